This is an optimization exercise on Yosys and OpenROAD, whose aim is small area, not a production implementation. Only simulation tests tie the RTL to the original design; equivalence was not proved. The runs stand in the order in which they began. Some may have run side by side, so a run need not build on the results above it, and the first need not be the original design. Some runs may be left out. An edit can pass the tests and still lose a function that they never use.

## flow/run.sh

```bash
#!/bin/bash
# synth_recipe.tcl (not shown) runs the flow's synth.tcl, then flattens the netlist and writes it again
# the make line also repeats each setting of config.mk as NAME=value (left out here)
make -C /OpenROAD-flow-scripts/flow DESIGN_CONFIG=/design/flow/config.mk WORK_HOME=/design/flow/orfs CLKGATE_MAP_FILE= SYNTH_SCRIPT=/design/flow/synth_recipe.tcl finish
```

## flow/config.mk

```make
export PLATFORM = sky130hd
export DESIGN_NAME = aurora_lite_top
export DESIGN_NICKNAME = aurora_lite_top
export VERILOG_FILES = /design/flow/design.v
export SDC_FILE = /design/flow/constraint.sdc
export NUM_CORES = 4
export LEC_CHECK = 0
export CAP_MARGIN = 20
export CORE_MARGIN = 2
export CORE_UTILIZATION = 40
export SLEW_MARGIN = 20
```

## flow/constraint.sdc

```tcl
create_clock -name core_clock -period 10.0 [get_ports {clk160}]
set_input_delay 2.0000 -clock core_clock [delete_from_list [all_inputs] [get_ports {clk160}]]
set_output_delay 2.0000 -clock core_clock [all_outputs]
set_load 0.01 [all_outputs]
```

## flow/design.v

```verilog
package aurora_lite_pkg;
    localparam logic [1:0] hdr_data = 2'b01;
    localparam logic [1:0] hdr_ctrl = 2'b10;
    localparam int scr_state_w = 58;
    function automatic logic [scr_state_w+64-1:0] scramble_step(
        input logic [64-1:0] din,
        input logic [scr_state_w-1:0]   state_in
    );
        logic [scr_state_w-1:0]   s;
        logic [64-1:0] dout;
        s = state_in;
        for (int i = 64 - 1; i >= 0; i--) begin
            dout[i] = din[i] ^ s[38] ^ s[57];
            s = {s[scr_state_w-2:0], dout[i]};
        end
        scramble_step = {s, dout};
    endfunction
    function automatic logic [scr_state_w+64-1:0] descramble_step(
        input logic [64-1:0] din,
        input logic [scr_state_w-1:0]   state_in
    );
        logic [scr_state_w-1:0]   s;
        logic [64-1:0] dout;
        s = state_in;
        for (int i = 64 - 1; i >= 0; i--) begin
            dout[i] = din[i] ^ s[38] ^ s[57];
            s = {s[scr_state_w-2:0], din[i]};
        end
        descramble_step = {s, dout};
    endfunction
endpackage
`timescale 1ns/1ps
module tx_encoder (
    input  logic                     clk160,
    input  logic                     rst,
    input  logic [1:0]               pattern_sel,
    input  logic [64-1:0] user_word,
    input  logic                     block_next,
    output logic [66-1:0]   block
);
    logic [64-1:0] count;
    logic [64-1:0] payload;
    logic [1:0]               header;
    logic [64-1:0] scr_word;
    logic [aurora_lite_pkg::scr_state_w-1:0]   scr_state;
    logic [aurora_lite_pkg::scr_state_w-1:0]   scr_state_nx;
    always_comb begin
        case (pattern_sel)
            2'd1: begin
                payload = count;
                header  = aurora_lite_pkg::hdr_data;
            end
            2'd2: begin
                payload = user_word;
                header  = aurora_lite_pkg::hdr_data;
            end
            default: begin
                payload = 64'hB0B5_C0CA_C01A_CAFE;
                header  = aurora_lite_pkg::hdr_ctrl;
            end
        endcase
    end
    assign {scr_state_nx, scr_word} = aurora_lite_pkg::scramble_step(payload, scr_state);
    always_ff @(posedge clk160) begin
        if (rst) begin
            count     <= '0;
            scr_state <= '1;
        end else if (block_next) begin
            scr_state <= scr_state_nx;
            if (pattern_sel == 2'd1) begin
                count <= count + 64'(1);
            end
        end
    end
    always_ff @(posedge clk160) begin
        if (block_next) begin
            block <= {header, scr_word};
        end
    end
endmodule
`timescale 1ns/1ps
module tx_gearbox (
    input  logic                   clk160,
    input  logic                   rst,
    input  logic [66-1:0] block,
    output logic                   block_next,
    output logic [32-1:0]  tx_data
);
    localparam int buf_w = 66 + 32;
    localparam int seq_n = 33;
    logic [buf_w-1:0] res_q;
    logic [buf_w-1:0] merged;
    logic [5:0]       seq;
    logic [5:0]       seq_ahead;
    logic [6:0]       cnt;
    logic             load;
    function automatic logic [6:0] res_bits(input logic [5:0] s);
        logic [11:0] prod;
        prod = 12'(s) * 12'(66 - 32);
        res_bits = 7'(prod % 12'(66));
    endfunction
    assign cnt  = res_bits(seq);
    assign load = (cnt < 7'(32));
    assign seq_ahead = (seq >= 6'(seq_n - 2)) ? seq - 6'(seq_n - 2) : seq + 6'd2;
    always_comb begin
        merged = res_q;
        if (load) begin
            merged = res_q | ({block, {32{1'b0}}} >> cnt);
        end
    end
    always_ff @(posedge clk160) begin
        if (rst) begin
            seq        <= 6'd31;
            res_q      <= '0;
            tx_data    <= '0;
            block_next <= 1'b0;
        end else begin
            seq        <= (seq == 6'(seq_n - 1)) ? 6'd0 : seq + 6'd1;
            tx_data    <= merged[buf_w-1 -: 32];
            res_q      <= merged << 32;
            block_next <= (res_bits(seq_ahead) < 7'(32));
        end
    end
endmodule
`timescale 1ns/1ps
module rx_gearbox (
    input  logic                  clk160,
    input  logic                  rst,
    input  logic [32-1:0] rx_data,
    input  logic                  slip,
    output logic [66-1:0] block,
    output logic                  block_valid
);
    localparam int buf_w = 66 + 32;
    logic [buf_w-1:0] acc_q;
    logic [buf_w-1:0] merged;
    logic [buf_w-1:0] aligned;
    logic [6:0]       cnt_q;
    logic [6:0]       total;
    logic [6:0]       avail;
    logic             full;
    always_comb begin
        merged = acc_q | ({rx_data, {66{1'b0}}} >> cnt_q);
        total  = cnt_q + 7'(32);
        if (slip) begin
            aligned = merged << 1;
            avail   = total - 7'd1;
        end else begin
            aligned = merged;
            avail   = total;
        end
    end
    assign full = (avail >= 7'(66));
    always_ff @(posedge clk160) begin
        if (rst) begin
            acc_q           <= '0;
            cnt_q           <= '0;
            block_valid <= 1'b0;
        end else begin
            block_valid <= full;
            if (full) begin
                acc_q <= aligned << 66;
                cnt_q <= avail - 7'(66);
            end else begin
                acc_q <= aligned;
                cnt_q <= avail;
            end
        end
    end
    always_ff @(posedge clk160) begin
        if (full) begin
            block <= aligned[buf_w-1 -: 66];
        end
    end
endmodule
`timescale 1ns/1ps
module block_sync (
    input  logic clk160,
    input  logic rst,
    input  logic [66-1:0] block,
    input  logic block_valid,
    output logic slip,
    output logic locked
);
    localparam int sh_w   = $clog2(64);
    localparam int inv_w  = $clog2(16 + 1);
    localparam int wait_w = $clog2(8 + 1);
    logic [sh_w-1:0]   sh_cnt;
    logic [inv_w-1:0]  inv_cnt;
    logic [wait_w-1:0] wait_cnt;
    logic [1:0]        header;
    logic              hdr_ok;
    logic              window_end;
    logic              inv_limit;
    assign header     = block[66-1 -: 2];
    assign hdr_ok     = (header == aurora_lite_pkg::hdr_data) || (header == aurora_lite_pkg::hdr_ctrl);
    assign window_end = (sh_cnt == sh_w'(64 - 1));
    assign inv_limit  = (inv_cnt == inv_w'(16 - 1));
    always_ff @(posedge clk160) begin
        if (rst) begin
            locked <= 1'b0;
            slip   <= 1'b0;
            sh_cnt     <= '0;
            inv_cnt    <= '0;
            wait_cnt   <= '0;
        end else begin
            slip <= 1'b0;
            if (block_valid) begin
                if (wait_cnt != '0) begin
                    wait_cnt <= wait_cnt - 1'b1;
                end else if (!locked) begin
                    if (!hdr_ok) begin
                        slip <= 1'b1;
                        sh_cnt   <= '0;
                        wait_cnt <= wait_w'(8);
                    end else if (window_end) begin
                        locked <= 1'b1;
                        sh_cnt     <= '0;
                        inv_cnt    <= '0;
                    end else begin
                        sh_cnt <= sh_cnt + 1'b1;
                    end
                end else begin
                    if (!hdr_ok && inv_limit) begin
                        locked <= 1'b0;
                        slip   <= 1'b1;
                        sh_cnt     <= '0;
                        inv_cnt    <= '0;
                        wait_cnt   <= wait_w'(8);
                    end else if (window_end) begin
                        sh_cnt  <= '0;
                        inv_cnt <= '0;
                    end else begin
                        sh_cnt <= sh_cnt + 1'b1;
                        if (!hdr_ok) begin
                            inv_cnt <= inv_cnt + 1'b1;
                        end
                    end
                end
            end
        end
    end
endmodule
`timescale 1ns/1ps
module rx_checker (
    input  logic                     clk160,
    input  logic                     rst,
    input  logic [66-1:0]   block,
    input  logic                     block_valid,
    input  logic                     locked,
    output logic [64-1:0] rx_word,
    output logic                     rx_word_valid,
    output logic [32-1:0] ber_cnt
);
    logic [aurora_lite_pkg::scr_state_w-1:0]   dsc_state;
    logic [aurora_lite_pkg::scr_state_w-1:0]   dsc_state_nx;
    logic [64-1:0] dsc_word;
    logic [32-1:0] err_bits;
    logic [1:0]               header;
    logic                     primed;
    logic                     take;
    assign header = block[66-1 -: 2];
    assign take   = block_valid && locked;
    assign {dsc_state_nx, dsc_word} = aurora_lite_pkg::descramble_step(block[64-1:0], dsc_state);
    assign err_bits = 32'($countones(dsc_word ^ 64'hB0B5_C0CA_C01A_CAFE));
    always_ff @(posedge clk160) begin
        if (rst) begin
            dsc_state     <= '1;
            primed        <= 1'b0;
            rx_word_valid <= 1'b0;
            ber_cnt       <= '0;
        end else begin
            rx_word_valid <= 1'b0;
            if (!locked) begin
                dsc_state <= '1;
                primed    <= 1'b0;
            end else if (block_valid) begin
                dsc_state <= dsc_state_nx;
                primed    <= 1'b1;
                if (primed && header == aurora_lite_pkg::hdr_data) begin
                    rx_word_valid <= 1'b1;
                end
                if (primed && header == aurora_lite_pkg::hdr_ctrl) begin
                    ber_cnt <= ber_cnt + err_bits;
                end
            end
        end
    end
    always_ff @(posedge clk160) begin
        if (take && header == aurora_lite_pkg::hdr_data) begin
            rx_word <= dsc_word;
        end
    end
endmodule
`timescale 1ns/1ps
module aurora_lite_top (
    input  logic                     clk160,
    input  logic                     rst,
    input  logic [1:0]               pattern_sel,
    input  logic [64-1:0] user_word,
    output logic [32-1:0]    tx_data,
    input  logic [32-1:0]    rx_data,
    output logic                     rx_locked,
    output logic [64-1:0] rx_word,
    output logic                     rx_word_valid,
    output logic [32-1:0] ber_cnt
);
    logic [66-1:0] tx_block;
    logic                   tx_block_next;
    logic [66-1:0] rx_block;
    logic                   rx_block_valid;
    logic                   rx_slip;
    tx_encoder u_tx_encoder (
        .clk160      (clk160),
        .rst         (rst),
        .pattern_sel (pattern_sel),
        .user_word   (user_word),
        .block_next  (tx_block_next),
        .block       (tx_block)
    );
    tx_gearbox u_tx_gearbox (
        .clk160     (clk160),
        .rst        (rst),
        .block      (tx_block),
        .block_next (tx_block_next),
        .tx_data    (tx_data)
    );
    rx_gearbox u_rx_gearbox (
        .clk160  (clk160),
        .rst     (rst),
        .rx_data (rx_data),
        .slip        (rx_slip),
        .block       (rx_block),
        .block_valid (rx_block_valid)
    );
    block_sync u_block_sync (
        .clk160 (clk160),
        .rst    (rst),
        .block       (rx_block),
        .block_valid (rx_block_valid),
        .slip        (rx_slip),
        .locked      (rx_locked)
    );
    rx_checker u_rx_checker (
        .clk160        (clk160),
        .rst           (rst),
        .block         (rx_block),
        .block_valid   (rx_block_valid),
        .locked        (rx_locked),
        .rx_word       (rx_word),
        .rx_word_valid (rx_word_valid),
        .ber_cnt       (ber_cnt)
    );
endmodule
```

==> summary.md, run 1 <==
| Metric | Value |
|---|---|
| Critical path capture point type | `flip-flop` |
| Share of layout cells above drive strength 1 | `7.86%` |
| Post-Route WL | `120 mm` |
| Vias per cell | `approximately 5.7` |
| Vias in the first global route | `29,300` |
| Diode count | `0` |
| R2r startpoint | `u_tx_gearbox.seq[2]` |
| Synth Register Bits | `about 640` |
| Via count | `31,500` |
| First-pass GRT wire length | `181 mm` |
| Post-CTS sizing | `0` |
| Worst r2r dst | `u_tx_gearbox.res_q[90]` |
| Worst-Skew Late Latency | `0.65 ns` |
| Die height | `314 um` |
| Synth cell types | `112` |
| Fin util | `46.3%` |
| # rows | `113` |
| Critical Path Sink | `u_tx_gearbox.res_q[90]` |
| Yosys warns | `5` |
| CORE AREA | `about 95,000 um2` |
| Fin crit period | `8.63 ns` |
| Final Hold Fails | `0` |
| Relative slew slack | `a little over a quarter` |
| Synth area leader | `dfxtp_1` |
| R2R depth | `21` |
| Synth Instances | `4,099` |
| Initial Util | `40.4%` |
| Pin count of the biggest net entering global routing | `78` |
| Initial antenna violation count | `6` |
| RSZ-0062 raised after global routing | `no` |
| Hold Buf Count CTS | `0` |
| Synthesized area per cell | `9.38 um2` |
| Residual DRC count | `0` |
| Crit-path max FO | `38` |
| GRT overflow | `0` |
| Final Skew | `0.0273 ns` |
| EDFF count, synth | `196` |
| Required time worst endpoint | `approximately 11 ns` |
| Routed Antenna Nets | `0` |
| CTS tree | `built` |
| Status | `no timing/DRC/antenna violations` |
| Detailed Route Iter0 Violations | `3,406` |
| Final nets | `4,412` |
| Worst Path Arrival | `9.14 ns` |
| Max Fclk | `0.116 GHz` |
| Max-cap violations | `0` |
| Total CTS buffers | `74` |
| Top cell type's share of synthesized area | `23.0%` |
| Final period util | `86.3%` |
| Clock buffer depth | `3` |
| Final TNS setup | `0 ns` |
| Die X | `between 300 and 400 um` |
| DP HPWL | `89.3 mm` |
| Wire per inst | `about 22 um` |
| Gp weighted congestion | `0.952` |
| Post-CTS setup buffer count | `0` |
| Total track usage | `23.6%` |
| Clock sinks | `between 600 and 700` |
| Hold crit path type | `flip-flop to flip-flop` |
| Final setup viols | `0` |
| H-tree levels | `3` |
| # IOs | `230` |
| Sequential element share of the synthesized area | `38.3%` |
| Mapped cell area | `about 38,000 um2` |
| Main synth FF type | `dfxtp_1` |
| Slew @ Worst Pin | `1.09 ns` |
| P&R area growth vs syn | `14.6%` |
| Synth area leaders | `dfxtp_1 (23%), edfxtp_1 (15%), mux2i_1 (8.6%)` |
| Ys async rst share | `0%` |
| R2R Setup Slk | `1.37 ns` |
| Max Slew Vio Count | `0` |
| Startpoint types | `flip-flop` |
| Drt pass-1 iters | `8` |
| CTS clk-pin slew, worst paths | `about 0.06 ns` |
| CP Class | `flip-flop to flip-flop` |
| Total Die Area | `98,600 um2` |
| Port Buffers | `229` |
| CP startpoint | `u_tx_gearbox.seq[2]` |
| Root Driver | `clkbuf_16` |
## through the flow
stage                     setup slack (ns)  instances  hold slack [ns]  cell area, um2
after floorplan                       2.24       4100            0.409           38400
after global placement                1.53       5378            0.417           41600
after detailed placement              1.47       5378            0.422           41600
after CTS                             1.47       5512            0.437           44000
after global routing                 0.771       5512            0.449           44000
final                                 1.37       5512            0.435           44000
## cells in the final DEF, fill, tap and decap left out, types with 16 or more instances in the layout
cell / instances
nand2_1: 430
nor3_1: 75
nand3_1: 85
xor2_1: 89
nand2b_1: 19
ha_1: 63
edfxtp_1: 196
nor2_1: 411
fa_1: 57
nor2b_1: 21
o211ai_1: 34
clkbuf_1: 16
and3_1: 43
a221oi_1: 34
mux2_2: 41
o22ai_1: 19
a211oi_1: 35
mux2i_1: 332
a22oi_1: 60
a31oi_1: 27
buf_4: 47
o21ai_0: 130
clkdlybuf4s50_1: 228
nand4_1: 28
dfxtp_1: 435
a21oi_1: 231
clkbuf_16: 77
mux4_2: 54
and2_1: 91
o221ai_1: 34
inv_1: 121
xnor2_1: 276
o31ai_1: 17
or3_1: 42
## logic make-up after synthesis
family	count (synthesis)	synth area share (%)
AOI/OAI and AO/OA	835	15.0
xor gates and xnor gates	368	8.47
adders and majority gates	123	5.12
buffers and inverters	391	4.30
DFF	638	38.3
muxes	427	13.0
other	1	0.00975
and+or+nand+nor	1316	15.7
## area by class of cell
class / count / area [um2]
Inverter: 128 / 484
Multi-Input combinational cell: 3071 / 22100
Clock buffer: 103 / 2120
Fill cell: 9011 / 51100
Tap cell: 1265 / 1580
Sequential cell: 638 / 14800
Clock inverter: 31 / 344
Timing Repair Buffer: 276 / 2650
## sequential cells by signal, indices dropped and copies added, names as in the netlist
register,count
u_tx_gearbox.seq,6
u_block_sync.slip,1
u_block_sync.wait_cnt,4
u_rx_checker.primed,1
u_tx_encoder.count,64
u_rx_gearbox.block,66
u_rx_gearbox.block_valid,1
u_rx_checker.rx_word,64
u_tx_encoder.scr_state,58
u_block_sync.sh_cnt,6
u_tx_gearbox.tx_data,32
u_tx_encoder.block,66
u_tx_gearbox.res_q,66
u_tx_gearbox.block_next,1
u_rx_checker.ber_cnt,32
u_block_sync.inv_cnt,5
u_rx_gearbox.cnt_q,7
u_rx_gearbox.acc_q,98
u_rx_checker.dsc_state,58
u_rx_checker.rx_word_valid,1
u_block_sync.locked,1
## worst min-delay path by stage
stage | startpoint | to | cells past startpoint
6_report | u_tx_gearbox.res_q[43] | u_tx_gearbox.res_q[75] | 2
2_1_floorplan | u_tx_gearbox.res_q[39] | u_tx_gearbox.res_q[71] | 2
5_1_grt | u_tx_gearbox.res_q[50] | u_tx_gearbox.res_q[82] | 1
4_1_cts | u_tx_gearbox.res_q[43] | u_tx_gearbox.res_q[75] | 2
3_3_place_gp | u_tx_gearbox.res_q[80] | u_tx_gearbox.tx_data[14] | 2
3_5_place_dp | u_tx_gearbox.res_q[80] | u_tx_gearbox.tx_data[14] | 2
## critical path, stage by stage (launching register included)
cell	delay (ns)
dfxtp_1	0.73
clkinv_1	0.58
fa_1	0.75
and3b_1	0.48
xnor2_4	0.23
and4b_1	0.24
a311oi_1	0.13
or3_1	0.54
a311oi_1	0.57
or2_1	0.32
o22ai_1	0.18
and4_1	0.33
a311o_1	0.43
nand2_2	0.09
inv_1	0.07
ha_4	0.66
clkinv_1	0.44
nor3_1	0.40
a31oi_4	0.19
o221ai_1	0.53
mux2i_1	0.18
a221o_1	0.35
## synth_stat cells, types with 12 or more instances
library cell  count
a211oi_1         35
a21o_1           12
a21oi_1         231
a221oi_1         34
a22oi_1          60
a31oi_1          27
and2_1           91
and3_1           44
buf_1            43
buf_2            31
buf_4            17
clkbuf_1        161
dfxtp_1         442
edfxtp_1        196
fa_1             57
ha_1             66
inv_1           122
mux2_2           41
mux2i_1         332
mux4_2           54
nand2_1         431
nand2b_1         19
nand3_1          85
nand4_1          28
nor2_1          413
nor2b_1          21
nor3_1           75
nor4_1           14
o211ai_1         34
o21ai_0         130
o221ai_1         34
o22ai_1          19
o2bb2ai_1        15
o31ai_1          17
or3_1            42
xnor2_1         276
xor2_1           89
## metal layers
| metal | GRT usage (%) | up-vias | share of wire (%) |
|---|---|---|---|
| met1 | 35.2 | 15100 | 47 |
| li1 | - | 14900 | - |
| met5 | 0 | - | 0.0075 |
| met2 | 34.6 | 1302 | 42 |
| met3 | 5.00 | 181 | 8.8 |
| met4 | 6.21 | 2 | 2.3 |
Power of run 1 is left out: the tool's default activity adds up to more than one toggle a clock period on the data nets, which glitch-free logic cannot reach.
==> run 2, diff against run 1 <==
--- a/flow/design.v
+++ b/flow/design.v
@@ -42,8 +42,7 @@
     logic [64-1:0] payload;
     logic [1:0]               header;
     logic [64-1:0] scr_word;
-    logic [aurora_lite_pkg::scr_state_w-1:0]   scr_state;
-    logic [aurora_lite_pkg::scr_state_w-1:0]   scr_state_nx;
+    logic [aurora_lite_pkg::scr_state_w-1:0] scr_state_nx;
     always_comb begin
         case (pattern_sel)
             2'd1: begin
@@ -60,21 +59,24 @@
             end
         endcase
     end
-    assign {scr_state_nx, scr_word} = aurora_lite_pkg::scramble_step(payload, scr_state);
+    assign {scr_state_nx, scr_word} = aurora_lite_pkg::scramble_step(payload, block[aurora_lite_pkg::scr_state_w-1:0]);
     always_ff @(posedge clk160) begin
         if (rst) begin
-            count     <= '0;
-            scr_state <= '1;
-        end else if (block_next) begin
-            scr_state <= scr_state_nx;
-            if (pattern_sel == 2'd1) begin
-                count <= count + 64'(1);
-            end
+            count <= '0;
+        end else if (block_next && pattern_sel == 2'd1) begin
+            count <= count + 64'(1);
         end
     end
     always_ff @(posedge clk160) begin
         if (block_next) begin
-            block <= {header, scr_word};
+            block[66-1:aurora_lite_pkg::scr_state_w] <= {header, scr_word[64-1:aurora_lite_pkg::scr_state_w]};
+        end
+    end
+    always_ff @(posedge clk160) begin
+        if (rst) begin
+            block[aurora_lite_pkg::scr_state_w-1:0] <= '1;
+        end else if (block_next) begin
+            block[aurora_lite_pkg::scr_state_w-1:0] <= scr_word[aurora_lite_pkg::scr_state_w-1:0];
         end
     end
 endmodule
@@ -86,39 +88,53 @@
     output logic                   block_next,
     output logic [32-1:0]  tx_data
 );
-    localparam int buf_w = 66 + 32;
-    localparam int seq_n = 33;
-    logic [buf_w-1:0] res_q;
-    logic [buf_w-1:0] merged;
-    logic [5:0]       seq;
-    logic [5:0]       seq_ahead;
-    logic [6:0]       cnt;
-    logic             load;
-    function automatic logic [6:0] res_bits(input logic [5:0] s);
-        logic [11:0] prod;
-        prod = 12'(s) * 12'(66 - 32);
-        res_bits = 7'(prod % 12'(66));
-    endfunction
-    assign cnt  = res_bits(seq);
-    assign load = (cnt < 7'(32));
-    assign seq_ahead = (seq >= 6'(seq_n - 2)) ? seq - 6'(seq_n - 2) : seq + 6'd2;
+    logic [3:0]  j;
+    logic        odd;
+    logic        last;
+    logic        clear;
+    logic [29:0] tail;
+    logic [95:0] cat;
+    logic [63:0] win_a;
+    logic [63:0] win_b;
+    logic [31:0] win;
+    assign block_next = (odd && j != 4'd0) || last;
+    always_ff @(posedge clk160) begin
+        tail <= block[29:0];
+    end
+    assign cat   = {tail, block};
+    assign win_a = odd ? cat[63:0] : cat[95:32];
     always_comb begin
-        merged = res_q;
-        if (load) begin
-            merged = res_q | ({block, {32{1'b0}}} >> cnt);
-        end
+        win_b = win_a << {j, 1'b0};
+        win   = win_b[63:32];
+        if (last) win = block[31:0];
     end
     always_ff @(posedge clk160) begin
         if (rst) begin
-            seq        <= 6'd31;
-            res_q      <= '0;
-            tx_data    <= '0;
-            block_next <= 1'b0;
+            j     <= 4'd0;
+            odd   <= 1'b1;
+            last  <= 1'b0;
+            clear <= 1'b1;
+        end else begin
+            if (last) begin
+                j     <= 4'd15;
+                odd   <= 1'b0;
+                last  <= 1'b0;
+                clear <= 1'b0;
+            end else if (!odd) begin
+                odd <= 1'b1;
+            end else if (j == 4'd0) begin
+                last <= 1'b1;
+            end else begin
+                j   <= j - 4'd1;
+                odd <= 1'b0;
+            end
+        end
+    end
+    always_ff @(posedge clk160) begin
+        if (rst || clear) begin
+            tx_data <= '0;
         end else begin
-            seq        <= (seq == 6'(seq_n - 1)) ? 6'd0 : seq + 6'd1;
-            tx_data    <= merged[buf_w-1 -: 32];
-            res_q      <= merged << 32;
-            block_next <= (res_bits(seq_ahead) < 7'(32));
+            tx_data <= win;
         end
     end
 endmodule
@@ -131,45 +147,34 @@
     output logic [66-1:0] block,
     output logic                  block_valid
 );
-    localparam int buf_w = 66 + 32;
-    logic [buf_w-1:0] acc_q;
-    logic [buf_w-1:0] merged;
-    logic [buf_w-1:0] aligned;
-    logic [6:0]       cnt_q;
-    logic [6:0]       total;
-    logic [6:0]       avail;
-    logic             full;
-    always_comb begin
-        merged = acc_q | ({rx_data, {66{1'b0}}} >> cnt_q);
-        total  = cnt_q + 7'(32);
-        if (slip) begin
-            aligned = merged << 1;
-            avail   = total - 7'd1;
-        end else begin
-            aligned = merged;
-            avail   = total;
-        end
+    localparam int hist_w = 66 - 1;
+    logic [hist_w-1:0]               hist;
+    logic [hist_w+32-1:0]    line;
+    logic [6:0]                      cnt_q;
+    logic [6:0]                      avail;
+    logic [6:0]                      rest;
+    logic [4:0]                      off;
+    logic                            full;
+    assign line  = {hist, rx_data};
+    assign avail = cnt_q + 7'(32) - {6'd0, slip};
+    assign rest  = avail - 7'(66);
+    assign full  = !rest[6];
+    assign off   = rest[4:0];
+    always_ff @(posedge clk160) begin
+        hist <= line[hist_w-1:0];
     end
-    assign full = (avail >= 7'(66));
     always_ff @(posedge clk160) begin
         if (rst) begin
-            acc_q           <= '0;
-            cnt_q           <= '0;
+            cnt_q       <= '0;
             block_valid <= 1'b0;
         end else begin
             block_valid <= full;
-            if (full) begin
-                acc_q <= aligned << 66;
-                cnt_q <= avail - 7'(66);
-            end else begin
-                acc_q <= aligned;
-                cnt_q <= avail;
-            end
+            cnt_q       <= full ? rest : avail;
         end
     end
     always_ff @(posedge clk160) begin
         if (full) begin
-            block <= aligned[buf_w-1 -: 66];
+            block <= 66'(line >> off);
         end
     end
 endmodule
@@ -184,49 +189,44 @@
 );
     localparam int sh_w   = $clog2(64);
     localparam int inv_w  = $clog2(16 + 1);
-    localparam int wait_w = $clog2(8 + 1);
     logic [sh_w-1:0]   sh_cnt;
     logic [inv_w-1:0]  inv_cnt;
-    logic [wait_w-1:0] wait_cnt;
     logic [1:0]        header;
     logic              hdr_ok;
     logic              window_end;
     logic              inv_limit;
     assign header     = block[66-1 -: 2];
-    assign hdr_ok     = (header == aurora_lite_pkg::hdr_data) || (header == aurora_lite_pkg::hdr_ctrl);
+    assign hdr_ok     = header[1] ^ header[0];
     assign window_end = (sh_cnt == sh_w'(64 - 1));
     assign inv_limit  = (inv_cnt == inv_w'(16 - 1));
     always_ff @(posedge clk160) begin
         if (rst) begin
-            locked <= 1'b0;
-            slip   <= 1'b0;
-            sh_cnt     <= '0;
-            inv_cnt    <= '0;
-            wait_cnt   <= '0;
+            locked  <= 1'b0;
+            slip    <= 1'b0;
+            sh_cnt  <= '0;
+            inv_cnt <= '0;
         end else begin
             slip <= 1'b0;
             if (block_valid) begin
-                if (wait_cnt != '0) begin
-                    wait_cnt <= wait_cnt - 1'b1;
-                end else if (!locked) begin
-                    if (!hdr_ok) begin
-                        slip <= 1'b1;
-                        sh_cnt   <= '0;
-                        wait_cnt <= wait_w'(8);
+                if (!locked) begin
+                    if (inv_cnt != '0) begin
+                        inv_cnt <= inv_cnt - 1'b1;
+                    end else if (!hdr_ok) begin
+                        slip    <= 1'b1;
+                        sh_cnt  <= '0;
+                        inv_cnt <= inv_w'(8);
                     end else if (window_end) begin
                         locked <= 1'b1;
-                        sh_cnt     <= '0;
-                        inv_cnt    <= '0;
+                        sh_cnt <= '0;
                     end else begin
                         sh_cnt <= sh_cnt + 1'b1;
                     end
                 end else begin
                     if (!hdr_ok && inv_limit) begin
-                        locked <= 1'b0;
-                        slip   <= 1'b1;
-                        sh_cnt     <= '0;
-                        inv_cnt    <= '0;
-                        wait_cnt   <= wait_w'(8);
+                        locked  <= 1'b0;
+                        slip    <= 1'b1;
+                        sh_cnt  <= '0;
+                        inv_cnt <= inv_w'(8);
                     end else if (window_end) begin
                         sh_cnt  <= '0;
                         inv_cnt <= '0;
@@ -259,24 +259,29 @@
     logic [1:0]               header;
     logic                     primed;
     logic                     take;
+    logic                     took;
     assign header = block[66-1 -: 2];
     assign take   = block_valid && locked;
     assign {dsc_state_nx, dsc_word} = aurora_lite_pkg::descramble_step(block[64-1:0], dsc_state);
+    assign rx_word = dsc_word;
     assign err_bits = 32'($countones(dsc_word ^ 64'hB0B5_C0CA_C01A_CAFE));
     always_ff @(posedge clk160) begin
+        took <= take;
+        if (took) begin
+            dsc_state <= block[aurora_lite_pkg::scr_state_w-1:0];
+        end
+    end
+    always_ff @(posedge clk160) begin
         if (rst) begin
-            dsc_state     <= '1;
             primed        <= 1'b0;
             rx_word_valid <= 1'b0;
             ber_cnt       <= '0;
         end else begin
             rx_word_valid <= 1'b0;
             if (!locked) begin
-                dsc_state <= '1;
-                primed    <= 1'b0;
+                primed <= 1'b0;
             end else if (block_valid) begin
-                dsc_state <= dsc_state_nx;
-                primed    <= 1'b1;
+                primed <= 1'b1;
                 if (primed && header == aurora_lite_pkg::hdr_data) begin
                     rx_word_valid <= 1'b1;
                 end
@@ -286,11 +291,6 @@
             end
         end
     end
-    always_ff @(posedge clk160) begin
-        if (take && header == aurora_lite_pkg::hdr_data) begin
-            rx_word <= dsc_word;
-        end
-    end
 endmodule
 `timescale 1ns/1ps
 module aurora_lite_top (
==> run 2 against run 1 <==
Still clean on timing, DRC and antenna; worst setup slack better by 0.71 ns; synthesized cell count shrank 32%; clock skew fell by 0.0014 ns; sequential cell count shrank 194; core utilization up 1.1 points; via count down 30%; fmax increased by 9.0%; worst hold slack got worse by 0.029 ns; die area shrank 27%.
==> summary.md, run 2 <==
| Metric | Value |
|---|---|
| Die height | `268 um (was 314 um)` |
| Synth area leader | `dfxtp_1 (unchanged)` |
| CTS clk-pin slew, worst paths | `0.06 ns (about the same)` |
| Port Buffers | `229 (unchanged)` |
| Final period util | `79.2% (was 86.3%)` |
| Total track usage | `24.7% (was 23.6%)` |
| Most frequent cell after synthesis | `nand2_1 (was dfxtp_1)` |
| Vias in the first global route | `21,400 (was 29,300)` |
| Worst r2r dst | `u_rx_checker.ber_cnt[28] (was u_tx_gearbox.res_q[90])` |
| Final Hold Fails | `0 (unchanged)` |
| Commonest non-fill, non-tap cell in the layout | `nand2_1 (was dfxtp_1)` |
| Fillers | `6,320 (was 9,011)` |
| Clock buffer depth | `3 (unchanged)` |
| Worst-Skew Late Latency | `0.62 ns (was 0.65 ns)` |
| Initial Util | `40.5% (was 40.4%)` |
| CP startpoint | `u_rx_gearbox.block[63] (was u_tx_gearbox.seq[2])` |
| CTS tree | `built (unchanged)` |
| Worst Path Arrival | `8.36 ns (was 9.14 ns)` |
| Hold crit path type | `flip-flop to flip-flop (unchanged)` |
| CP Class | `flip-flop to flip-flop (unchanged)` |
| Largest registers | `u_rx_gearbox.block: 66 flops, u_tx_encoder.block: 66 flops, u_rx_gearbox.hist: 65 flops` |
| Clock sinks | `444 (was 638)` |
| Hold Buf Count CTS | `0 (unchanged)` |
| Main synth FF type | `dfxtp_1 (unchanged)` |
| Max Fclk | `0.126 GHz (was 0.116 GHz)` |
| Post-CTS setup buffer count | `0 (unchanged)` |
| Relative slew slack | `29.4% (was 27.3%)` |
| Synth Instances | `2,772 (was 4,099)` |
| Die X | `268 um (was 314 um)` |
| H-tree levels | `2 (was 3)` |
| Wire per inst | `23.2 um (was 21.7 um)` |
| Mapped cell area | `27,900 um2 (was 38,400 um2)` |
| Total Die Area | `71,800 um2 (was 98,600 um2)` |
| Required time worst endpoint | `10.45 ns (was 10.51 ns)` |
| GRT overflow | `0 (unchanged)` |
| Top cell type's share of synthesized area | `22.4% (was 23.0%)` |
| Routed Antenna Nets | `0 (unchanged)` |
| R2R Setup Slk | `2.08 ns (was 1.37 ns)` |
| Slew @ Worst Pin | `1.06 ns (was 1.09 ns)` |
| Share of layout cells above drive strength 1 | `12.2% (was 7.86%)` |
| Diode count | `0 (unchanged)` |
| Post-Route WL | `89.9 mm (was 120 mm)` |
| Critical path capture point type | `flip-flop (unchanged)` |
| Post-CTS sizing | `0 (unchanged)` |
| Max Slew Vio Count | `0 (unchanged)` |
| Total CTS buffers | `51 (was 74)` |
| Final setup viols | `0 (unchanged)` |
| Yosys warns | `5 (unchanged)` |
| Startpoint types | `flip-flop (unchanged)` |
| Most frequent cells in the layout | `nand2_1 (380), dfxtp_1 (306), xnor2_1 (230), clkdlybuf4s50_1 (228), nor2_1 (199) (was dfxtp_1 (435), nand2_1 (430), nor2_1 (411), mux2i_1 (332), xnor2_1 (276))` |
| Synth Register Bits | `444 (was 638)` |
| Status | `no timing/DRC/antenna violations (unchanged)` |
| Vias per cell | `5.73 (was 5.71)` |
| # IOs | `230 (unchanged)` |
| Drt pass-1 iters | `5 (was 8)` |
| Root Driver | `clkbuf_16 (unchanged)` |
| Max-cap violations | `0 (unchanged)` |
| Gp weighted congestion | `0.934 (was 0.952)` |
| Sequential element share of the synthesized area | `36.7% (was 38.3%)` |
| CORE AREA | `68,800 um2 (was 95,200 um2)` |
| Final nets | `3,110 (was 4,412)` |
| Critical Path Sink | `u_rx_checker.ber_cnt[28] (was u_tx_gearbox.res_q[90])` |
| Final TNS setup | `0 ns (unchanged)` |
| # rows | `96 (was 113)` |
| Via count | `22,200 (was 31,500)` |
| First-pass GRT wire length | `134 mm (was 181 mm)` |
| Top post-synthesis cells by count | `nand2_1 (380), dfxtp_1 (312), xnor2_1 (234) (was dfxtp_1 (442), nand2_1 (431), nor2_1 (413))` |
| Pin count of the biggest net entering global routing | `88 (was 78)` |
| EDFF count, synth | `132 (was 196)` |
| Final Skew | `0.0258 ns (was 0.0273 ns)` |
| Synth cell types | `64 (was 112)` |
| Ys async rst share | `0% (unchanged)` |
| P&R area growth vs syn | `17.0% (was 14.6%)` |
| Synth area leaders | `dfxtp_1 (22%), edfxtp_1 (14%), mux4_2 (12%) (was dfxtp_1 (23%), edfxtp_1 (15%), mux2i_1 (8.6%))` |
| Detailed Route Iter0 Violations | `2,369 (was 3,406)` |
| Synthesized area per cell | `10.0 um2 (was 9.38 um2)` |
| RSZ-0062 raised after global routing | `no (unchanged)` |
| Initial antenna violation count | `2 (was 6)` |
| R2r startpoint | `u_rx_gearbox.block[63] (was u_tx_gearbox.seq[2])` |
| R2R depth | `23 (was 21)` |
| Crit-path max FO | `9 (was 38)` |
| DP HPWL | `68.1 mm (was 89.3 mm)` |
| Residual DRC count | `0 (unchanged)` |
| Fin crit period | `7.92 ns (was 8.63 ns)` |
## run 2: cell types whose count changed after synthesis, moves of 34 or more
cell | previous run | this run
a21oi_1 | 231 | 87
nand2_1 | 431 | 380
nor2_1 | 413 | 199
edfxtp_1 | 196 | 132
xnor2_1 | 276 | 234
o21ai_0 | 130 | 90
o221ai_1 | 34 | 0
and2_1 | 91 | 10
mux4_2 | 54 | 150
mux2i_1 | 332 | 154
dfxtp_1 | 442 | 312
## run 2: worst min path at each step
| stage | start | endpoint | slack (ns) | cells past startpoint |
|---|---|---|---|---|
| CTS | u_rx_gearbox.hist[29] | u_rx_gearbox.hist[61] | 0.40 | 0 |
| detailed placement | u_rx_gearbox.hist[29] | u_rx_gearbox.hist[61] | 0.39 | 0 |
| global placement | u_rx_gearbox.hist[29] | u_rx_gearbox.hist[61] | 0.39 | 0 |
| finish | u_rx_gearbox.hist[28] | u_rx_gearbox.hist[60] | 0.41 | 0 |
| global route | u_rx_gearbox.hist[29] | u_rx_gearbox.hist[61] | 0.42 | 0 |
| floorplan | u_rx_gearbox.hist[0] | u_rx_gearbox.hist[32] | 0.36 | 0 |
## run 2: worst max-delay path, stage by stage, from the launching register on
cell      delay [ns]
edfxtp_1        0.45
xnor2_1         0.23
xor2_1          0.24
ha_1            0.27
inv_1           0.07
fa_1            0.44
fa_1            0.52
fa_1            0.52
fa_1            0.56
inv_1           0.06
fa_1            0.55
inv_1           0.06
fa_1            0.61
fa_1            0.46
fa_1            0.54
inv_1           0.04
ha_1            0.23
fa_1            0.43
a211oi_1        0.34
o21bai_1        0.29
a211o_1         0.48
nand4_1         0.16
xor2_1          0.15
nor2_1          0.05
## run 2: cell families (layout without fill, tap and decap cells)
kind of cell               Yosys count  in the layout  share of synthesized area [%]
muxes                              357            357                           19.8
and+or+nand+nor                    840            840                           13.6
adders and majority gates          111            111                           6.50
AOI/OAI and AO/OA                  389            389                           9.19
buffers and inverters              315            481                           4.33
DFF                                444            444                           36.7
xor gates and xnor gates           316            316                           9.94
## run 2: through the flow
step / worst slack (ns) / area (um2) / utilization (%) / std cells / hold WS, ns
6_report: 2.08 / 32600 / 47.3 / 3869 / 0.407
3_5_place_dp: 2.13 / 30900 / 44.9 / 3776 / 0.392
3_3_place_gp: 2.24 / 30900 / 44.9 / 3776 / 0.387
2_1_floorplan: 2.68 / 27900 / - / 2772 / 0.364
5_1_grt: 1.68 / 32600 / 47.3 / 3869 / 0.416
4_1_cts: 2.08 / 32500 / 47.3 / 3868 / 0.400
## run 2: metal layers
layer / vias to the layer above / wire length [um] / part of all wire (%) / GRT usage (%)
met4: 4 / 2910 / 3.2 / 7.93
li1: 10200 / - / - / -
met3: 167 / 7240 / 8.0 / 4.76
met5: - / 29 / 0.032 / 0
met2: 911 / 41300 / 46 / 39.0
met1: 10900 / 38400 / 43 / 34.0
## run 2: area by class of cell
type                       instances  area (um2)  area share, %
sequential                       444       10200           31.4
timing repair buffer             255        2500           7.69
inverter                         134         503           1.54
clock inverter                    26         246          0.756
multi-input combinational       2013       16500           50.7
tap                              931        1160           3.57
clock buffer                      66        1420           4.37
Power of run 2 is left out for the same reason.
==> run 3, diff against run 2 <==
--- a/flow/design.v
+++ b/flow/design.v
@@ -38,47 +38,60 @@
     input  logic                     block_next,
     output logic [66-1:0]   block
 );
+    localparam int sw = aurora_lite_pkg::scr_state_w;
     logic [64-1:0] count;
+    logic [64-1:0] count_nx;
     logic [64-1:0] payload;
-    logic [1:0]               header;
+    logic                     data;
     logic [64-1:0] scr_word;
-    logic [aurora_lite_pkg::scr_state_w-1:0] scr_state_nx;
+    logic [sw-1:0]            scr_state_nx;
+    logic                     data_q;
+    logic [64-1:0] word_q;
     always_comb begin
         case (pattern_sel)
-            2'd1: begin
-                payload = count;
-                header  = aurora_lite_pkg::hdr_data;
-            end
-            2'd2: begin
-                payload = user_word;
-                header  = aurora_lite_pkg::hdr_data;
-            end
-            default: begin
-                payload = 64'hB0B5_C0CA_C01A_CAFE;
-                header  = aurora_lite_pkg::hdr_ctrl;
-            end
+            2'd1:    payload = count;
+            2'd2:    payload = user_word;
+            default: payload = 64'hB0B5_C0CA_C01A_CAFE;
         endcase
     end
-    assign {scr_state_nx, scr_word} = aurora_lite_pkg::scramble_step(payload, block[aurora_lite_pkg::scr_state_w-1:0]);
+    assign data = pattern_sel[0] ^ pattern_sel[1];
+    assign {scr_state_nx, scr_word} = aurora_lite_pkg::scramble_step(payload, word_q[sw-1:0]);
+    always_comb begin
+        logic [64-1:0] below;
+        logic                     grp;
+        logic                     run;
+        grp = 1'b1;
+        for (int g = 0; g < 64; g += 8) begin
+            run = grp;
+            for (int i = g; i < g + 8; i++) begin
+                below[i] = run;
+                run      = run & count[i];
+            end
+            grp = grp & (&count[g +: 8]);
+        end
+        count_nx = count ^ (below & {64{block_next && pattern_sel == 2'd1}});
+    end
     always_ff @(posedge clk160) begin
         if (rst) begin
             count <= '0;
-        end else if (block_next && pattern_sel == 2'd1) begin
-            count <= count + 64'(1);
+        end else begin
+            count <= count_nx;
         end
     end
     always_ff @(posedge clk160) begin
         if (block_next) begin
-            block[66-1:aurora_lite_pkg::scr_state_w] <= {header, scr_word[64-1:aurora_lite_pkg::scr_state_w]};
+            data_q             <= data;
+            word_q[64-1:sw] <= scr_word[64-1:sw];
         end
     end
     always_ff @(posedge clk160) begin
         if (rst) begin
-            block[aurora_lite_pkg::scr_state_w-1:0] <= '1;
+            word_q[sw-1:0] <= '1;
         end else if (block_next) begin
-            block[aurora_lite_pkg::scr_state_w-1:0] <= scr_word[aurora_lite_pkg::scr_state_w-1:0];
+            word_q[sw-1:0] <= scr_word[sw-1:0];
         end
     end
+    assign block = {!data_q, data_q, word_q};
 endmodule
 `timescale 1ns/1ps
 module tx_gearbox (
@@ -95,7 +108,9 @@
     logic [29:0] tail;
     logic [95:0] cat;
     logic [63:0] win_a;
-    logic [63:0] win_b;
+    logic [47:0] w16;
+    logic [39:0] w8;
+    logic [35:0] w4;
     logic [31:0] win;
     assign block_next = (odd && j != 4'd0) || last;
     always_ff @(posedge clk160) begin
@@ -104,8 +119,10 @@
     assign cat   = {tail, block};
     assign win_a = odd ? cat[63:0] : cat[95:32];
     always_comb begin
-        win_b = win_a << {j, 1'b0};
-        win   = win_b[63:32];
+        w16 = j[3] ? win_a[47:0] : win_a[63:16];
+        w8  = j[2] ? w16[39:0]   : w16[47:8];
+        w4  = j[1] ? w8[35:0]    : w8[39:4];
+        win = j[0] ? w4[33:2]    : w4[35:4];
         if (last) win = block[31:0];
     end
     always_ff @(posedge clk160) begin
@@ -149,20 +166,32 @@
 );
     localparam int hist_w = 66 - 1;
     logic [hist_w-1:0]               hist;
+    logic [32-1:0]           lane;
+    logic                            lane_lsb;
     logic [hist_w+32-1:0]    line;
     logic [6:0]                      cnt_q;
     logic [6:0]                      avail;
     logic [6:0]                      rest;
     logic [4:0]                      off;
     logic                            full;
-    assign line  = {hist, rx_data};
+    logic [66+13:0]         cut16;
+    logic [66+5:0]          cut8;
+    logic [66+1:0]          cut4;
+    logic [66-1:0]          cut;
     assign avail = cnt_q + 7'(32) - {6'd0, slip};
     assign rest  = avail - 7'(66);
     assign full  = !rest[6];
     assign off   = rest[4:0];
+    assign lane = avail[0] ? {lane_lsb, rx_data[32-1:1]} : rx_data;
+    assign line = {hist, lane};
     always_ff @(posedge clk160) begin
-        hist <= line[hist_w-1:0];
+        hist     <= line[hist_w-1:0];
+        lane_lsb <= rx_data[0];
     end
+    assign cut16 = off[4] ? line[66+29:16] : line[66+13:0];
+    assign cut8  = off[3] ? cut16[66+13:8] : cut16[66+5:0];
+    assign cut4  = off[2] ? cut8[66+5:4]   : cut8[66+1:0];
+    assign cut   = off[1] ? cut4[66+1:2]   : cut4[66-1:0];
     always_ff @(posedge clk160) begin
         if (rst) begin
             cnt_q       <= '0;
@@ -174,7 +203,7 @@
     end
     always_ff @(posedge clk160) begin
         if (full) begin
-            block <= 66'(line >> off);
+            block <= cut;
         end
     end
 endmodule
@@ -255,7 +284,7 @@
     logic [aurora_lite_pkg::scr_state_w-1:0]   dsc_state;
     logic [aurora_lite_pkg::scr_state_w-1:0]   dsc_state_nx;
     logic [64-1:0] dsc_word;
-    logic [32-1:0] err_bits;
+    logic [32-1:0] ber_sum;
     logic [1:0]               header;
     logic                     primed;
     logic                     take;
@@ -264,7 +293,11 @@
     assign take   = block_valid && locked;
     assign {dsc_state_nx, dsc_word} = aurora_lite_pkg::descramble_step(block[64-1:0], dsc_state);
     assign rx_word = dsc_word;
-    assign err_bits = 32'($countones(dsc_word ^ 64'hB0B5_C0CA_C01A_CAFE));
+    ber_add u_ber_add (
+        .bits (dsc_word ^ 64'hB0B5_C0CA_C01A_CAFE),
+        .acc  (ber_cnt),
+        .sum  (ber_sum)
+    );
     always_ff @(posedge clk160) begin
         took <= take;
         if (took) begin
@@ -286,13 +319,205 @@
                     rx_word_valid <= 1'b1;
                 end
                 if (primed && header == aurora_lite_pkg::hdr_ctrl) begin
-                    ber_cnt <= ber_cnt + err_bits;
+                    ber_cnt <= ber_sum;
                 end
             end
         end
     end
 endmodule
 `timescale 1ns/1ps
+module ber_add (
+    input  logic [63:0] bits,
+    input  logic [31:0] acc,
+    output logic [31:0] sum
+);
+    logic t1, t2, t3, t4, t5, t6, t7, t8, t9, t10, t11, t12, t13, t14, t15, t16, t17, t18, t19, t20, t21, t22, t23, t24, t25, t26, t27, t28, t29, t30, t31, t32, t33, t34, t35, t36, t37, t38, t39, t40, t41, t42, t43, t44, t45, t46, t47, t48, t49, t50, t51, t52, t53, t54, t55, t56, t57, t58, t59, t60, t61, t62, t63, t64, t65, t66, t67, t68, t69, t70, t71, t72, t73, t74, t75, t76, t77, t78, t79, t80, t81, t82, t83, t84, t85, t86, t87, t88, t89, t90, t91, t92, t93, t94, t95, t96, t97, t98, t99, t100, t101, t102, t103, t104, t105, t106, t107, t108, t109, t110, t111, t112, t113, t114, t115, t116, t117, t118, t119, t120, t121, t122, t123, t124, t125, t126, t127, t128, t129, t130, t131, t132, t133, t134, t135, t136, t137, t138, t139, t140, t141, t142, t143, t144, t145, t146, t147, t148, t149, t150, t151, t152;
+    assign t1 = bits[0] ^ bits[1] ^ bits[2];
+    assign t2 = (bits[0] & bits[1]) | (bits[0] & bits[2]) | (bits[1] & bits[2]);
+    assign t3 = bits[3] ^ bits[4] ^ bits[5];
+    assign t4 = (bits[3] & bits[4]) | (bits[3] & bits[5]) | (bits[4] & bits[5]);
+    assign t5 = bits[6] ^ bits[7] ^ bits[8];
+    assign t6 = (bits[6] & bits[7]) | (bits[6] & bits[8]) | (bits[7] & bits[8]);
+    assign t7 = bits[9] ^ bits[10] ^ bits[11];
+    assign t8 = (bits[9] & bits[10]) | (bits[9] & bits[11]) | (bits[10] & bits[11]);
+    assign t9 = bits[12] ^ bits[13] ^ bits[14];
+    assign t10 = (bits[12] & bits[13]) | (bits[12] & bits[14]) | (bits[13] & bits[14]);
+    assign t11 = bits[15] ^ bits[16] ^ bits[17];
+    assign t12 = (bits[15] & bits[16]) | (bits[15] & bits[17]) | (bits[16] & bits[17]);
+    assign t13 = bits[18] ^ bits[19] ^ bits[20];
+    assign t14 = (bits[18] & bits[19]) | (bits[18] & bits[20]) | (bits[19] & bits[20]);
+    assign t15 = bits[21] ^ bits[22] ^ bits[23];
+    assign t16 = (bits[21] & bits[22]) | (bits[21] & bits[23]) | (bits[22] & bits[23]);
+    assign t17 = bits[24] ^ bits[25] ^ bits[26];
+    assign t18 = (bits[24] & bits[25]) | (bits[24] & bits[26]) | (bits[25] & bits[26]);
+    assign t19 = bits[27] ^ bits[28] ^ bits[29];
+    assign t20 = (bits[27] & bits[28]) | (bits[27] & bits[29]) | (bits[28] & bits[29]);
+    assign t21 = bits[30] ^ bits[31] ^ bits[32];
+    assign t22 = (bits[30] & bits[31]) | (bits[30] & bits[32]) | (bits[31] & bits[32]);
+    assign t23 = bits[33] ^ bits[34] ^ bits[35];
+    assign t24 = (bits[33] & bits[34]) | (bits[33] & bits[35]) | (bits[34] & bits[35]);
+    assign t25 = bits[36] ^ bits[37] ^ bits[38];
+    assign t26 = (bits[36] & bits[37]) | (bits[36] & bits[38]) | (bits[37] & bits[38]);
+    assign t27 = bits[39] ^ bits[40] ^ bits[41];
+    assign t28 = (bits[39] & bits[40]) | (bits[39] & bits[41]) | (bits[40] & bits[41]);
+    assign t29 = bits[42] ^ bits[43] ^ bits[44];
+    assign t30 = (bits[42] & bits[43]) | (bits[42] & bits[44]) | (bits[43] & bits[44]);
+    assign t31 = bits[45] ^ bits[46] ^ bits[47];
+    assign t32 = (bits[45] & bits[46]) | (bits[45] & bits[47]) | (bits[46] & bits[47]);
+    assign t33 = bits[48] ^ bits[49] ^ bits[50];
+    assign t34 = (bits[48] & bits[49]) | (bits[48] & bits[50]) | (bits[49] & bits[50]);
+    assign t35 = bits[51] ^ bits[52] ^ bits[53];
+    assign t36 = (bits[51] & bits[52]) | (bits[51] & bits[53]) | (bits[52] & bits[53]);
+    assign t37 = bits[54] ^ bits[55] ^ bits[56];
+    assign t38 = (bits[54] & bits[55]) | (bits[54] & bits[56]) | (bits[55] & bits[56]);
+    assign t39 = bits[57] ^ bits[58] ^ bits[59];
+    assign t40 = (bits[57] & bits[58]) | (bits[57] & bits[59]) | (bits[58] & bits[59]);
+    assign t41 = bits[60] ^ bits[61] ^ bits[62];
+    assign t42 = (bits[60] & bits[61]) | (bits[60] & bits[62]) | (bits[61] & bits[62]);
+    assign t43 = t1 ^ t3 ^ t5;
+    assign t44 = (t1 & t3) | (t1 & t5) | (t3 & t5);
+    assign t45 = t7 ^ t9 ^ t11;
+    assign t46 = (t7 & t9) | (t7 & t11) | (t9 & t11);
+    assign t47 = t13 ^ t15 ^ t17;
+    assign t48 = (t13 & t15) | (t13 & t17) | (t15 & t17);
+    assign t49 = t19 ^ t21 ^ t23;
+    assign t50 = (t19 & t21) | (t19 & t23) | (t21 & t23);
+    assign t51 = t25 ^ t27 ^ t29;
+    assign t52 = (t25 & t27) | (t25 & t29) | (t27 & t29);
+    assign t53 = t31 ^ t33 ^ t35;
+    assign t54 = (t31 & t33) | (t31 & t35) | (t33 & t35);
+    assign t55 = t37 ^ t39 ^ t41;
+    assign t56 = (t37 & t39) | (t37 & t41) | (t39 & t41);
+    assign t57 = t2 ^ t4 ^ t6;
+    assign t58 = (t2 & t4) | (t2 & t6) | (t4 & t6);
+    assign t59 = t8 ^ t10 ^ t12;
+    assign t60 = (t8 & t10) | (t8 & t12) | (t10 & t12);
+    assign t61 = t14 ^ t16 ^ t18;
+    assign t62 = (t14 & t16) | (t14 & t18) | (t16 & t18);
+    assign t63 = t20 ^ t22 ^ t24;
+    assign t64 = (t20 & t22) | (t20 & t24) | (t22 & t24);
+    assign t65 = t26 ^ t28 ^ t30;
+    assign t66 = (t26 & t28) | (t26 & t30) | (t28 & t30);
+    assign t67 = t32 ^ t34 ^ t36;
+    assign t68 = (t32 & t34) | (t32 & t36) | (t34 & t36);
+    assign t69 = t38 ^ t40 ^ t42;
+    assign t70 = (t38 & t40) | (t38 & t42) | (t40 & t42);
+    assign t71 = t43 ^ t45 ^ t47;
+    assign t72 = (t43 & t45) | (t43 & t47) | (t45 & t47);
+    assign t73 = t49 ^ t51 ^ t53;
+    assign t74 = (t49 & t51) | (t49 & t53) | (t51 & t53);
+    assign t75 = t55 ^ bits[63] ^ acc[0];
+    assign t76 = (t55 & bits[63]) | (t55 & acc[0]) | (bits[63] & acc[0]);
+    assign t77 = t44 ^ t46 ^ t48;
+    assign t78 = (t44 & t46) | (t44 & t48) | (t46 & t48);
+    assign t79 = t50 ^ t52 ^ t54;
+    assign t80 = (t50 & t52) | (t50 & t54) | (t52 & t54);
+    assign t81 = t56 ^ t57 ^ t59;
+    assign t82 = (t56 & t57) | (t56 & t59) | (t57 & t59);
+    assign t83 = t61 ^ t63 ^ t65;
+    assign t84 = (t61 & t63) | (t61 & t65) | (t63 & t65);
+    assign t85 = t67 ^ t69 ^ acc[1];
+    assign t86 = (t67 & t69) | (t67 & acc[1]) | (t69 & acc[1]);
+    assign t87 = t58 ^ t60 ^ t62;
+    assign t88 = (t58 & t60) | (t58 & t62) | (t60 & t62);
+    assign t89 = t64 ^ t66 ^ t68;
+    assign t90 = (t64 & t66) | (t64 & t68) | (t66 & t68);
+    assign t91 = t71 ^ t73 ^ t75;
+    assign t92 = (t71 & t73) | (t71 & t75) | (t73 & t75);
+    assign t93 = t72 ^ t74 ^ t76;
+    assign t94 = (t72 & t74) | (t72 & t76) | (t74 & t76);
+    assign t95 = t77 ^ t79 ^ t81;
+    assign t96 = (t77 & t79) | (t77 & t81) | (t79 & t81);
+    assign t97 = t78 ^ t80 ^ t82;
+    assign t98 = (t78 & t80) | (t78 & t82) | (t80 & t82);
+    assign t99 = t84 ^ t86 ^ t87;
+    assign t100 = (t84 & t86) | (t84 & t87) | (t86 & t87);
+    assign t101 = t89 ^ t70 ^ acc[2];
+    assign t102 = (t89 & t70) | (t89 & acc[2]) | (t70 & acc[2]);
+    assign t103 = t88 ^ t90 ^ acc[3];
+    assign t104 = (t88 & t90) | (t88 & acc[3]) | (t90 & acc[3]);
+    assign t105 = t92 ^ t93 ^ t95;
+    assign t106 = (t92 & t93) | (t92 & t95) | (t93 & t95);
+    assign t107 = t94 ^ t96 ^ t97;
+    assign t108 = (t94 & t96) | (t94 & t97) | (t96 & t97);
+    assign t109 = t98 ^ t100 ^ t102;
+    assign t110 = (t98 & t100) | (t98 & t102) | (t100 & t102);
+    assign t111 = t105 ^ t83 ^ t85;
+    assign t112 = (t105 & t83) | (t105 & t85) | (t83 & t85);
+    assign t113 = t106 ^ t107 ^ t99;
+    assign t114 = (t106 & t107) | (t106 & t99) | (t107 & t99);
+    assign t115 = t108 ^ t109 ^ t103;
+    assign t116 = (t108 & t109) | (t108 & t103) | (t109 & t103);
+    assign t117 = t110 ^ t104 ^ acc[4];
+    assign t118 = (t110 & t104) | (t110 & acc[4]) | (t104 & acc[4]);
+    assign t119 = t112 ^ t113 ^ t101;
+    assign t120 = (t112 & t113) | (t112 & t101) | (t113 & t101);
+    assign t121 = t120 ^ t114 ^ t115;
+    assign t122 = (t120 & t114) | (t120 & t115) | (t114 & t115);
+    assign t123 = t122 ^ t116 ^ t117;
+    assign t124 = (t122 & t116) | (t122 & t117) | (t116 & t117);
+    assign t125 = t124 ^ t118 ^ acc[5];
+    assign t126 = (t124 & t118) | (t124 & acc[5]) | (t118 & acc[5]);
+    assign sum[0] = t91;
+    assign sum[1] = t111;
+    assign sum[2] = t119;
+    assign sum[3] = t121;
+    assign sum[4] = t123;
+    assign sum[5] = t125;
+    assign sum[6] = t126 ^ acc[6];
+    assign t127 = t126 & acc[6];
+    assign sum[7] = acc[7] ^ (t127 & 1'b1);
+    assign t128 = acc[7];
+    assign sum[8] = acc[8] ^ (t127 & t128);
+    assign t129 = t128 & acc[8];
+    assign sum[9] = acc[9] ^ (t127 & t129);
+    assign t130 = t129 & acc[9];
+    assign sum[10] = acc[10] ^ (t127 & t130);
+    assign t131 = t130 & acc[10];
+    assign sum[11] = acc[11] ^ (t127 & t131);
+    assign t132 = t131 & acc[11];
+    assign sum[12] = acc[12] ^ (t127 & t132);
+    assign t133 = t132 & acc[12];
+    assign sum[13] = acc[13] ^ (t127 & t133);
+    assign t134 = t133 & acc[13];
+    assign sum[14] = acc[14] ^ (t127 & t134);
+    assign t135 = t134 & acc[14];
+    assign sum[15] = acc[15] ^ (t127 & t135);
+    assign t136 = t135 & acc[15];
+    assign sum[16] = acc[16] ^ (t127 & t136);
+    assign t137 = t136 & acc[16];
+    assign sum[17] = acc[17] ^ (t127 & t137);
+    assign t138 = t137 & acc[17];
+    assign sum[18] = acc[18] ^ (t127 & t138);
+    assign t139 = t138 & acc[18];
+    assign sum[19] = acc[19] ^ (t127 & t139);
+    assign t140 = t139 & acc[19];
+    assign sum[20] = acc[20] ^ (t127 & t140);
+    assign t141 = t140 & acc[20];
+    assign sum[21] = acc[21] ^ (t127 & t141);
+    assign t142 = t141 & acc[21];
+    assign sum[22] = acc[22] ^ (t127 & t142);
+    assign t143 = t142 & acc[22];
+    assign sum[23] = acc[23] ^ (t127 & t143);
+    assign t144 = t143 & acc[23];
+    assign sum[24] = acc[24] ^ (t127 & t144);
+    assign t145 = t144 & acc[24];
+    assign sum[25] = acc[25] ^ (t127 & t145);
+    assign t146 = t145 & acc[25];
+    assign sum[26] = acc[26] ^ (t127 & t146);
+    assign t147 = t146 & acc[26];
+    assign sum[27] = acc[27] ^ (t127 & t147);
+    assign t148 = t147 & acc[27];
+    assign sum[28] = acc[28] ^ (t127 & t148);
+    assign t149 = t148 & acc[28];
+    assign sum[29] = acc[29] ^ (t127 & t149);
+    assign t150 = t149 & acc[29];
+    assign sum[30] = acc[30] ^ (t127 & t150);
+    assign t151 = t150 & acc[30];
+    assign sum[31] = acc[31] ^ (t127 & t151);
+    assign t152 = t151 & acc[31];
+endmodule
+`timescale 1ns/1ps
 module aurora_lite_top (
     input  logic                     clk160,
     input  logic                     rst,
==> flow/flow/run.sh (new file) <==
#!/bin/bash
# The standard layout, with two changes: the port buffers are buf_1 instead of the
# default delay buffer, and clock tree synthesis clusters up to 25 sinks within 100 um
# and adds no dummy loads. The whole make run is logged to standard_flow.log here.
set -euo pipefail
bash standard.sh \
  "BUFFER_PORTS_ARGS=-buffer_cell sky130_fd_sc_hd__buf_1" \
  "CTS_ARGS=-sink_clustering_enable -repair_clock_nets -sink_clustering_size 25 -sink_clustering_max_diameter 100 -dont_use_dummy_load" \
  finish > standard_flow.log 2>&1
==> flow/standard.sh (new file) <==
#!/bin/bash
# synth_recipe.tcl (not shown) runs the flow's synth.tcl, then flattens the netlist and writes it again
# the make line also repeats each setting of config.mk as NAME=value (left out here)
make -C /OpenROAD-flow-scripts/flow DESIGN_CONFIG=/design/flow/config.mk WORK_HOME=/design/flow/orfs CLKGATE_MAP_FILE= SYNTH_SCRIPT=/design/flow/synth_recipe.tcl "${@:-finish}"
removed: flow/run.sh
==> run 3 against run 2 <==
Die area shrank 9.6%; routed wire length decreased by 18%; area after synthesis is 9.8% lower; fmax increased by 2.0%; via count is 15% lower; non-clock buffer count is 3 lower; clock skew rose by 0.033 ns; still clean on timing, DRC and antenna; critical path depth down 1; global-route usage shrank 2.7 points; worst hold slack lost 0.084 ns; critical path type unchanged; clock-buffer cell count down 42; core utilization is 3.3 points lower.
==> summary.md, run 3 <==
| Metric | Value |
|---|---|
| Status | `no timing/DRC/antenna violations (unchanged)` |
| Synth area leaders | `dfxtp_1 (25%), edfxtp_1 (16%), mux2i_1 (9.1%) (was dfxtp_1 (22%), edfxtp_1 (14%), mux4_2 (12%))` |
| Fin crit period | `7.76 ns (was 7.92 ns)` |
| Residual DRC count | `0 (unchanged)` |
| Final TNS setup | `0 ns (unchanged)` |
| Top post-synthesis cells by count | `dfxtp_1 (312), nor2_1 (268), xnor2_1 (234) (was nand2_1 (380), dfxtp_1 (312), xnor2_1 (234))` |
| Synth cell types | `70 (was 64)` |
| Worst Path Arrival | `8.20 ns (was 8.36 ns)` |
| Pin count of the biggest net entering global routing | `97 (was 88)` |
| Final Hold Fails | `0 (unchanged)` |
| R2R Setup Slk | `2.24 ns (was 2.08 ns)` |
| Vias in the first global route | `18,100 (was 21,400)` |
| Routed Antenna Nets | `0 (unchanged)` |
| Synthesized area per cell | `10.1 um2 (was 10.0 um2)` |
| Ys async rst share | `0% (unchanged)` |
| Share of layout cells above drive strength 1 | `7.35% (was 12.2%)` |
| Main synth FF type | `dfxtp_1 (unchanged)` |
| Gp weighted congestion | `0.948 (was 0.934)` |
| Hold crit path type | `flip-flop to flip-flop (unchanged)` |
| Root Driver | `clkbuf_16 (unchanged)` |
| Max Fclk | `0.129 GHz (was 0.126 GHz)` |
| Wire per inst | `21.2 um (was 23.2 um)` |
| R2r startpoint | `u_rx_gearbox.block[61] (was u_rx_gearbox.block[63])` |
| # IOs | `230 (unchanged)` |
| DP HPWL | `55.8 mm (was 68.1 mm)` |
| Synth area leader | `dfxtp_1 (unchanged)` |
| Critical path capture point type | `flip-flop (unchanged)` |
| # rows | `91 (was 96)` |
| Required time worst endpoint | `10.44 ns (was 10.45 ns)` |
| Mapped cell area | `25,100 um2 (was 27,900 um2)` |
| Max-cap violations | `0 (unchanged)` |
| Most frequent cells in the layout | `dfxtp_1 (309), nor2_1 (268), xnor2_1 (233), mux2i_1 (229), buf_1 (228) (was nand2_1 (380), dfxtp_1 (306), xnor2_1 (230), clkdlybuf4s50_1 (228), nor2_1 (199))` |
| Post-CTS setup buffer count | `0 (unchanged)` |
| Die X | `255 um (was 268 um)` |
| R2R depth | `22 (was 23)` |
| Yosys warns | `5 (unchanged)` |
| Post-Route WL | `73.4 mm (was 89.9 mm)` |
| Max Slew Vio Count | `0 (unchanged)` |
| Clock buffer depth | `3 (unchanged)` |
| Sequential element share of the synthesized area | `40.5% (was 36.7%)` |
| CP Class | `flip-flop to flip-flop (unchanged)` |
| Total track usage | `22.0% (was 24.7%)` |
| Most frequent cell after synthesis | `dfxtp_1 (was nand2_1)` |
| Total Die Area | `64,800 um2 (was 71,800 um2)` |
| Relative slew slack | `29.6% (was 29.4%)` |
| Clock sinks | `443 (was 444)` |
| CORE AREA | `61,900 um2 (was 68,800 um2)` |
| Final nets | `2,794 (was 3,110)` |
| Synth Instances | `2,483 (was 2,772)` |
| Synth Register Bits | `443 (was 444)` |
| Largest Register | `u_rx_gearbox.block` |
| Startpoint types | `flip-flop (unchanged)` |
| Slew @ Worst Pin | `1.06 ns (about the same)` |
| Worst r2r dst | `u_rx_checker.ber_cnt[31] (was u_rx_checker.ber_cnt[28])` |
| Total CTS buffers | `24 (was 51)` |
| Hold Buf Count CTS | `0 (unchanged)` |
| GRT overflow | `0 (unchanged)` |
| Final setup viols | `0 (unchanged)` |
| First-pass GRT wire length | `109 mm (was 134 mm)` |
| Commonest non-fill, non-tap cell in the layout | `dfxtp_1 (was nand2_1)` |
| CTS clk-pin slew, worst paths | `0.10 ns (was 0.06 ns)` |
| Drt pass-1 iters | `6 (was 5)` |
| CP startpoint | `u_rx_gearbox.block[61] (was u_rx_gearbox.block[63])` |
| Vias per cell | `5.45 (was 5.73)` |
| CTS tree | `built (unchanged)` |
| Crit-path max FO | `10 (was 9)` |
| Worst hold path stage count | `0 (unchanged)` |
| Final Skew | `0.0592 ns (was 0.0258 ns)` |
| Initial antenna violation count | `8 (was 2)` |
| Final period util | `77.6% (was 79.2%)` |
| Port Buffers | `229 (unchanged)` |
| Critical Path Sink | `u_rx_checker.ber_cnt[31] (was u_rx_checker.ber_cnt[28])` |
| Top cell type's share of synthesized area | `24.9% (was 22.4%)` |
| RSZ-0062 raised after global routing | `no (unchanged)` |
| Worst-Skew Late Latency | `0.59 ns (was 0.62 ns)` |
| Initial Util | `40.6% (was 40.5%)` |
| Die height | `255 um (was 268 um)` |
| Detailed Route Iter0 Violations | `1,683 (was 2,369)` |
| Number of flip-flops in the largest register | `66` |
| H-tree levels | `1 (was 2)` |
| Via count | `18,800 (was 22,200)` |
| EDFF count, synth | `131 (was 132)` |
| Post-CTS sizing | `0 (unchanged)` |
| P&R area growth vs syn | `8.64% (was 17.0%)` |
[run 3: through the flow]
step / utilization [%] / std cells / cell area, um2 / worst slack, ns / hold WS [ns]
after floorplan: - / 2483 / 25100 / 2.93 / 0.350
after global placement: 43.1 / 3424 / 26700 / 2.29 / 0.359
after detailed placement: 43.1 / 3424 / 26700 / 2.16 / 0.363
after CTS: 44.0 / 3448 / 27300 / 2.17 / 0.320
after global routing: 44.1 / 3453 / 27300 / 1.74 / 0.323
final: 44.1 / 3454 / 27300 / 2.24 / 0.322
[run 3: worst max-delay path: stages, from the launching register on]
cell and delay (ns):
edfxtp_1 0.50, xnor2_1 0.29, xor2_1 0.45, fa_1 0.52, fa_1 0.54, fa_1 0.53, fa_1 0.47, fa_1 0.46
fa_1 0.57, fa_1 0.21, fa_1 0.18, inv_1 0.06, fa_1 0.45, fa_1 0.42, inv_1 0.07, ha_1 0.15
and3_1 0.17, nand4_1 0.23, nor4_2 0.77, nand4_1 0.24, nor2_1 0.16, xnor2_1 0.13, nor2_1 0.05
[run 3: layout make-up]
class	instances	area [um2]
inverters	149	559
multi-input cells	1743	13900
clock buffers	24	601
repair buffers	252	1040
flip-flops and latches	443	10200
fillers	5966	34600
diodes	6	15.0
well taps	837	1050
[run 3: how the worst min path moves through the flow]
stage                          startpoint                     to  slack [ns]
finish              u_rx_gearbox.hist[23]  u_rx_gearbox.hist[55]        0.32
detailed placement  u_rx_gearbox.hist[22]  u_rx_gearbox.hist[54]        0.36
CTS                 u_rx_gearbox.hist[23]  u_rx_gearbox.hist[55]        0.32
global route        u_rx_gearbox.hist[23]  u_rx_gearbox.hist[55]        0.32
floorplan            u_rx_gearbox.hist[8]  u_rx_gearbox.hist[40]        0.35
global placement     u_rx_gearbox.hist[8]  u_rx_gearbox.hist[40]        0.36
[run 3: routing by layer]
metal	track usage, %	share of wire, %	up-vias	routed length [um]
met2	37.2	48	594	35400
met4	6.93	3.0	0	2210
li1	-	-	8861	-
met1	28.8	42	9278	31100
met5	1.43	0	-	0
met3	3.31	6.4	90	4670
[run 3: cells by family after synthesis]
family          Yosys count  share of synthesized area, %
compound gates          400                          10.4
xor+xnor                343                          12.0
fa+ha+maj                81                          5.85
buf+inv                 297                          4.59
flops                   443                          40.5
mux                     328                          15.8
simple gates            591                          10.9
Power of run 3 is left out for the same reason.
==> run 4, diff against run 3 <==
==> flow/flow/run.sh (replaced) <==
#!/bin/bash
# The standard layout, with two changes: the port buffers are buf_1 instead of the
# default delay buffer, and clock tree synthesis clusters up to 20 sinks within 80 um
# and adds no dummy loads. The whole make run is logged to standard_flow.log here.
set -euo pipefail
bash standard.sh \
  "BUFFER_PORTS_ARGS=-buffer_cell sky130_fd_sc_hd__buf_1" \
  "CTS_ARGS=-sink_clustering_enable -repair_clock_nets -sink_clustering_size 20 -sink_clustering_max_diameter 80 -dont_use_dummy_load" \
  finish > standard_flow.log 2>&1
==> run 4 against run 3 <==
Design area grew 0.56%; clock skew shrank 0.0088 ns; synthesized cell count did not move; global-route usage is 0.15 points higher; critical path depth stayed put; first-iteration DRC count up 0.42%; critical endpoint unchanged; die area stayed put.
==> summary.md, run 4 <==
| Metric | Value |
|---|---|
| Status | `no timing/DRC/antenna violations (unchanged)` |
| Worst-Skew Late Latency | `0.62 ns (was 0.59 ns)` |
| Most frequent cells in the layout | `dfxtp_1 (309), nor2_1 (268), xnor2_1 (233), mux2i_1 (229), buf_1 (228) (unchanged)` |
| Max Slew Vio Count | `0 (unchanged)` |
| Max Fclk | `0.129 GHz (about the same)` |
| DP HPWL | `55.8 mm (unchanged)` |
| Fin crit period | `7.78 ns (was 7.76 ns)` |
| Compound-gate portion of the synthesized area | `10.4% (unchanged)` |
| Commonest non-fill, non-tap cell in the layout | `dfxtp_1 (unchanged)` |
| Drt pass-1 iters | `6 (unchanged)` |
| Max-cap violations | `0 (unchanged)` |
| Gp weighted congestion | `0.948 (unchanged)` |
| Adder-cell share of the synthesized area | `5.85% (unchanged)` |
| Required time worst endpoint | `10.45 ns (was 10.44 ns)` |
| Sequential element share of the synthesized area | `40.5% (unchanged)` |
| Largest family of logic cells by synthesized area | `multiplexers (unchanged)` |
| H-tree levels | `1 (unchanged)` |
| CP max stage delay | `0.77 ns (about the same)` |
| Final Hold Fails | `0 (unchanged)` |
| Mapped cell area | `25,100 um2 (unchanged)` |
| Total Die Area | `64,800 um2 (unchanged)` |
| Relative slew slack | `29.0% (was 29.6%)` |
| Final setup viols | `0 (unchanged)` |
| Final nets | `2,800 (was 2,794)` |
| Initial antenna violation count | `7 (was 8)` |
| Synth cell types | `70 (unchanged)` |
| Final Skew | `0.0504 ns (was 0.0592 ns)` |
| CORE AREA | `61,900 um2 (unchanged)` |
| Total CTS buffers | `30 (was 24)` |
| Bufs and invs on worst path | `2 (unchanged)` |
| Total track usage | `22.1% (was 22.0%)` |
| CP cell instances | `xnor2_1, xor2_1, fa_1, fa_1, fa_1, fa_1, fa_1, fa_1, fa_1, fa_1, inv_1, fa_1, fa_1, inv_1, ha_1, and3_1, nand4_1, nor4_2, nand4_1, nor2_1, xnor2_1, nor2_1 (unchanged)` |
| Slowest CP cell | `nor4_2 (unchanged)` |
| Synth area leaders | `dfxtp_1 (25%), edfxtp_1 (16%), mux2i_1 (9.1%) (unchanged)` |
| Post-CTS sizing | `0 (unchanged)` |
| Top cell type's share of synthesized area | `24.9% (unchanged)` |
| EDFF count, synth | `131 (unchanged)` |
| Critical path capture point type | `flip-flop (unchanged)` |
| RSZ-0062 raised after global routing | `no (unchanged)` |
| Post-synthesis mux area share | `15.8% (unchanged)` |
| Routed Antenna Nets | `0 (unchanged)` |
| Die X | `255 um (unchanged)` |
| Via count | `18,800 (about the same)` |
| Synth Register Bits | `443 (unchanged)` |
| Largest delay share family, worst path | `adder cells (unchanged)` |
| CP Class | `flip-flop to flip-flop (unchanged)` |
| Synth Instances | `2,483 (unchanged)` |
| Vias per cell | `5.43 (was 5.45)` |
| Most used cell, CP | `fa_1 (unchanged)` |
| Post-CTS setup buffer count | `0 (unchanged)` |
| Vias in the first global route | `18,100 (about the same)` |
| Worst slack at placement | `2.16 ns (unchanged)` |
| First-pass GRT wire length | `109 mm (about the same)` |
| Slew @ Worst Pin | `1.06 ns (about the same)` |
| P&R area growth vs syn | `9.25% (was 8.64%)` |
| Synthesized area per cell | `10.1 um2 (unchanged)` |
| Synth area leader | `dfxtp_1 (unchanged)` |
| Die height | `255 um (unchanged)` |
| Clock buffer depth | `3 (unchanged)` |
| Pin count of the biggest net entering global routing | `97 (unchanged)` |
| Ys async rst share | `0% (unchanged)` |
| Hold crit path type | `flip-flop to flip-flop (unchanged)` |
| Root Driver | `clkbuf_16 (unchanged)` |
| Final WS setup | `2.22 ns (was 2.24 ns)` |
| Wire per inst | `21.3 um (was 21.2 um)` |
| CTS clk-pin slew, worst paths | `0.09 ns (was 0.10 ns)` |
| R2R Setup Slk | `2.22 ns (was 2.24 ns)` |
| Detailed Route Iter0 Violations | `1,690 (was 1,683)` |
| Startpoint types | `flip-flop (unchanged)` |
| Initial Util | `40.6% (unchanged)` |
| Hold Buf Count CTS | `0 (unchanged)` |
| Final TNS setup | `0 ns (unchanged)` |
| Main synth FF type | `dfxtp_1 (unchanged)` |
| Most frequent cell after synthesis | `dfxtp_1 (unchanged)` |
| Share of layout cells above drive strength 1 | `7.57% (was 7.35%)` |
| CTS tree | `built (unchanged)` |
| XOR/XNOR Fraction of Synth Area | `12.0% (unchanged)` |
| Port Buffers | `229 (unchanged)` |
| Largest Register | `u_rx_gearbox.block (unchanged)` |
| Residual DRC count | `0 (unchanged)` |
| Top post-synthesis cells by count | `dfxtp_1 (312), nor2_1 (268), xnor2_1 (234) (unchanged)` |
| Simple-gate share of the synthesized area | `10.9% (unchanged)` |
| Post-Route WL | `73.7 mm (was 73.4 mm)` |
| Crit-path max FO | `10 (unchanged)` |
| Worst Path Arrival | `8.22 ns (was 8.20 ns)` |
| # IOs | `230 (unchanged)` |
| Number of flip-flops in the largest register | `66 (unchanged)` |
| Clock sinks | `443 (unchanged)` |
| Yosys warns | `5 (unchanged)` |
| Final period util | `77.8% (was 77.6%)` |
| # rows | `91 (unchanged)` |
| GRT overflow | `0 (unchanged)` |
==> run 4: cell counts after synthesis <==
No cell type changed its count.
==> run 4: stage by stage <==
step | util [%] | hold WS [ns] | instance area, um2 | std cells
floorplan | - | 0.350 | 25100 | 2483
global placement | 43.1 | 0.359 | 26700 | 3424
detailed placement | 43.1 | 0.363 | 26700 | 3424
CTS | 44.3 | 0.325 | 27400 | 3454
global route | 44.3 | 0.335 | 27500 | 3459
finish | 44.3 | 0.340 | 27500 | 3461
==> run 4: final timing paths <==
path                               start                  endpoint  cells past startpoint
hold / removal     u_rx_gearbox.hist[23]     u_rx_gearbox.hist[55]                      0
setup reg to reg  u_rx_gearbox.block[61]  u_rx_checker.ber_cnt[31]                     22
setup / recovery  u_rx_gearbox.block[61]  u_rx_checker.ber_cnt[31]                     22
hold reg to reg    u_rx_gearbox.hist[23]     u_rx_gearbox.hist[55]                      0
==> run 4: area by class of cell <==
type / count / area, um2
Multi-Input combinational cell: 1743 / 13900
Tap cell: 837 / 1050
Sequential cell: 443 / 10200
Inverter: 149 / 559
Fill cell: 5960 / 34500
Timing Repair Buffer: 252 / 1040
Antenna cell: 7 / 17.5
Clock buffer: 30 / 751
==> run 4: cell families (layout without fill, tap and decap cells) <==
| kind of cell | after synthesis | after routing |
|---|---|---|
| XOR/XNOR | 343 | 343 |
| multiplexers | 328 | 328 |
| AND/OR/NAND/NOR | 591 | 591 |
| buffers and inverters | 297 | 431 |
| other | 0 | 7 |
| flip-flops | 443 | 443 |
| AO/OA/AOI/OAI | 400 | 400 |
| adder cells (fa/ha/maj) | 81 | 81 |
==> run 4: per-layer routing <==
metal	track usage, %	vias to the layer above	share of wire (%)	wire [um]
met5	1.43	-	0	0
met4	7.00	0	3.2	2370
met3	3.49	102	6.4	4720
met2	37.4	588	48	35500
met1	28.9	9225	42	31100
li1	-	8895	-	-
==> run 4: worst register-to-register path: stages (launching register included) <==
cell,delay (ns)
edfxtp_1,0.51
xnor2_1,0.29
xor2_1,0.45
fa_1,0.52
fa_1,0.54
fa_1,0.53
fa_1,0.47
fa_1,0.46
fa_1,0.57
fa_1,0.21
fa_1,0.18
inv_1,0.06
fa_1,0.45
fa_1,0.42
inv_1,0.07
ha_1,0.15
and3_1,0.17
nand4_1,0.23
nor4_2,0.77
nand4_1,0.24
nor2_1,0.16
xnor2_1,0.13
nor2_1,0.05
Power of run 4 is left out for the same reason.
==> run 5, diff against run 4 <==
==> flow/flow/run.sh (replaced) <==
#!/bin/bash
# The standard layout with three changes:
# - synthesis is synth_recipe.tcl unchanged except that abc maps the logic between the
#   registers with flow/abc_area.script, an area-oriented mapping, instead of ORFS's
#   speed script; the registers, their names and cells are those of the standard synthesis
# - the port buffers are buf_1 instead of the default delay buffer
# - clock tree synthesis clusters up to 25 sinks within 100 um and adds no dummy loads
# The whole make run is logged to standard_flow.log here; each tool's log is under orfs/logs.
set -euo pipefail
work=$PWD
cat > "$work/area_synth.tcl" <<TCL
proc abc {args} {
  set i [lsearch -exact \$args -script]
  if {\$i >= 0} { lset args [expr {\$i + 1}] {$work/flow/abc_area.script} }
  puts "area_synth.tcl: abc runs with [lindex \$args [expr {\$i + 1}]]"
  yosys abc {*}\$args
}
source {$work/synth_recipe.tcl}
TCL
bash standard.sh \
  "SYNTH_SCRIPT=$work/area_synth.tcl" \
  "BUFFER_PORTS_ARGS=-buffer_cell sky130_fd_sc_hd__buf_1" \
  "CTS_ARGS=-sink_clustering_enable -repair_clock_nets -sink_clustering_size 25 -sink_clustering_max_diameter 100 -dont_use_dummy_load" \
  finish > standard_flow.log 2>&1
==> flow/flow/abc_area.script (new file) <==
&get -n
&st
&dch
&nf -a
&st
&syn2
&if -g -K 6
&synch2
&nf -a
&st
&dch -f
&nf -a -R 1000
&put
==> run 5 against run 4 <==
Critical path depth rose by 9; critical path type unchanged; critical endpoint unchanged; global-route usage rose by 1.0 points; worst setup slack got worse by 0.92 ns; highest routed layer is now met5; via count rose by 3.1%; core utilization rose by 0.59 points; first-iteration DRC count fell by 3.4%; register-to-register slack got worse by 0.92 ns.
==> summary.md, run 5 <==
| Metric | Value |
|---|---|
| Status | `no timing/DRC/antenna violations (unchanged)` |
| Worst hold path stage count | `0 (unchanged)` |
| Final Skew | `0.0472 ns (was 0.0504 ns)` |
| Worst r2r dst | `u_rx_checker.ber_cnt[31] (unchanged)` |
| Largest Register | `u_rx_gearbox.block (unchanged)` |
| First-pass GRT wire length | `108 mm (was 109 mm)` |
| R2R depth | `31 (was 22)` |
| Final Hold Fails | `0 (unchanged)` |
| Bufs and invs on worst path | `6 (was 2)` |
| CTS tree | `built (unchanged)` |
| Worst-Skew Late Latency | `0.60 ns (was 0.62 ns)` |
| Die height | `247 um (was 255 um)` |
| Residual DRC count | `0 (unchanged)` |
| Hold endpoint | `u_rx_gearbox.hist[63] (was u_rx_gearbox.hist[55])` |
| P&R area growth vs syn | `11.6% (was 9.25%)` |
| Worst Path Arrival | `9.23 ns (was 8.22 ns)` |
| Post-CTS sizing | `0 (unchanged)` |
| Final WS setup | `1.30 ns (was 2.22 ns)` |
| Final nets | `2,951 (was 2,800)` |
| RSZ-0062 raised after global routing | `no (unchanged)` |
| R2r startpoint | `u_rx_gearbox.block[27] (was u_rx_gearbox.block[61])` |
| Post-Route WL | `72.4 mm (was 73.7 mm)` |
| Commonest non-fill, non-tap cell in the layout | `dfxtp_1 (unchanged)` |
| GRT overflow | `0 (unchanged)` |
| Vias in the first global route | `17,900 (was 18,100)` |
| Die X | `247 um (was 255 um)` |
| Synth Instances | `2,488 (was 2,483)` |
| R2R Setup Slk | `1.30 ns (was 2.22 ns)` |
| Mapped cell area | `23,700 um2 (was 25,100 um2)` |
| Main synth FF type | `dfxtp_1 (unchanged)` |
| Share of layout cells above drive strength 1 | `2.46% (was 7.57%)` |
| Drt pass-1 iters | `7 (was 6)` |
| Pin count of the biggest net entering global routing | `100 (was 97)` |
| Max Slew Vio Count | `0 (unchanged)` |
| EDFF count, synth | `131 (unchanged)` |
| CP max stage delay | `0.58 ns (was 0.77 ns)` |
| Routed Antenna Nets | `0 (unchanged)` |
| Fin crit period | `8.70 ns (was 7.78 ns)` |
| Slew @ Worst Pin | `0.968 ns (was 1.06 ns)` |
| Clock buffer depth | `3 (unchanged)` |
| Yosys warns | `5 (unchanged)` |
| CP Class | `flip-flop to flip-flop (unchanged)` |
| Synth cell types | `49 (was 70)` |
| # rows | `89 (was 91)` |
| Critical path capture point type | `flip-flop (unchanged)` |
| Clock sinks | `443 (unchanged)` |
| DP HPWL | `55.2 mm (was 55.8 mm)` |
| Slowest CP cell | `fa_1 (was nor4_2)` |
| Root Driver | `clkbuf_16 (unchanged)` |
| Startpoint types | `flip-flop (unchanged)` |
| Synth area leaders | `dfxtp_1 (26%), edfxtp_1 (17%), mux2i_1 (7.7%) (was dfxtp_1 (25%), edfxtp_1 (16%), mux2i_1 (9.1%))` |
| CORE AREA | `58,800 um2 (was 61,900 um2)` |
| Wire per inst | `20.4 um (was 21.3 um)` |
| Relative slew slack | `35.5% (was 29.0%)` |
| Hold Buf Count CTS | `0 (unchanged)` |
| Port Buffers | `229 (unchanged)` |
| Initial antenna violation count | `5 (was 7)` |
| Most frequent cell after synthesis | `dfxtp_1 (unchanged)` |
| Final period util | `87.0% (was 77.8%)` |
| Required time worst endpoint | `10.53 ns (was 10.45 ns)` |
| Sequential element share of the synthesized area | `43.0% (was 40.5%)` |
| Final TNS setup | `0 ns (unchanged)` |
| CTS clk-pin slew, worst paths | `0.10 ns (was 0.09 ns)` |
| Synth Register Bits | `443 (unchanged)` |
| Top cell type's share of synthesized area | `26.4% (was 24.9%)` |
| Min-delay src | `u_rx_gearbox.hist[31] (was u_rx_gearbox.hist[23])` |
| Number of flip-flops in the largest register | `66 (unchanged)` |
| Top post-synthesis cells by count | `dfxtp_1 (312), nor2_1 (293), a21oi_1 (266) (was dfxtp_1 (312), nor2_1 (268), xnor2_1 (234))` |
| Synthesized area per cell | `9.51 um2 (was 10.1 um2)` |
| Post-CTS setup buffer count | `0 (unchanged)` |
| Vias per cell | `5.47 (was 5.43)` |
| Total Die Area | `61,100 um2 (was 64,800 um2)` |
| Hold crit path type | `flip-flop to flip-flop (unchanged)` |
| Most used cell, CP | `fa_1 (unchanged)` |
| Ys async rst share | `0% (unchanged)` |
| Initial Util | `40.2% (was 40.6%)` |
| Total track usage | `23.2% (was 22.1%)` |
| Max Fclk | `0.115 GHz (was 0.129 GHz)` |
| Max-cap violations | `0 (unchanged)` |
| Worst slack at placement | `1.29 ns (was 2.16 ns)` |
| Detailed Route Iter0 Violations | `1,632 (was 1,690)` |
| Most frequent cells in the layout | `dfxtp_1 (308), nor2_1 (293), a21oi_1 (265), buf_1 (229), o21ai_0 (219) (was dfxtp_1 (309), nor2_1 (268), xnor2_1 (233), mux2i_1 (229), buf_1 (228))` |
| Final setup viols | `0 (unchanged)` |
| Crit-path max FO | `6 (was 10)` |
| # IOs | `230 (unchanged)` |
| H-tree levels | `1 (unchanged)` |
| Via count | `19,400 (was 18,800)` |
| Diode count | `0 (was 7)` |
| Total CTS buffers | `25 (was 30)` |
| Largest delay share family, worst path | `adder cells (unchanged)` |
| Synth area leader | `dfxtp_1 (unchanged)` |
| Gp weighted congestion | `0.920 (was 0.948)` |
## run 5: worst reg2reg max path, delay by kind of cell, from the launching register on
family	cells	cell delay, ns
buffers and inverters	6	0.55
xor gates and xnor gates	2	0.44
DFF	1	0.43
and+or+nand+nor	10	2.55
AOI/OAI and AO/OA	2	0.18
adders and majority gates	11	4.50
## run 5: worst max-delay path by stage
stage	start	to	slack, ns	cells after the start
after floorplan	u_rx_gearbox.cnt_q[0]	u_rx_gearbox.block[4]	0.99	13
after CTS	u_rx_gearbox.block[27]	u_rx_checker.ber_cnt[31]	1.22	31
after global placement	u_rx_gearbox.block[27]	u_rx_checker.ber_cnt[31]	1.29	31
final	u_rx_gearbox.block[27]	u_rx_checker.ber_cnt[31]	1.30	31
after detailed placement	u_rx_checker.dsc_state[21]	u_rx_checker.ber_cnt[31]	1.29	31
after global routing	u_rx_gearbox.block[27]	u_rx_checker.ber_cnt[31]	0.61	31
## run 5: cell families after synthesis
logic type	after synthesis	share of synthesized area, %
and+or+nand+nor	652	12.0
adders and majority gates	82	6.26
muxes	235	10.3
xor gates and xnor gates	285	10.5
DFF	443	43.0
AOI/OAI and AO/OA	647	15.5
buffers and inverters	144	2.28
## run 5: metrics by stage
step / hold WS, ns / instance area, um2 / instances / util, %
5_1_grt: 0.308 / 26400 / 3541 / 44.9
2_1_floorplan: 0.346 / 23700 / 2488 / -
4_1_cts: 0.302 / 26400 / 3540 / 44.9
6_report: 0.316 / 26400 / 3541 / 44.9
3_5_place_dp: 0.359 / 25800 / 3515 / 43.8
3_3_place_gp: 0.360 / 25800 / 3514 / 43.8
## run 5: final cells by class
| class | instances | area, um2 |
|---|---|---|
| Clock buffer | 25 | 626 |
| Fill cell | 5760 | 32400 |
| Inverter | 144 | 541 |
| Multi-Input combinational cell | 1901 | 13000 |
| Sequential cell | 443 | 10200 |
| Tap cell | 773 | 967 |
| Timing Repair Buffer | 255 | 1050 |
## run 5: per-layer routing
metal	vias up	GRT usage (%)	wire (um)
met5	-	0	52
met4	8	5.58	1660
met3	85	3.46	4260
met2	531	35.8	31900
met1	9375	33.9	34500
li1	9385	-	-
Power of run 5 is left out for the same reason.
==> run 6, diff against run 5 <==
--- a/flow/design.v
+++ b/flow/design.v
@@ -162,7 +162,8 @@
     input  logic [32-1:0] rx_data,
     input  logic                  slip,
     output logic [66-1:0] block,
-    output logic                  block_valid
+    output logic                  block_valid,
+    output logic                  block_load
 );
     localparam int hist_w = 66 - 1;
     logic [hist_w-1:0]               hist;
@@ -182,6 +183,7 @@
     assign rest  = avail - 7'(66);
     assign full  = !rest[6];
     assign off   = rest[4:0];
+    assign block_load = full;
     assign lane = avail[0] ? {lane_lsb, rx_data[32-1:1]} : rx_data;
     assign line = {hist, lane};
     always_ff @(posedge clk160) begin
@@ -276,6 +278,7 @@
     input  logic                     rst,
     input  logic [66-1:0]   block,
     input  logic                     block_valid,
+    input  logic                     block_load,
     input  logic                     locked,
     output logic [64-1:0] rx_word,
     output logic                     rx_word_valid,
@@ -288,7 +291,6 @@
     logic [1:0]               header;
     logic                     primed;
     logic                     take;
-    logic                     took;
     assign header = block[66-1 -: 2];
     assign take   = block_valid && locked;
     assign {dsc_state_nx, dsc_word} = aurora_lite_pkg::descramble_step(block[64-1:0], dsc_state);
@@ -299,8 +301,7 @@
         .sum  (ber_sum)
     );
     always_ff @(posedge clk160) begin
-        took <= take;
-        if (took) begin
+        if (block_load) begin
             dsc_state <= block[aurora_lite_pkg::scr_state_w-1:0];
         end
     end
@@ -534,6 +535,7 @@
     logic                   tx_block_next;
     logic [66-1:0] rx_block;
     logic                   rx_block_valid;
+    logic                   rx_block_load;
     logic                   rx_slip;
     tx_encoder u_tx_encoder (
         .clk160      (clk160),
@@ -556,7 +558,8 @@
         .rx_data (rx_data),
         .slip        (rx_slip),
         .block       (rx_block),
-        .block_valid (rx_block_valid)
+        .block_valid (rx_block_valid),
+        .block_load  (rx_block_load)
     );
     block_sync u_block_sync (
         .clk160 (clk160),
@@ -571,6 +574,7 @@
         .rst           (rst),
         .block         (rx_block),
         .block_valid   (rx_block_valid),
+        .block_load    (rx_block_load),
         .locked        (rx_locked),
         .rx_word       (rx_word),
         .rx_word_valid (rx_word_valid),
--- a/flow/flow/run.sh
+++ b/flow/flow/run.sh
@@ -1,7 +1,8 @@
 #!/bin/bash
 # The standard layout with three changes:
 # - synthesis is synth_recipe.tcl unchanged except that abc maps the logic between the
-#   registers with flow/abc_area.script, an area-oriented mapping, instead of ORFS's
+#   registers with flow/abc_area.script, area-oriented mapping (amap) followed by
+#   abc's own buffering and sizing, instead of ORFS's
 #   speed script; the registers, their names and cells are those of the standard synthesis
 # - the port buffers are buf_1 instead of the default delay buffer
 # - clock tree synthesis clusters up to 25 sinks within 100 um and adds no dummy loads
==> flow/flow/abc_area.script (replaced) <==
strash
dc2
dch -f
amap
topo
stime -c
buffer -c
upsize -c
dnsize -c
==> run 6 against run 5 <==
Core utilization decreased by 1.3 points; design area decreased by 4.6%; non-clock buffer count decreased by 1; die area decreased by 1.5%; routed wire length increased by 4.6%; area after synthesis decreased by 1.5%; sequential cell count decreased by 1; global-route usage increased by 0.89 points; register-to-register slack got worse by 0.13 ns; highest routed layer is now met4; final cell count decreased by 0.20%.
==> summary.md, run 6 <==
| Metric | Value |
|---|---|
| Startpoint types | `flip-flop (unchanged)` |
| Status | `no timing/DRC/antenna violations (unchanged)` |
| Clock buffer depth | `3 (unchanged)` |
| Initial Util | `40.4% (was 40.2%)` |
| Relative slew slack | `30.0% (was 35.5%)` |
| Hold crit path type | `flip-flop to flip-flop (unchanged)` |
| Pin count of the biggest net entering global routing | `82 (was 100)` |
| # IOs | `230 (unchanged)` |
| Max-cap violations | `0 (unchanged)` |
| Commonest non-fill, non-tap cell in the layout | `nor2_1 (was dfxtp_1)` |
| Fin crit period | `8.83 ns (was 8.70 ns)` |
| Hold Buf Count CTS | `0 (unchanged)` |
| EDFF count, synth | `131 (unchanged)` |
| Main synth FF type | `dfxtp_1 (unchanged)` |
| Synthesized area per cell | `8.75 um2 (was 9.51 um2)` |
| Vias per cell | `5.85 (was 5.47)` |
| RSZ-0062 raised after global routing | `no (unchanged)` |
| Worst slack at placement | `1.24 ns (was 1.29 ns)` |
| # rows | `88 (was 89)` |
| Detailed Route Iter0 Violations | `2,406 (was 1,632)` |
| CP max stage delay | `0.57 ns (was 0.58 ns)` |
| Most used cell, CP | `and3_1 (was fa_1)` |
| Ys async rst share | `0% (unchanged)` |
| Synth area leader | `dfxtp_1 (unchanged)` |
| Vias in the first global route | `18,500 (was 17,900)` |
| Via count | `20,700 (was 19,400)` |
| Final Hold Fails | `0 (unchanged)` |
| Slew @ Worst Pin | `1.05 ns (was 0.968 ns)` |
| Wire per inst | `21.4 um (was 20.4 um)` |
| Sequential element share of the synthesized area | `43.6% (was 43.0%)` |
| Share of layout cells above drive strength 1 | `4.26% (was 2.46%)` |
| Final setup viols | `0 (unchanged)` |
| Root Driver | `clkbuf_16 (unchanged)` |
| R2R depth | `32 (was 31)` |
| Yosys warns | `5 (unchanged)` |
| Residual DRC count | `0 (unchanged)` |
| Synth area leaders | `dfxtp_1 (27%), edfxtp_1 (17%), o22ai_1 (7.9%) (was dfxtp_1 (26%), edfxtp_1 (17%), mux2i_1 (7.7%))` |
| Synth Register Bits | `442 (was 443)` |
| Number of flip-flops in the largest register | `66 (unchanged)` |
| Routed Antenna Nets | `0 (unchanged)` |
| Largest Register | `u_rx_gearbox.block (unchanged)` |
| Final TNS setup | `0 ns (unchanged)` |
| First-pass GRT wire length | `112 mm (was 108 mm)` |
| Total Die Area | `60,200 um2 (was 61,100 um2)` |
| Total track usage | `24.0% (was 23.2%)` |
| Clock sinks | `442 (was 443)` |
| Post-CTS sizing | `0 (unchanged)` |
| Worst Path Arrival | `9.29 ns (was 9.23 ns)` |
| Critical path capture point type | `flip-flop (unchanged)` |
| Final Skew | `0.0665 ns (was 0.0472 ns)` |
| Top post-synthesis cells by count | `nor2_1 (371), dfxtp_1 (311), o22ai_1 (293) (was dfxtp_1 (312), nor2_1 (293), a21oi_1 (266))` |
| CORE AREA | `57,700 um2 (was 58,800 um2)` |
| Final WS setup | `1.17 ns (was 1.30 ns)` |
| Drt pass-1 iters | `7 (unchanged)` |
| CTS tree | `built (unchanged)` |
| H-tree levels | `1 (unchanged)` |
| R2R Setup Slk | `1.17 ns (was 1.30 ns)` |
| Most frequent cells in the layout | `nor2_1 (370), dfxtp_1 (308), o22ai_1 (293), inv_1 (275), buf_1 (228) (was dfxtp_1 (308), nor2_1 (293), a21oi_1 (265), buf_1 (229), o21ai_0 (219))` |
| Slowest CP cell | `fa_1 (unchanged)` |
| Gp weighted congestion | `0.948 (was 0.920)` |
| Crit-path max FO | `5 (was 6)` |
| Required time worst endpoint | `10.46 ns (was 10.53 ns)` |
| Max Fclk | `0.113 GHz (was 0.115 GHz)` |
| Mapped cell area | `23,300 um2 (was 23,700 um2)` |
| Top cell type's share of synthesized area | `26.7% (was 26.4%)` |
| CTS clk-pin slew, worst paths | `0.10 ns (about the same)` |
| Max Slew Vio Count | `0 (unchanged)` |
| Critical Path Sink | `u_rx_checker.ber_cnt[31] (unchanged)` |
| Worst-Skew Late Latency | `0.59 ns (was 0.60 ns)` |
| Post-CTS setup buffer count | `0 (unchanged)` |
| Worst r2r dst | `u_rx_checker.ber_cnt[31] (unchanged)` |
| Final nets | `2,952 (was 2,951)` |
| Fillers | `5,729 (was 5,760)` |
| GRT overflow | `0 (unchanged)` |
| Initial antenna violation count | `2 (was 5)` |
| Synth Instances | `2,665 (was 2,488)` |
| P&R area growth vs syn | `8.07% (was 11.6%)` |
| Die X | `245 um (was 247 um)` |
| Total CTS buffers | `24 (was 25)` |
| Diode count | `0 (unchanged)` |
| Final period util | `88.3% (was 87.0%)` |
| CP startpoint | `u_rx_gearbox.block[39] (was u_rx_gearbox.block[27])` |
| CP Class | `flip-flop to flip-flop (unchanged)` |
| Most frequent cell after synthesis | `nor2_1 (was dfxtp_1)` |
| Post-Route WL | `75.7 mm (was 72.4 mm)` |
| Die height | `245 um (was 247 um)` |
| Synth cell types | `63 (was 49)` |
| DP HPWL | `56.8 mm (was 55.2 mm)` |
| R2r startpoint | `u_rx_gearbox.block[39] (was u_rx_gearbox.block[27])` |
| Port Buffers | `229 (unchanged)` |
[run 6: cell types whose count changed after synthesis, moves of 141 or more]
cell	previous run	this run
clkinv_1	144	3
inv_1	0	278
mux2i_1	183	0
o22a_1	0	156
o22ai_1	3	293
xnor2_1	185	2
[run 6: worst min path at each step]
stage                                  to             startpoint  cells past startpoint  slack [ns]
finish              u_rx_gearbox.hist[57]  u_rx_gearbox.hist[25]                      0        0.33
global route        u_rx_gearbox.hist[33]   u_rx_gearbox.hist[1]                      0        0.33
global placement    u_rx_gearbox.hist[60]  u_rx_gearbox.hist[28]                      0        0.36
CTS                 u_rx_gearbox.hist[56]  u_rx_gearbox.hist[24]                      0        0.34
floorplan           u_rx_gearbox.hist[48]  u_rx_gearbox.hist[16]                      0        0.35
detailed placement  u_rx_gearbox.hist[58]  u_rx_gearbox.hist[26]                      0        0.36
[run 6: final cells by class]
cell class | instances | area [um2] | area share (%)
multi-input combinational | 1761 | 11300 | 45.0
clock buffer | 24 | 601 | 2.38
sequential | 442 | 10200 | 40.3
inverter | 288 | 1090 | 4.34
tap | 765 | 957 | 3.80
timing repair buffer | 254 | 1050 | 4.17
[run 6: cells by family (layout without fill, tap and decap cells)]
logic type               Yosys count  after routing  synth area share, %
AO/OA/AOI/OAI                   1026           1026                 29.5
XOR/XNOR                           8              8                0.301
adder cells (fa/ha/maj)           81             81                 6.31
buffers and inverters            462            566                 7.98
flip-flops                       442            442                 43.6
AND/OR/NAND/NOR                  646            646                 12.3
[run 6: per-layer routing]
| metal | routed length (um) | up-vias | global-route usage, % |
|---|---|---|---|
| met2 | 32400 | 834 | 35.7 |
| met3 | 6050 | 107 | 3.39 |
| met5 | 0 | - | 0 |
| met1 | 35000 | 9796 | 36.3 |
| met4 | 2180 | 0 | 6.56 |
| li1 | - | 9950 | - |
[run 6: worst max-delay path: cells and delay by family, from the launching register on]
family	cells	cell delay, ns
and+or+nand+nor	15	2.65
DFF	1	0.52
buffers and inverters	2	0.11
adders and majority gates	11	4.23
AOI/OAI and AO/OA	4	1.16
[run 6: per-stage QoR]
stage,cells,instance area (um2),hold slack (ns),utilization [%]
3_5_place_dp,3510,24600,0.362,42.6
4_1_cts,3534,25200,0.337,43.7
6_report,3534,25200,0.334,43.7
5_1_grt,3534,25200,0.327,43.7
2_1_floorplan,2665,23300,0.352,-
3_3_place_gp,3510,24600,0.359,42.6
Power of run 6 is left out for the same reason.
==> run 7, diff against run 6 <==
--- a/flow/flow/run.sh
+++ b/flow/flow/run.sh
@@ -1,8 +1,9 @@
 #!/bin/bash
 # The standard layout with three changes:
 # - synthesis is synth_recipe.tcl unchanged except that abc maps the logic between the
-#   registers with flow/abc_area.script, area-oriented mapping (amap) followed by
-#   abc's own buffering and sizing, instead of ORFS's
+#   registers with flow/abc_area.script, area-oriented mapping (amap -m) followed by
+#   abc's buffering and downsizing (no upsizing),
+#   instead of ORFS's
 #   speed script; the registers, their names and cells are those of the standard synthesis
 # - the port buffers are buf_1 instead of the default delay buffer
 # - clock tree synthesis clusters up to 25 sinks within 100 um and adds no dummy loads
==> flow/flow/abc_area.script (replaced) <==
strash
dc2
dch -f
amap -m
topo
stime -c
buffer -c
dnsize -c
==> run 7 against run 6 <==
Still clean; synthesized cell count is 1.5% lower; routed wire length is 2.1% lower; area after synthesis is 1.9% lower; worst setup slack worse by 0.30 ns; critical path depth is 22 higher; clock skew is 0.0026 ns lower; critical endpoint is now u_tx_encoder.count[63]; highest routed layer is now met5.
==> summary.md, run 7 <==
| Metric | Value |
|---|---|
| Status | `no timing/DRC/antenna violations (unchanged)` |
| Worst r2r dst | `u_rx_checker.ber_cnt[31] (unchanged)` |
| Required time worst endpoint | `10.51 ns (was 10.46 ns)` |
| GRT overflow | `0 (unchanged)` |
| Vias in the first global route | `18,500 (about the same)` |
| Final period util | `91.3% (was 88.3%)` |
| Max-cap violations | `0 (unchanged)` |
| Synth area leader | `dfxtp_1 (unchanged)` |
| Wire per inst | `21.2 um (was 21.4 um)` |
| Main synth FF type | `dfxtp_1 (unchanged)` |
| Number of flip-flops in the largest register | `66 (unchanged)` |
| Diode count | `0 (unchanged)` |
| Max Slew Vio Count | `0 (unchanged)` |
| Synthesized area per cell | `8.71 um2 (was 8.75 um2)` |
| Final setup viols | `0 (unchanged)` |
| Root Driver | `clkbuf_16 (unchanged)` |
| Critical path capture point type | `flip-flop (unchanged)` |
| Hold endpoint | `u_rx_gearbox.hist[58] (was u_rx_gearbox.hist[57])` |
| CP max stage delay | `0.29 ns (was 0.57 ns)` |
| Total CTS buffers | `24 (unchanged)` |
| Worst hold path stage count | `0 (unchanged)` |
| Largest Register | `u_rx_gearbox.block (unchanged)` |
| H-tree levels | `1 (unchanged)` |
| Total Die Area | `59,100 um2 (was 60,200 um2)` |
| Worst-Skew Late Latency | `0.59 ns (about the same)` |
| R2R Setup Slk | `1.28 ns (was 1.17 ns)` |
| Final Hold Fails | `0 (unchanged)` |
| Final nets | `2,920 (was 2,952)` |
| Final Skew | `0.0640 ns (was 0.0665 ns)` |
| Detailed Route Iter0 Violations | `2,445 (was 2,406)` |
| Total track usage | `24.1% (was 24.0%)` |
| # IOs | `230 (unchanged)` |
| Synth cell types | `44 (was 63)` |
| CORE AREA | `56,500 um2 (was 57,700 um2)` |
| First-pass GRT wire length | `112 mm (about the same)` |
| Max Fclk | `0.109 GHz (was 0.113 GHz)` |
| Drt pass-1 iters | `9 (was 7)` |
| Via count | `20,500 (was 20,700)` |
| Synth area leaders | `dfxtp_1 (27%), edfxtp_1 (17%), o22ai_1 (8.2%) (was dfxtp_1 (27%), edfxtp_1 (17%), o22ai_1 (7.9%))` |
| Relative slew slack | `29.0% (was 30.0%)` |
| Initial antenna violation count | `3 (was 2)` |
| Min-delay src | `u_rx_gearbox.hist[26] (was u_rx_gearbox.hist[25])` |
| # rows | `87 (was 88)` |
| RSZ-0062 raised after global routing | `no (unchanged)` |
| EDFF count, synth | `131 (unchanged)` |
| Port Buffers | `229 (unchanged)` |
| Share of layout cells above drive strength 1 | `3.36% (was 4.26%)` |
| Slew @ Worst Pin | `1.07 ns (was 1.05 ns)` |
| Initial Util | `40.5% (was 40.4%)` |
| Clock buffer depth | `3 (unchanged)` |
| Startpoint types | `input port (was flip-flop)` |
| Vias per cell | `5.88 (was 5.85)` |
| Mapped cell area | `22,900 um2 (was 23,300 um2)` |
| Clock sinks | `442 (unchanged)` |
| Post-CTS setup buffer count | `0 (unchanged)` |
| Sequential element share of the synthesized area | `44.4% (was 43.6%)` |
| Die X | `243 um (was 245 um)` |
| CTS tree | `built (unchanged)` |
| Most used cell, CP | `nand2_1 (was and3_1)` |
| Yosys warns | `5 (unchanged)` |
| Synth Register Bits | `442 (unchanged)` |
| Crit-path max FO | `5 (unchanged)` |
| Final WS setup | `0.866 ns (was 1.17 ns)` |
| Residual DRC count | `0 (unchanged)` |
| DP HPWL | `55.6 mm (was 56.8 mm)` |
| Post-Route WL | `74.1 mm (was 75.7 mm)` |
| Pin count of the biggest net entering global routing | `82 (unchanged)` |
| Routed Antenna Nets | `0 (unchanged)` |
| Die height | `243 um (was 245 um)` |
| R2R depth | `32 (unchanged)` |
| Most frequent cell after synthesis | `nor2_1 (unchanged)` |
| Synth Instances | `2,624 (was 2,665)` |
| P&R area growth vs syn | `9.17% (was 8.07%)` |
| Hold crit path type | `flip-flop to flip-flop (unchanged)` |
| Worst slack at placement | `-0.229 ns (was 1.24 ns)` |
| Top cell type's share of synthesized area | `27.2% (was 26.7%)` |
| CP Class | `input port to flip-flop (was flip-flop to flip-flop)` |
| Commonest non-fill, non-tap cell in the layout | `nor2_1 (unchanged)` |
| R2r startpoint | `u_rx_gearbox.block[45] (was u_rx_gearbox.block[39])` |
| Most frequent cells in the layout | `nor2_1 (348), dfxtp_1 (310), o22ai_1 (301), inv_1 (267), buf_1 (228) (was nor2_1 (370), dfxtp_1 (308), o22ai_1 (293), inv_1 (275), buf_1 (228))` |
| Worst Path Arrival | `9.64 ns (was 9.29 ns)` |
| Gp weighted congestion | `0.937 (was 0.948)` |
| Top post-synthesis cells by count | `nor2_1 (363), dfxtp_1 (311), o22ai_1 (301) (was nor2_1 (371), dfxtp_1 (311), o22ai_1 (293))` |
| Ys async rst share | `0% (unchanged)` |
| CTS clk-pin slew, worst paths | `0.10 ns (about the same)` |
| Fin crit period | `9.13 ns (was 8.83 ns)` |
| Slowest CP cell | `ha_2 (was fa_1)` |
-- run 7: cell count changes after synthesis, sizes merged, moves of 10 or more --
| cell | delta |
|---|---|
| buf | -18 |
| inv | -13 |
| o22a | +12 |
| nor2 | -31 |
| o32ai | -10 |
| clkbuf | +19 |
| a21oi | -10 |
-- run 7: cells by family after synthesis --
group / count (synthesis) / synth area share, %
AO/OA/AOI/OAI: 1035 / 30.6
AND/OR/NAND/NOR: 609 / 10.9
buffers and inverters: 449 / 7.37
flip-flops: 442 / 44.4
adder cells (fa/ha/maj): 81 / 6.44
XOR/XNOR: 8 / 0.306
-- run 7: area by class of cell --
class	instances	area (um2)
Tap cell	756	946
Timing Repair Buffer	263	1120
Fill cell	5569	31500
Multi-Input combinational cell	1733	11100
Inverter	275	1030
Sequential cell	442	10200
Clock buffer	24	601
-- run 7: worst max path at each step --
stage / from / end / depth (start not counted) / slack [ns]
after floorplan: pattern_sel[1] / u_tx_encoder.count[63] / 54 / 0.79
after global placement: pattern_sel[1] / u_tx_encoder.count[63] / 54 / 0.14
after detailed placement: pattern_sel[1] / u_tx_encoder.count[63] / 54 / -0.23
after CTS: pattern_sel[1] / u_tx_encoder.count[63] / 54 / 0.37
after global routing: pattern_sel[1] / u_tx_encoder.count[63] / 54 / 0.02
final: pattern_sel[1] / u_tx_encoder.count[63] / 54 / 0.87
-- run 7: critical path, delay by kind of cell --
family	cells	cell delay [ns]
compound gates	1	0.15
fa+ha+maj	1	0.29
buf+inv	4	0.40
simple gates	48	6.78
-- run 7: metal layers --
| metal | up-vias | track usage (%) | wire length, um |
|---|---|---|---|
| met3 | 82 | 3.66 | 6090 |
| met2 | 804 | 35.1 | 31300 |
| met4 | 6 | 4.93 | 1350 |
| met5 | - | 0 | 40 |
| met1 | 9736 | 37.4 | 35400 |
| li1 | 9895 | - | - |
-- run 7: timing repair --
action	in CTS	in global routing
endpoints found under the setup margin	0	8
hold buffers	0	0
resized for setup	0	13
-- run 7: metrics by stage --
stage / area [um2] / cells / utilization (%) / hold WS (ns) / setup TNS, ns
after floorplan: 22900 / 2624 / - / 0.350 / 0
after global placement: 24300 / 3468 / 43.0 / 0.358 / 0
after CTS: 24900 / 3492 / 44.1 / 0.352 / 0
final: 25000 / 3493 / 44.2 / 0.354 / 0
after detailed placement: 24300 / 3468 / 43.0 / 0.363 / -0.511
after global routing: 25000 / 3493 / 44.2 / 0.379 / 0
Power of run 7 is left out for the same reason.
==> run 8, diff against run 7 <==
--- a/flow/flow/run.sh
+++ b/flow/flow/run.sh
@@ -2,8 +2,7 @@
 # The standard layout with three changes:
 # - synthesis is synth_recipe.tcl unchanged except that abc maps the logic between the
 #   registers with flow/abc_area.script, area-oriented mapping (amap -m) followed by
-#   abc's buffering and downsizing (no upsizing),
-#   instead of ORFS's
+#   abc's own buffering and sizing, instead of ORFS's
 #   speed script; the registers, their names and cells are those of the standard synthesis
 # - the port buffers are buf_1 instead of the default delay buffer
 # - clock tree synthesis clusters up to 25 sinks within 100 um and adds no dummy loads
==> flow/flow/abc_area.script (replaced) <==
strash
dc2
dch -f
amap -m
topo
stime -c
buffer -c
upsize -c
dnsize -c
==> run 8 against run 7 <==
Still clean; critical path depth shrank 22; worst hold slack gained 0.0041 ns; via count is essentially flat; final cell count is essentially flat; synthesized cell count is the same; non-clock buffer count shrank 6; design area grew 0.61%; critical path type is now flip-flop to flip-flop; critical endpoint is now u_rx_checker.ber_cnt[31]; largest cell class unchanged; highest routed layer unchanged.
==> summary.md, run 8 <==
| Metric | Value |
|---|---|
| Detailed Route Iter0 Violations | `2,194 (was 2,445)` |
| Final TNS setup | `0 ns (unchanged)` |
| Crit-path max FO | `5 (unchanged)` |
| Die height | `244 um (was 243 um)` |
| Post-synthesis mux area share | `0% (unchanged)` |
| Status | `no timing/DRC/antenna violations (unchanged)` |
| XOR/XNOR Fraction of Synth Area | `0.303% (was 0.306%)` |
| DRT met1 WL | `34.4 mm (was 35.4 mm)` |
| Post-route cell area | `25,100 um2 (was 25,000 um2)` |
| Root Driver | `clkbuf_16 (unchanged)` |
| Register area | `10,200 um2 (unchanged)` |
| Final Hold Fails | `0 (unchanged)` |
| RSZ-0062 raised after global routing | `no (unchanged)` |
| Max Slew Vio Count | `0 (unchanged)` |
| Critical path capture point type | `flip-flop (unchanged)` |
| Slowest CP cell | `fa_1 (was ha_2)` |
| CTS tree | `built (unchanged)` |
| Adder-cell share of the synthesized area | `6.37% (was 6.44%)` |
| Required time worst endpoint | `10.47 ns (was 10.51 ns)` |
| Hold crit path type | `flip-flop to flip-flop (unchanged)` |
| Top post-synthesis cells by count | `nor2_1 (340), dfxtp_1 (311), o22ai_1 (301) (was nor2_1 (363), dfxtp_1 (311), o22ai_1 (301))` |
| Post-CTS setup buffer count | `0 (unchanged)` |
| Max-cap violations | `0 (unchanged)` |
| GRT overflow | `0 (unchanged)` |
| Sequential element share of the synthesized area | `44.0% (was 44.4%)` |
| Largest family of logic cells by synthesized area | `compound AO/OA/AOI/OAI gates (unchanged)` |
| Most frequent cells in the layout | `nor2_1 (339), dfxtp_1 (310), o22ai_1 (301), inv_1 (263), buf_1 (228) (was nor2_1 (348), dfxtp_1 (310), o22ai_1 (301), inv_1 (267), buf_1 (228))` |
| DP HPWL | `56.4 mm (was 55.6 mm)` |
| CORE AREA | `57,400 um2 (was 56,500 um2)` |
| Pin count of the biggest net entering global routing | `82 (unchanged)` |
| Synth area leader | `dfxtp_1 (unchanged)` |
| WL met2 | `32.5 mm (was 31.3 mm)` |
| Yosys warns | `5 (unchanged)` |
| Port Buffers | `229 (unchanged)` |
| Initial Util | `40.3% (was 40.5%)` |
| Post-Route WL | `74.8 mm (was 74.1 mm)` |
| # IOs | `230 (unchanged)` |
| Relative slew slack | `39.8% (was 29.0%)` |
| Synthesized area per cell | `8.81 um2 (was 8.71 um2)` |
| Share of layout cells above drive strength 1 | `4.65% (was 3.36%)` |
| P&R area growth vs syn | `8.65% (was 9.17%)` |
| Final setup viols | `0 (unchanged)` |
| Vias per cell | `5.87 (was 5.88)` |
| Gp weighted congestion | `0.943 (was 0.937)` |
| Slew @ Worst Pin | `0.901 ns (was 1.07 ns)` |
| Worst-Skew Late Latency | `0.58 ns (was 0.59 ns)` |
| Ys async rst share | `0% (unchanged)` |
| # rows | `88 (was 87)` |
| DR top layer | `met5 (unchanged)` |
| Vias in the first global route | `18,500 (about the same)` |
| Hold Buf Count CTS | `0 (unchanged)` |
| Total Die Area | `59,700 um2 (was 59,100 um2)` |
| Via count | `20,500 (about the same)` |
| Drt pass-1 iters | `10 (was 9)` |
| H-tree levels | `1 (unchanged)` |
| Multi-input gate area | `11,300 um2 (was 11,100 um2)` |
| CP Class | `flip-flop to flip-flop (was input port to flip-flop)` |
| Max Fclk | `0.114 GHz (was 0.109 GHz)` |
| Total track usage | `24.0% (was 24.1%)` |
| Synth area leaders | `dfxtp_1 (27%), edfxtp_1 (17%), o22ai_1 (8.1%) (was dfxtp_1 (27%), edfxtp_1 (17%), o22ai_1 (8.2%))` |
| Most frequent cell after synthesis | `nor2_1 (unchanged)` |
| Commonest non-fill, non-tap cell in the layout | `nor2_1 (unchanged)` |
| Routed Antenna Nets | `0 (unchanged)` |
| CP max stage delay | `0.58 ns (was 0.29 ns)` |
| Synth Register Bits | `442 (unchanged)` |
| Synth cell types | `54 (was 44)` |
| Fin crit period | `8.78 ns (was 9.13 ns)` |
| Diode count | `0 (unchanged)` |
| Worst Path Arrival | `9.26 ns (was 9.64 ns)` |
| Post-CTS sizing | `0 (unchanged)` |
| Compound-gate portion of the synthesized area | `30.3% (was 30.6%)` |
| DR WL met3 | `5.65 mm (was 6.09 mm)` |
| Initial antenna violation count | `7 (was 3)` |
| EDFF count, synth | `131 (unchanged)` |
| Final period util | `87.8% (was 91.3%)` |
| Synth Instances | `2,624 (unchanged)` |
| Clock buffer depth | `3 (unchanged)` |
| First-pass GRT wire length | `111 mm (was 112 mm)` |
| CTS clk-pin slew, worst paths | `0.10 ns (about the same)` |
| Mapped cell area | `23,100 um2 (was 22,900 um2)` |
| DP Area | `24,500 um2 (was 24,300 um2)` |
| Clock sinks | `442 (unchanged)` |
| Final nets | `2,913 (was 2,920)` |
| Wire per inst | `21.4 um (was 21.2 um)` |
| Die X | `244 um (was 243 um)` |
| Largest Register | `u_rx_gearbox.block (unchanged)` |
| Top cell type's share of synthesized area | `26.9% (was 27.2%)` |
| Startpoint types | `flip-flop (was input port)` |
| Fillers | `5,660 (was 5,569)` |
| Main synth FF type | `dfxtp_1 (unchanged)` |
| Simple-gate share of the synthesized area | `11.8% (was 10.9%)` |
| Total CTS buffers | `23 (was 24)` |
| Most used cell, CP | `and3_1 (was nand2_1)` |
| Number of flip-flops in the largest register | `66 (unchanged)` |
| Residual DRC count | `0 (unchanged)` |
| Final Skew | `0.0586 ns (was 0.0640 ns)` |
-- run 8: changes by cell type after synthesis, sizes merged --
cell / change
inv: -1
clkinv: +1
-- run 8: final cells by class --
class,count,area share [%]
clock buffers,23,2.29
well taps,765,3.81
flip-flops and latches,442,40.5
multi-input cells,1733,45.0
inverters,275,4.13
repair buffers,257,4.28
-- run 8: worst paths after layout --
path	from	end	slack [ns]	cells after the start
worst max register to register	u_rx_gearbox.block[39]	u_rx_checker.ber_cnt[31]	1.22	32
worst max-delay path	u_rx_gearbox.block[39]	u_rx_checker.ber_cnt[31]	1.22	32
worst min register to register	u_rx_gearbox.hist[28]	u_rx_gearbox.hist[60]	0.36	0
worst min-delay path	u_rx_gearbox.hist[28]	u_rx_gearbox.hist[60]	0.36	0
-- run 8: cells by family after synthesis --
kind of cell,after synthesis
AO/OA/AOI/OAI,1035
buffers and inverters,449
flip-flops,442
adder cells (fa/ha/maj),81
AND/OR/NAND/NOR,609
XOR/XNOR,8
-- run 8: per-layer routing --
metal | track usage (%) | vias up
li1 | - | 9874
met1 | 36.0 | 9781
met2 | 36.3 | 763
met3 | 3.09 | 98
met4 | 6.49 | 4
met5 | 0 | -
-- run 8: stage by stage --
step                utilization, %  hold WS, ns  std cells  worst slack (ns)
finish                        43.8        0.359       3495              1.22
floorplan                        -        0.350       2624              2.00
global route                  43.8        0.367       3495             0.488
global placement              42.8        0.359       3472              1.32
CTS                           43.8        0.364       3495              1.20
detailed placement            42.8        0.358       3472              1.28
-- run 8: worst max-delay path, delay by kind of cell (launching register included) --
family | cells | cell delay [ns]
fa+ha+maj | 11 | 4.28
simple gates | 15 | 2.64
compound gates | 4 | 1.15
flops | 1 | 0.51
buf+inv | 2 | 0.11
Power of run 8 is left out for the same reason.
==> run 9, diff against run 8 <==
--- a/flow/flow/run.sh
+++ b/flow/flow/run.sh
@@ -1,9 +1,8 @@
 #!/bin/bash
 # The standard layout with three changes:
 # - synthesis is synth_recipe.tcl unchanged except that abc maps the logic between the
-#   registers with flow/abc_area.script, area-oriented mapping (amap -m) followed by
-#   abc's own buffering and sizing, instead of ORFS's
-#   speed script; the registers, their names and cells are those of the standard synthesis
+#   registers with flow/abc_area.script, area-oriented mapping (amap -m) with no
+#   buffering or sizing in abc, instead of ORFS's speed script; the registers, their names and cells are those of the standard synthesis
 # - the port buffers are buf_1 instead of the default delay buffer
 # - clock tree synthesis clusters up to 25 sinks within 100 um and adds no dummy loads
 # The whole make run is logged to standard_flow.log here; each tool's log is under orfs/logs.
==> flow/flow/abc_area.script (replaced) <==
strash
dc2
dch -f
amap -m
topo
==> run 9 against run 8 <==
Still clean; design area down 0.76%; clock-buffer cell count fell by 1; fmax fell by 2.6%; register-to-register slack worse by 0.12 ns; first-iteration DRC count grew 16%; non-clock buffer count up 4; synthesized cell count fell by 6.6%; clock skew is 0.017 ns lower; worst hold slack gained 0.012 ns; critical endpoint is now u_tx_encoder.count[63]; highest routed layer is now met4.
==> summary.md, run 9 <==
| Metric | Value |
|---|---|
| Worst r2r dst | `u_rx_checker.ber_cnt[31] (unchanged)` |
| Post-CTS setup buffer count | `0 (unchanged)` |
| Commonest non-fill, non-tap cell in the layout | `nor2_1 (unchanged)` |
| Slowest CP cell | `and3_1 (was fa_1)` |
| Die X | `240 um (was 244 um)` |
| Top cell type's share of synthesized area | `28.0% (was 26.9%)` |
| Top post-synthesis cells by count | `nor2_1 (363), dfxtp_1 (311), o22ai_1 (301) (was nor2_1 (340), dfxtp_1 (311), o22ai_1 (301))` |
| Synth Register Bits | `442 (unchanged)` |
| Fillers | `5,439 (was 5,660)` |
| H-tree levels | `1 (unchanged)` |
| CP max stage delay | `0.23 ns (was 0.58 ns)` |
| Root Driver | `clkbuf_16 (unchanged)` |
| Synth area leaders | `dfxtp_1 (28%), edfxtp_1 (18%), o22ai_1 (8.5%) (was dfxtp_1 (27%), edfxtp_1 (17%), o22ai_1 (8.1%))` |
| Startpoint types | `input port (was flip-flop)` |
| Final Hold Fails | `0 (unchanged)` |
| # rows | `86 (was 88)` |
| Final period util | `90.2% (was 87.8%)` |
| Yosys warns | `5 (unchanged)` |
| Critical Path Sink | `u_tx_encoder.count[63] (was u_rx_checker.ber_cnt[31])` |
| Share of layout cells above drive strength 1 | `3.29% (was 4.65%)` |
| Drt pass-1 iters | `9 (was 10)` |
| EDFF count, synth | `131 (unchanged)` |
| Relative slew slack | `35.8% (was 39.8%)` |
| Fin util | `45.3% (was 43.8%)` |
| Total Die Area | `57,400 um2 (was 59,700 um2)` |
| Final TNS setup | `0 ns (unchanged)` |
| Total CTS buffers | `22 (was 23)` |
| Pin count of the biggest net entering global routing | `92 (was 82)` |
| Main synth FF type | `dfxtp_1 (unchanged)` |
| Number of flip-flops in the largest register | `66 (unchanged)` |
| Detailed Route Iter0 Violations | `2,553 (was 2,194)` |
| Hold Worst Slack | `0.370 ns (was 0.359 ns)` |
| Vias per cell | `5.93 (was 5.87)` |
| Required time worst endpoint | `10.48 ns (was 10.47 ns)` |
| Critical path capture point type | `flip-flop (unchanged)` |
| CTS tree | `built (unchanged)` |
| CORE AREA | `55,000 um2 (was 57,400 um2)` |
| Synth cell types | `39 (was 54)` |
| Register area | `10,200 um2 (about the same)` |
| Max Fclk | `0.111 GHz (was 0.114 GHz)` |
| Die height | `240 um (was 244 um)` |
| Initial Util | `40.4% (was 40.3%)` |
| Port Buffers | `229 (unchanged)` |
| R2R Setup Slk | `1.10 ns (was 1.22 ns)` |
| Worst Path Arrival | `9.50 ns (was 9.26 ns)` |
| Synth Instances | `2,450 (was 2,624)` |
| Final Skew | `0.0411 ns (was 0.0586 ns)` |
| Max-cap violations | `0 (unchanged)` |
| Hold Buf Count CTS | `0 (unchanged)` |
| # IOs | `230 (unchanged)` |
| Hold crit path type | `flip-flop to flip-flop (unchanged)` |
| Routed Antenna Nets | `0 (unchanged)` |
| Most used cell, CP | `nand2_1 (was and3_1)` |
| CP startpoint | `pattern_sel[0] (was u_rx_gearbox.block[39])` |
| Residual DRC count | `0 (unchanged)` |
| Ys async rst share | `0% (unchanged)` |
| Post-Route WL | `75.0 mm (was 74.8 mm)` |
| Most frequent cell after synthesis | `nor2_1 (unchanged)` |
| Initial antenna violation count | `1 (was 7)` |
| First-pass GRT wire length | `112 mm (was 111 mm)` |
| CP Class | `input port to flip-flop (was flip-flop to flip-flop)` |
| Synthesized area per cell | `9.07 um2 (was 8.81 um2)` |
| Crit-path max FO | `5 (unchanged)` |
| Vias in the first global route | `18,400 (was 18,500)` |
| Mapped cell area | `22,200 um2 (was 23,100 um2)` |
| Clock buffer depth | `3 (unchanged)` |
| Multi-input gate area | `11,100 um2 (was 11,300 um2)` |
| Final setup viols | `0 (unchanged)` |
| Post-route cell area | `24,900 um2 (was 25,100 um2)` |
| Wire per inst | `21.6 um (was 21.4 um)` |
| DP Area | `24,300 um2 (was 24,500 um2)` |
| Worst-Skew Late Latency | `0.59 ns (was 0.58 ns)` |
| Slew @ Worst Pin | `0.963 ns (was 0.901 ns)` |
| DP HPWL | `55.9 mm (was 56.4 mm)` |
| Fin crit period | `9.02 ns (was 8.78 ns)` |
| P&R area growth vs syn | `12.2% (was 8.65%)` |
| Status | `no timing/DRC/antenna violations (unchanged)` |
| Clock sinks | `442 (unchanged)` |
| R2r startpoint | `u_rx_gearbox.block[57] (was u_rx_gearbox.block[39])` |
| CTS clk-pin slew, worst paths | `0.10 ns (about the same)` |
| Max Slew Vio Count | `0 (unchanged)` |
| Most frequent cells in the layout | `nor2_1 (344), dfxtp_1 (308), o22ai_1 (301), clkinv_1 (269), buf_1 (228) (was nor2_1 (339), dfxtp_1 (310), o22ai_1 (301), inv_1 (263), buf_1 (228))` |
| Via count | `20,600 (was 20,500)` |
| Sequential element share of the synthesized area | `45.7% (was 44.0%)` |
| Gp weighted congestion | `0.949 (was 0.943)` |
| GRT overflow | `0 (unchanged)` |
| Largest Register | `u_rx_gearbox.block (unchanged)` |
| Synth area leader | `dfxtp_1 (unchanged)` |
| Final nets | `2,916 (was 2,913)` |
| Total track usage | `25.4% (was 24.0%)` |
| R2R depth | `35 (was 32)` |
-- run 9: kinds of logic after synthesis --
family          after synthesis  share of synthesized area, %
compound gates             1035                          31.5
xor+xnor                      8                         0.315
fa+ha+maj                    81                          6.62
buf+inv                     275                          4.65
flops                       442                          45.7
simple gates                609                          11.2
-- run 9: per-layer routing --
metal  routed length [um]  part of all wire (%)  up-vias  GRT usage (%)
met1                35300                    47     9771           39.1
met4                 1320                   1.8        0           4.96
met2                31900                    42      857           37.3
met3                 6530                   8.7       88           3.91
met5                    0                     0        -              0
li1                     -                     -     9917              -
-- run 9: timing repair --
action                                  4_1_cts  5_1_grt
gates resized for setup                       0       18
endpoints found under the hold margin         0        0
endpoints found under the setup margin        0       10
-- run 9: area by class of cell --
cell class                 instances  share of cell area, %
clock buffer                      22                   2.21
tap                              748                   3.76
multi-input combinational       1733                   44.6
sequential                       442                   40.8
inverter                         275                   4.16
antenna                            1                 0.0100
timing repair buffer             261                   4.49
-- run 9: critical path, delay by kind of cell --
kind	cells	cell delay [ns]
AO/OA/AOI/OAI	1	0.16
adder cells (fa/ha/maj)	1	0.21
buffers and inverters	3	0.40
AND/OR/NAND/NOR	48	6.73
-- run 9: metrics by stage --
step	cells	setup slack [ns]
final	3482	0.984
after global routing	3481	-0.0222
after CTS	3481	0.194
after detailed placement	3459	-0.379
after global placement	3458	-0.00605
after floorplan	2450	0.124
-- run 9: worst min-delay path by stage --
stage / from / to / slack (ns) / cells past startpoint
3_5_place_dp: u_rx_gearbox.hist[30] / u_rx_gearbox.hist[62] / 0.36 / 0
3_3_place_gp: u_rx_gearbox.hist[30] / u_rx_gearbox.hist[62] / 0.36 / 0
5_1_grt: u_rx_gearbox.hist[15] / u_rx_gearbox.hist[47] / 0.38 / 0
2_1_floorplan: u_rx_gearbox.hist[16] / u_rx_gearbox.hist[48] / 0.35 / 0
4_1_cts: u_rx_gearbox.hist[19] / u_rx_gearbox.hist[51] / 0.37 / 0
6_report: u_rx_gearbox.hist[19] / u_rx_gearbox.hist[51] / 0.37 / 0
Power of run 9 is left out for the same reason.
==> run 10, diff against run 9 <==
--- a/flow/config.mk
+++ b/flow/config.mk
@@ -5,7 +5,7 @@
 export SDC_FILE = /design/flow/constraint.sdc
 export NUM_CORES = 4
 export LEC_CHECK = 0
-export CAP_MARGIN = 20
+export CAP_MARGIN = 0
 export CORE_MARGIN = 2
-export CORE_UTILIZATION = 40
-export SLEW_MARGIN = 20
+export CORE_UTILIZATION = 50
+export SLEW_MARGIN = 0
==> run 10 against run 9 <==
Still clean on timing, DRC and antenna; fmax up 0.34%; die area down 20%; routed wire length down 1.5%; sequential share of layout area up 0.39 points; sequential cell count unchanged; design area down 0.95%; clock skew down 0.0070 ns; register-to-register slack worse by 0.04 ns; final cell count down 4.5%; non-clock buffer count up 1; area after synthesis unchanged; first-iteration DRC count down 0.55%.
==> summary.md, run 10 <==
| Metric | Value |
|---|---|
| R2r startpoint | `u_rx_gearbox.block[56] (was u_rx_gearbox.block[57])` |
| Final nets | `2,916 (unchanged)` |
| P&R area growth vs syn | `11.1% (was 12.2%)` |
| Synthesized area per cell | `9.07 um2 (unchanged)` |
| Status | `no timing/DRC/antenna violations (unchanged)` |
| Required time worst endpoint | `10.49 ns (was 10.48 ns)` |
| Post-Route WL | `73.9 mm (was 75.0 mm)` |
| Most frequent cell after synthesis | `nor2_1 (unchanged)` |
| Crit-path max FO | `5 (unchanged)` |
| Worst hold path stage count | `0 (unchanged)` |
| Drt pass-1 iters | `6 (was 9)` |
| Yosys warns | `5 (unchanged)` |
| Final TNS setup | `0 ns (unchanged)` |
| Worst Path Arrival | `9.48 ns (was 9.50 ns)` |
| Hold Buf Count CTS | `0 (unchanged)` |
| Slowest CP cell | `and3_1 (unchanged)` |
| Max Fclk | `0.111 GHz (about the same)` |
| Simple-gate share of the synthesized area | `11.2% (unchanged)` |
| # IOs | `230 (unchanged)` |
| Ys async rst share | `0% (unchanged)` |
| Startpoint types | `input port (unchanged)` |
| # rows | `77 (was 86)` |
| Detailed Route Iter0 Violations | `2,539 (was 2,553)` |
| Die height | `215 um (was 240 um)` |
| Top post-synthesis cells by count | `nor2_1 (363), dfxtp_1 (311), o22ai_1 (301) (unchanged)` |
| Compound-gate portion of the synthesized area | `31.5% (unchanged)` |
| Hold Worst Slack | `0.366 ns (was 0.370 ns)` |
| Top cell type's share of synthesized area | `28.0% (unchanged)` |
| CORE AREA | `44,000 um2 (was 55,000 um2)` |
| R2R depth | `36 (was 35)` |
| R2R Setup Slk | `1.06 ns (was 1.10 ns)` |
| H-tree levels | `1 (unchanged)` |
| Relative slew slack | `22.2% (was 35.8%)` |
| CP max stage delay | `0.24 ns (was 0.23 ns)` |
| Hold endpoint | `u_rx_gearbox.hist[55] (was u_rx_gearbox.hist[51])` |
| Sequential element share of the synthesized area | `45.7% (unchanged)` |
| Worst-Skew Late Latency | `0.57 ns (was 0.59 ns)` |
| Final Skew | `0.0341 ns (was 0.0411 ns)` |
| Largest Register | `u_rx_gearbox.block (unchanged)` |
| Final WS setup | `1.01 ns (was 0.984 ns)` |
| Total CTS buffers | `21 (was 22)` |
| Worst r2r dst | `u_rx_checker.ber_cnt[31] (unchanged)` |
| Vias in the first global route | `18,400 (about the same)` |
| Total track usage | `30.9% (was 25.4%)` |
| First-pass GRT wire length | `111 mm (was 112 mm)` |
| GRT overflow | `0 (unchanged)` |
| Total Die Area | `46,100 um2 (was 57,400 um2)` |
| Post-CTS setup buffer count | `0 (unchanged)` |
| Gp weighted congestion | `0.942 (was 0.949)` |
| Initial antenna violation count | `4 (was 1)` |
| Fin util | `56.1% (was 45.3%)` |
| CTS tree | `built (unchanged)` |
| Met2 Usage GRT | `44.2% (was 37.3%)` |
| Vias per cell | `6.26 (was 5.93)` |
| Final period util | `89.9% (was 90.2%)` |
| XOR/XNOR Fraction of Synth Area | `0.315% (unchanged)` |
| Routed Antenna Nets | `0 (unchanged)` |
| Fin crit period | `8.99 ns (was 9.02 ns)` |
| Synth Instances | `2,450 (unchanged)` |
| GR Util met3 | `4.36% (was 3.91%)` |
| Via count | `20,800 (was 20,600)` |
| Clock buffer depth | `3 (unchanged)` |
| Max Slew Vio Count | `0 (unchanged)` |
| Max-cap violations | `0 (unchanged)` |
| Commonest non-fill, non-tap cell in the layout | `nor2_1 (unchanged)` |
| Initial Util | `50.4% (was 40.4%)` |
| Final Hold Fails | `0 (unchanged)` |
| Slew @ Worst Pin | `1.17 ns (was 0.963 ns)` |
| Wire per inst | `22.2 um (was 21.6 um)` |
| Number of flip-flops in the largest register | `66 (unchanged)` |
| Pin count of the biggest net entering global routing | `86 (was 92)` |
| CTS clk-pin slew, worst paths | `0.10 ns (about the same)` |
| GR Util met1 | `50.0% (was 39.1%)` |
| Final setup viols | `0 (unchanged)` |
| EDFF count, synth | `131 (unchanged)` |
| Post-CTS sizing | `0 (unchanged)` |
| Min-delay src | `u_rx_gearbox.hist[23] (was u_rx_gearbox.hist[19])` |
| Global routing's busiest layer | `met1 (unchanged)` |
| Mapped cell area | `22,200 um2 (unchanged)` |
| Post-synthesis mux area share | `0% (unchanged)` |
| Most used cell, CP | `nand2_1 (unchanged)` |
| Worst slack at placement | `-0.202 ns (was -0.379 ns)` |
| Largest family of logic cells by synthesized area | `compound AO/OA/AOI/OAI gates (unchanged)` |
| Fillers | `4,179 (was 5,439)` |
| CP Class | `input port to flip-flop (unchanged)` |
| Root Driver | `clkbuf_16 (unchanged)` |
| Critical path capture point type | `flip-flop (unchanged)` |
| Synth area leaders | `dfxtp_1 (28%), edfxtp_1 (18%), o22ai_1 (8.5%) (unchanged)` |
| Hold crit path type | `flip-flop to flip-flop (unchanged)` |
| Residual DRC count | `0 (unchanged)` |
| Synth area leader | `dfxtp_1 (unchanged)` |
| Share of layout cells above drive strength 1 | `3.29% (unchanged)` |
| Die X | `215 um (was 240 um)` |
| Most frequent cells in the layout | `nor2_1 (344), dfxtp_1 (308), o22ai_1 (301), clkinv_1 (268), buf_1 (228) (was nor2_1 (344), dfxtp_1 (308), o22ai_1 (301), clkinv_1 (269), buf_1 (228))` |
| Synth Register Bits | `442 (unchanged)` |
| Port Buffers | `229 (unchanged)` |
| Adder-cell share of the synthesized area | `6.62% (unchanged)` |
| Main synth FF type | `dfxtp_1 (unchanged)` |
| Clock sinks | `442 (unchanged)` |
| Synth cell types | `39 (unchanged)` |
| DP HPWL | `55.0 mm (was 55.9 mm)` |
## run 10: critical path, delay by kind of cell
| family | cells | cell delay (ns) |
|---|---|---|
| adder cells (fa/ha/maj) | 1 | 0.23 |
| buffers and inverters | 3 | 0.41 |
| AND/OR/NAND/NOR | 48 | 6.69 |
| AO/OA/AOI/OAI | 1 | 0.14 |
## run 10: how the worst max path moves through the flow
| stage | startpoint | endpoint | slack (ns) | cells past startpoint |
|---|---|---|---|---|
| global placement | pattern_sel[1] | u_tx_encoder.count[63] | 0.09 | 54 |
| floorplan | pattern_sel[1] | u_tx_encoder.count[63] | 0.12 | 53 |
| finish | pattern_sel[0] | u_tx_encoder.count[63] | 1.01 | 53 |
| CTS | pattern_sel[0] | u_tx_encoder.count[63] | 0.37 | 53 |
| global route | pattern_sel[0] | u_tx_encoder.count[63] | -0.01 | 53 |
| detailed placement | pattern_sel[0] | u_tx_encoder.count[63] | -0.20 | 53 |
## run 10: final cells by class
type                            instances  area [um2]  share of cell area [%]
Timing Repair Buffer                  262        1110                    4.50
Sequential cell                       442       10200                    41.2
Multi-Input combinational cell       1733       11100                    45.0
Inverter                              275        1040                    4.20
Tap cell                              592         741                    3.00
Antenna cell                            1        2.50                  0.0101
Clock buffer                           21         526                    2.13
## run 10: logic make-up after synthesis
| logic type | count (synthesis) |
|---|---|
| AOI/OAI and AO/OA | 1035 |
| and+or+nand+nor | 609 |
| DFF | 442 |
| buffers and inverters | 275 |
| adders and majority gates | 81 |
| xor gates and xnor gates | 8 |
## run 10: layer usage
metal,vias to the layer above,wire (um)
li1,9907,-
met1,9872,35000
met2,987,30500
met3,65,7240
met4,6,1080
met5,-,35
## run 10: metrics by stage
stage / cells / area, um2
3_3_place_gp: 3304 / 24100
2_1_floorplan: 2450 / 22200
5_1_grt: 3325 / 24700
3_5_place_dp: 3304 / 24100
6_report: 3326 / 24700
4_1_cts: 3325 / 24600
Power of run 10 is left out for the same reason.

-- separate check: timing with driven ports --
No port has a modelled driver above. Below, the same layouts with a new extraction and two added sets of constraints. Step 1 assumes that a clkbuf_16 drives the clock port and a buf_2 every other input. Step 2 adds t to the input delays and takes it off the output delays; t is the mean of the earliest and latest rising clock arrival at the registers after step 1. Input paths then give back, and output paths get back, about the clock's delay inside the block. Three values: ideal ports, drivers, drivers and shift; two values: the first two.
run | t (ns) | slack for setup (ns) | worst register clock-pin slew, ns
run 1 | 0.701 | 1.374 / 1.374 / 1.374 | 0.07 / 0.07
run 2 | 0.660 | 2.084 / 2.084 / 2.084 | 0.07 / 0.07
run 3 | 0.611 | 2.241 / 2.241 / 2.241 | 0.11 / 0.11
run 4 | 0.650 | 2.223 / 2.223 / 2.223 | 0.09 / 0.09
run 5 | 0.645 | 1.301 / 1.301 / 1.301 | 0.10 / 0.10
run 6 | 0.629 | 1.168 / 1.168 / 1.168 | 0.11 / 0.11
run 7 | 0.627 | 0.866 / 0.907 / 0.281 | 0.11 / 0.11
run 8 | 0.612 | 1.216 / 1.216 / 1.216 | 0.11 / 0.11
run 9 | 0.631 | 0.984 / 1.023 / 0.392 | 0.11 / 0.11
run 10 | 0.617 | 1.014 / 1.053 / 0.436 | 0.11 / 0.11
After both steps setup and hold are still met in every run listed. For run 9, which loses most, drivers alone change the setup slack by +0.039 ns; drivers and shift together by -0.592 ns.
